Background: an optimization exercise with open tools, aiming at a short achievable clock period and few clock cycles. Do not read the settings as production practice. Only simulation tests tie the RTL to the original design; equivalence was not proved. Order is by start time. A run may have started before the one above it ended, and the first run may already hold edits. Some runs may be left out. An edit can pass the tests and still lose a function that they never use.

File: flow/design.v
`timescale 1ns/1ns
package cpuPkg;
    typedef enum logic [5:0] {
        OP_RTYPE = 6'h00,
        OP_J     = 6'h02,
        OP_BEQ   = 6'h04,
        OP_ADDI  = 6'h08,
        OP_LW    = 6'h23,
        OP_SW    = 6'h2b
    } opcode_e;
    typedef enum logic [5:0] {
        FN_ADD = 6'h20,
        FN_SUB = 6'h22,
        FN_AND = 6'h24,
        FN_OR  = 6'h25,
        FN_SLT = 6'h2a
    } funct_e;
    typedef enum logic [2:0] {
        ALU_ADD,
        ALU_SUB,
        ALU_AND,
        ALU_OR,
        ALU_SLT
    } aluOp_e;
    typedef struct packed {
        opcode_e                opcode;
        logic [5-1:0] rs;
        logic [5-1:0] rt;
        logic [5-1:0] rd;
        logic [4:0]             shamt;
        funct_e                 funct;
    } rType_s;
    typedef struct packed {
        opcode_e                opcode;
        logic [5-1:0] rs;
        logic [5-1:0] rt;
        logic [15:0]            imm;
    } iType_s;
    typedef union packed {
        rType_s r;
        iType_s i;
    } instrWord_u;
    typedef struct packed {
        logic [32-1:0] pcPlus4;
        instrWord_u word;
    } ifId_s;
    typedef struct packed {
        aluOp_e aluOp;
        logic   useImm;
        logic   branch;
    } exCtrl_s;
    typedef struct packed {
        logic memRead;
        logic memWrite;
    } memCtrl_s;
    typedef struct packed {
        logic regWrite;
        logic memToReg;
    } wbCtrl_s;
    typedef struct packed {
        exCtrl_s                ex;
        memCtrl_s               mem;
        wbCtrl_s                wb;
        logic [5-1:0] rs;
        logic [5-1:0] rt;
        logic [5-1:0] dest;
        logic [32-1:0]       opA;
        logic [32-1:0]       opB;
        logic [32-1:0]       imm;
        logic [32-1:0]       branchTarget;
    } idEx_s;
    typedef struct packed {
        memCtrl_s               mem;
        wbCtrl_s                wb;
        logic [32-1:0]       aluResult;
        logic [32-1:0]       storeData;
        logic [5-1:0] dest;
    } exMem_s;
    typedef struct packed {
        wbCtrl_s                wb;
        logic [32-1:0]       aluResult;
        logic [32-1:0]       loadData;
        logic [5-1:0] dest;
    } memWb_s;
    typedef struct packed {
        logic                   en;
        logic [5-1:0] idx;
        logic [32-1:0]       data;
    } regWrite_s;
    typedef struct packed {
        logic             take;
        logic [32-1:0] target;
    } redirect_s;
    typedef enum logic [1:0] {
        FWD_REG   = 2'b00,
        FWD_MEMWB = 2'b01,
        FWD_EXMEM = 2'b10
    } fwdSel_e;
    typedef struct packed {
        logic             wr;
        logic             rd;
        logic [32-1:0] addr;
        logic [32-1:0] wdata;
    } perBus_s;
endpackage
`timescale 1ns/1ns
module fetchStage
(
    input  logic             clk,
    input  logic             reset,
    input  logic             stall,
    input  cpuPkg::redirect_s        branchRedirect,
    input  cpuPkg::redirect_s        jumpRedirect,
    input  cpuPkg::instrWord_u       instr,
    output logic [32-1:0] pc,
    output cpuPkg::ifId_s            ifId
);
    logic [32-1:0] pcPlus4;
    assign pcPlus4 = pc + 32'd4;
    always_ff @(posedge clk or negedge reset) begin
        if (!reset) begin
            pc <= 32'h0000_0000;
        end else if (branchRedirect.take) begin
            pc <= branchRedirect.target;
        end else if (jumpRedirect.take) begin
            pc <= jumpRedirect.target;
        end else if (!stall) begin
            pc <= pcPlus4;
        end
    end
    always_ff @(posedge clk or negedge reset) begin
        if (!reset) begin
            ifId <= '0;
        end else if (branchRedirect.take || jumpRedirect.take) begin
            ifId <= '0;
        end else if (!stall) begin
            ifId.pcPlus4 <= pcPlus4;
            ifId.word    <= instr;
        end
    end
endmodule
`timescale 1ns/1ns
module decodeStage
(
    input  logic      clk,
    input  logic      reset,
    input  cpuPkg::ifId_s     ifId,
    input  logic      stall,
    input  logic      branchTaken,
    input  cpuPkg::regWrite_s regWrite,
    output cpuPkg::idEx_s     idEx,
    output cpuPkg::redirect_s jumpRedirect
);
    cpuPkg::instrWord_u       word;
    logic [32-1:0] regs [32];
    logic [32-1:0] imm;
    logic             destIsRd;
    logic             isJump;
    cpuPkg::idEx_s            idExNext;
    assign word = ifId.word;
    assign imm  = {{(32-16){word.i.imm[15]}}, word.i.imm};
    always_comb begin
        idExNext = '0;
        destIsRd = 1'b0;
        isJump   = 1'b0;
        case (word.r.opcode)
            cpuPkg::OP_RTYPE: begin
                destIsRd             = 1'b1;
                idExNext.wb.regWrite = 1'b1;
                case (word.r.funct)
                    cpuPkg::FN_ADD:  idExNext.ex.aluOp = cpuPkg::ALU_ADD;
                    cpuPkg::FN_SUB:  idExNext.ex.aluOp = cpuPkg::ALU_SUB;
                    cpuPkg::FN_AND:  idExNext.ex.aluOp = cpuPkg::ALU_AND;
                    cpuPkg::FN_OR:   idExNext.ex.aluOp = cpuPkg::ALU_OR;
                    cpuPkg::FN_SLT:  idExNext.ex.aluOp = cpuPkg::ALU_SLT;
                    default: idExNext.wb.regWrite = 1'b0;
                endcase
            end
            cpuPkg::OP_ADDI: begin
                idExNext.ex.useImm   = 1'b1;
                idExNext.wb.regWrite = 1'b1;
            end
            cpuPkg::OP_LW: begin
                idExNext.ex.useImm   = 1'b1;
                idExNext.mem.memRead = 1'b1;
                idExNext.wb.regWrite = 1'b1;
                idExNext.wb.memToReg = 1'b1;
            end
            cpuPkg::OP_SW: begin
                idExNext.ex.useImm    = 1'b1;
                idExNext.mem.memWrite = 1'b1;
            end
            cpuPkg::OP_BEQ: begin
                idExNext.ex.aluOp  = cpuPkg::ALU_SUB;
                idExNext.ex.branch = 1'b1;
            end
            cpuPkg::OP_J:    isJump = 1'b1;
            default: ;
        endcase
        idExNext.rs   = word.i.rs;
        idExNext.rt   = word.i.rt;
        idExNext.dest = destIsRd ? word.r.rd : word.i.rt;
        if (word.i.rs == '0) begin
            idExNext.opA = '0;
        end else if (regWrite.en && regWrite.idx == word.i.rs) begin
            idExNext.opA = regWrite.data;
        end else begin
            idExNext.opA = regs[word.i.rs];
        end
        if (word.i.rt == '0) begin
            idExNext.opB = '0;
        end else if (regWrite.en && regWrite.idx == word.i.rt) begin
            idExNext.opB = regWrite.data;
        end else begin
            idExNext.opB = regs[word.i.rt];
        end
        idExNext.imm          = imm;
        idExNext.branchTarget = ifId.pcPlus4 + {imm[32-3:0], 2'b00};
    end
    always_ff @(posedge clk) begin
        if (regWrite.en) begin
            regs[regWrite.idx] <= regWrite.data;
        end
    end
    assign jumpRedirect.take   = isJump;
    assign jumpRedirect.target = {ifId.pcPlus4[32-1:28], word.i.rs, word.i.rt,
                                  word.i.imm, 2'b00};
    always_ff @(posedge clk or negedge reset) begin
        if (!reset) begin
            idEx <= '0;
        end else if (stall || branchTaken) begin
            idEx <= '0;
        end else begin
            idEx <= idExNext;
        end
    end
endmodule
`timescale 1ns/1ns
module hazardUnit
(
    input  cpuPkg::instrWord_u ifIdWord,
    input  cpuPkg::idEx_s      idEx,
    input  cpuPkg::regWrite_s  exMemFwd,
    input  cpuPkg::regWrite_s  memWbFwd,
    output logic       stall,
    output cpuPkg::fwdSel_e    forwardA,
    output cpuPkg::fwdSel_e    forwardB
);
    assign stall = idEx.mem.memRead && idEx.dest != '0 &&
                   (idEx.dest == ifIdWord.i.rs || idEx.dest == ifIdWord.i.rt);
    assign forwardA = (exMemFwd.en && exMemFwd.idx != '0 && exMemFwd.idx == idEx.rs) ?
                      cpuPkg::FWD_EXMEM :
                      (memWbFwd.en && memWbFwd.idx != '0 && memWbFwd.idx == idEx.rs) ?
                      cpuPkg::FWD_MEMWB : cpuPkg::FWD_REG;
    assign forwardB = (exMemFwd.en && exMemFwd.idx != '0 && exMemFwd.idx == idEx.rt) ?
                      cpuPkg::FWD_EXMEM :
                      (memWbFwd.en && memWbFwd.idx != '0 && memWbFwd.idx == idEx.rt) ?
                      cpuPkg::FWD_MEMWB : cpuPkg::FWD_REG;
endmodule
`timescale 1ns/1ns
module executeStage
(
    input  logic      clk,
    input  logic      reset,
    input  cpuPkg::idEx_s     idEx,
    input  cpuPkg::fwdSel_e   forwardA,
    input  cpuPkg::fwdSel_e   forwardB,
    input  cpuPkg::regWrite_s exMemFwd,
    input  cpuPkg::regWrite_s memWbFwd,
    output cpuPkg::exMem_s    exMem,
    output cpuPkg::redirect_s branchRedirect
);
    logic [32-1:0] srcA;
    logic [32-1:0] srcB;
    logic [32-1:0] aluB;
    logic [32-1:0] aluResult;
    always_comb begin
        case (forwardA)
            cpuPkg::FWD_EXMEM: srcA = exMemFwd.data;
            cpuPkg::FWD_MEMWB: srcA = memWbFwd.data;
            default:   srcA = idEx.opA;
        endcase
        case (forwardB)
            cpuPkg::FWD_EXMEM: srcB = exMemFwd.data;
            cpuPkg::FWD_MEMWB: srcB = memWbFwd.data;
            default:   srcB = idEx.opB;
        endcase
    end
    assign aluB = idEx.ex.useImm ? idEx.imm : srcB;
    always_comb begin
        case (idEx.ex.aluOp)
            cpuPkg::ALU_SUB: aluResult = srcA - aluB;
            cpuPkg::ALU_AND: aluResult = srcA & aluB;
            cpuPkg::ALU_OR:  aluResult = srcA | aluB;
            cpuPkg::ALU_SLT: aluResult = {{(32-1){1'b0}}, $signed(srcA) < $signed(aluB)};
            default: aluResult = srcA + aluB;
        endcase
    end
    assign branchRedirect.take   = idEx.ex.branch && (srcA == srcB);
    assign branchRedirect.target = idEx.branchTarget;
    always_ff @(posedge clk or negedge reset) begin
        if (!reset) begin
            exMem <= '0;
        end else begin
            exMem.mem       <= idEx.mem;
            exMem.wb        <= idEx.wb;
            exMem.aluResult <= aluResult;
            exMem.storeData <= srcB;
            exMem.dest      <= idEx.dest;
        end
    end
endmodule
`timescale 1ns/1ns
module memoryStage
(
    input  logic             clk,
    input  logic             reset,
    input  cpuPkg::exMem_s           exMem,
    input  logic [32-1:0] perRdData,
    output cpuPkg::perBus_s          perBus,
    output cpuPkg::regWrite_s        exMemFwd,
    output cpuPkg::regWrite_s        regWrite
);
    localparam int IDX_W = $clog2(64);
    logic [32-1:0] dmem [64];
    logic             isPer;
    logic [IDX_W-1:0] wordIdx;
    logic [32-1:0] loadData;
    cpuPkg::memWb_s           memWb;
    assign isPer   = exMem.aluResult[30];
    assign wordIdx = exMem.aluResult[IDX_W+1:2];
    always_ff @(posedge clk) begin
        if (exMem.mem.memWrite && !isPer) begin
            dmem[wordIdx] <= exMem.storeData;
        end
    end
    assign loadData = isPer ? perRdData : dmem[wordIdx];
    assign perBus.wr    = exMem.mem.memWrite && isPer;
    assign perBus.rd    = exMem.mem.memRead && isPer;
    assign perBus.addr  = exMem.aluResult;
    assign perBus.wdata = exMem.storeData;
    assign exMemFwd.en   = exMem.wb.regWrite;
    assign exMemFwd.idx  = exMem.dest;
    assign exMemFwd.data = exMem.aluResult;
    always_ff @(posedge clk or negedge reset) begin
        if (!reset) begin
            memWb <= '0;
        end else begin
            memWb.wb        <= exMem.wb;
            memWb.aluResult <= exMem.aluResult;
            memWb.loadData  <= loadData;
            memWb.dest      <= exMem.dest;
        end
    end
    assign regWrite.en   = memWb.wb.regWrite;
    assign regWrite.idx  = memWb.dest;
    assign regWrite.data = memWb.wb.memToReg ? memWb.loadData : memWb.aluResult;
endmodule
`timescale 1ns/1ns
module pipelineCpu
(
    input  logic             clk,
    input  logic             reset,
    input  logic [32-1:0] instr,
    input  logic [32-1:0] perRdData,
    output logic [32-1:0] pc,
    output logic             perWr,
    output logic             perRd,
    output logic [32-1:0] perAddr,
    output logic [32-1:0] perWdata
);
    cpuPkg::perBus_s   perBus;
    assign perWr    = perBus.wr;
    assign perRd    = perBus.rd;
    assign perAddr  = perBus.addr;
    assign perWdata = perBus.wdata;
    cpuPkg::ifId_s     ifId;
    cpuPkg::idEx_s     idEx;
    cpuPkg::exMem_s    exMem;
    cpuPkg::regWrite_s regWrite;
    cpuPkg::regWrite_s exMemFwd;
    cpuPkg::redirect_s branchRedirect;
    cpuPkg::redirect_s jumpRedirect;
    logic      stall;
    cpuPkg::fwdSel_e   forwardA;
    cpuPkg::fwdSel_e   forwardB;
    fetchStage fetchStage_inst (
        .clk            (clk),
        .reset          (reset),
        .stall          (stall),
        .branchRedirect (branchRedirect),
        .jumpRedirect   (jumpRedirect),
        .instr          (instr),
        .pc             (pc),
        .ifId           (ifId)
    );
    decodeStage decodeStage_inst (
        .clk          (clk),
        .reset        (reset),
        .ifId         (ifId),
        .stall        (stall),
        .branchTaken  (branchRedirect.take),
        .regWrite     (regWrite),
        .idEx         (idEx),
        .jumpRedirect (jumpRedirect)
    );
    hazardUnit hazardUnit_inst (
        .ifIdWord (ifId.word),
        .idEx     (idEx),
        .exMemFwd (exMemFwd),
        .memWbFwd (regWrite),
        .stall    (stall),
        .forwardA (forwardA),
        .forwardB (forwardB)
    );
    executeStage executeStage_inst (
        .clk            (clk),
        .reset          (reset),
        .idEx           (idEx),
        .forwardA       (forwardA),
        .forwardB       (forwardB),
        .exMemFwd       (exMemFwd),
        .memWbFwd       (regWrite),
        .exMem          (exMem),
        .branchRedirect (branchRedirect)
    );
    memoryStage memoryStage_inst (
        .clk       (clk),
        .reset     (reset),
        .exMem     (exMem),
        .perRdData (perRdData),
        .perBus    (perBus),
        .exMemFwd  (exMemFwd),
        .regWrite  (regWrite)
    );
endmodule
File: flow/run.sh
#!/bin/bash
# synth_recipe.tcl (not shown) runs the flow's synth.tcl, then flattens the netlist and writes it again
# the make line also repeats each setting of config.mk as NAME=value (left out here)
make -C /OpenROAD-flow-scripts/flow DESIGN_CONFIG=/design/flow/config.mk WORK_HOME=/design/flow/orfs CLKGATE_MAP_FILE= SYNTH_SCRIPT=/design/flow/synth_recipe.tcl finish
File: flow/config.mk
export PLATFORM = sky130hd
export DESIGN_NAME = pipelineCpu
export DESIGN_NICKNAME = pipelineCpu
export VERILOG_FILES = /design/flow/design.v
export SDC_FILE = /design/flow/constraint.sdc
export NUM_CORES = 4
export LEC_CHECK = 0
export CAP_MARGIN = 20
export CORE_MARGIN = 2
export CORE_UTILIZATION = 40
export PLACE_DENSITY = 0.6
export SLEW_MARGIN = 20
File: flow/constraint.sdc
create_clock -name core_clock -period 7.5 [get_ports {clk}]
set_input_delay 1.5000 -clock core_clock [delete_from_list [all_inputs] [get_ports {clk}]]
set_output_delay 1.5000 -clock core_clock [all_outputs]
set_load 0.01 [all_outputs]
==> results of run 1 <==
[area by class of cell]
type                    instances  area share
diodes                          8    0.000123
clock inverters               177      0.0105
repair buffers                447      0.0257
multi-input cells            4150       0.242
clock buffers                 433      0.0561
flip-flops and latches       3446       0.623
inverters                     247     0.00571
well taps                    4773      0.0366
[state kept, by name, summed over array words and instances, names as in the netlist]
signal	cells
fetchStage_inst.ifId	64
fetchStage_inst.pc	32
memoryStage_inst.dmem	2048
executeStage_inst.exMem	72
decodeStage_inst.idEx	135
memoryStage_inst.memWb	71
decodeStage_inst.regs	1024
[logic make-up (layout without fill, tap and decap cells)]
logic type / count (synthesis) / after routing / share of synthesized area
DFF: 3446 / 3446 / 0.705
xor gates and xnor gates: 153 / 153 / 0.00930
AOI/OAI and AO/OA: 1876 / 1876 / 0.0953
other: 0 / 8 / 0
muxes: 821 / 821 / 0.114
and+or+nand+nor: 1171 / 1171 / 0.0390
adders and majority gates: 129 / 129 / 0.0114
buffers and inverters: 913 / 1304 / 0.0261
[worst min-delay path by stage]
stage,start,to,slack [ns],cells after the start
2_1_floorplan,decodeStage_inst.idEx[144],executeStage_inst.exMem[70],0.33,0
3_3_place_gp,executeStage_inst.exMem[70],memoryStage_inst.memWb[70],0.39,0
3_5_place_dp,executeStage_inst.exMem[70],memoryStage_inst.memWb[70],0.39,0
4_1_cts,executeStage_inst.exMem[70],memoryStage_inst.memWb[70],0.40,0
5_1_grt,executeStage_inst.exMem[70],memoryStage_inst.memWb[70],0.42,0
6_report,executeStage_inst.exMem[70],memoryStage_inst.memWb[70],0.41,0
[cell usage after synthesis (20+ instances only)]
cell type  number  share of area
edfxtp_1     3072           0.64
dfrtp_1       374          0.065
nor2b_1        22        0.00096
buf_4          73         0.0038
o21bai_1       20         0.0010
a22o_1        164          0.010
mux2i_1        78         0.0054
o21ai_0       157         0.0055
clkbuf_1      432          0.011
buf_1         125         0.0033
a22oi_1       704          0.037
ha_1          126          0.011
nand2_1       249         0.0065
a21oi_1       184         0.0064
a31oi_1       126         0.0055
mux2_2        100         0.0078
a221oi_1      196          0.012
inv_1         245         0.0064
o221ai_1       69         0.0042
nor3_1         75         0.0026
nor4_1         48         0.0021
mux4_2        642           0.10
buf_2          33         0.0011
nor2_1        385          0.010
o211ai_1       92         0.0048
nand3_1       113         0.0039
a2111oi_0      29         0.0018
o22ai_1        21        0.00091
nand4_1       169         0.0073
a21o_1         33         0.0017
xor2_1         82         0.0050
xnor2_1        71         0.0043
[routing by layer]
metal  wire (µm)  up-vias
met5          54        -
met1      181000    45100
met2      223000     4426
met3       40200      931
li1            -    35100
met4       22800        8
[metrics by stage]
stage | cell area, µm² | setup slack, ns | cells
2_1_floorplan | 144000 | 2.69 | 8509
5_1_grt | 163000 | 0.700 | 13700
4_1_cts | 163000 | 1.31 | 13700
3_5_place_dp | 152000 | 1.34 | 13100
6_report | 163000 | 1.19 | 13700
3_3_place_gp | 152000 | 1.25 | 13100
[cells in the final DEF (no fill, tap or decap), types with 157 or more instances in the layout]
cell type        instances
a22o_1                 164
nor2_1                 288
a22oi_1                704
dfrtp_1                331
mux4_2                 642
nand2_1                249
a221oi_1               196
clkdlybuf4s50_1        162
clkbuf_16              352
buf_4                  248
a21oi_1                184
nand4_1                169
inv_1                  238
o21ai_0                157
edfxtp_1              3072
[critical path, cell delays in order, from the launching register on]
cell	delay (ns)
dfrtp_1	0.43
xnor2_1	0.19
nand2_1	0.10
or4_2	1.02
buf_4	0.42
o221ai_1	0.38
o21ai_0	0.18
ha_1	0.44
inv_1	0.12
a211oi_1	0.34
or3b_2	0.54
nand3_1	0.11
nand3_1	0.17
o31ai_1	0.71
a211oi_1	0.21
o311a_1	0.35
o311ai_0	0.31
and3b_1	0.21
==> reports/results.tsv, run 1 <==
metric	value	unit
syn avg cell area	16.9	µm²
CTS tree	built	
worst skew pair latency	0.91	ns
RD Place Congestion	0.923	
largest net degree at the start of global routing	154	
Async S/R FF share, synth	0.109	
unrepaired setup endpoints after global routing	false	
first-pass GRT wire length	653	mm
core area	359000	µm²
CP Launch Point	executeStage_inst.exMem[4]	
min cycle time layout	6.31	ns
Total Die Area	365000	µm²
DIE WIDTH	604	µm
fmax	159	MHz
CTS Buffer Depth	4	
final slew viol count	0	
FP Rows	220	
CP Max Fanout	38	
CTS buffer count	345	
Synth Warn #	4	
Seq. cell area	102000	µm²
post-CTS setup buffer count	0	
share of cells above drive strength 1	0.190	
die span in y	604	µm
register area share after synthesis	0.705	
clk root buf	clkbuf_16	
vias per cell	6.25	
Setup crit end	executeStage_inst.exMem[62]	
area growth from synthesis to layout	13.3	%
top_reg_cell synth	edfxtp_1	
DR iter-0 viols	11600	
dpl hpwl	275	mm
required time worst endpoint	8.35	ns
r2r worst-path depth	17	
number of flops mapped to enable cells by yosys	3072	
Fin. Hold Viols	0	
Routed Antenna Nets	0	
DRC	0	
Pre-antenna DRT Iters	8	
Syn Nets	8704	
quantity of gates resized following cts	0	
Fillers	30500	
Core Util, Final	0.455	
clk slew on worst S/H paths	0.06	ns
DR vias	85600	
I/O Buffers	163	
type of origin of the critical path	flop	
Sink Count	3446	
# nets final	8832	
num ports	164	
max_slew headroom	0.158	
Multi-input gate area	39600	µm²
CP endpoint kind	flop	
hold_buf cts	0	
final wirelength	467	mm
number of H-tree levels	5	
vias in the first global route	84100	
initial antenna violation count	16	
outcome	timing/DRC/antenna clean	
R2R Path End	executeStage_inst.exMem[62]	
GRT Total Usage	0.251	
R2R Path Start	executeStage_inst.exMem[4]	
# setup viols final	0	
Mapped Area	144000	µm²
Worst EP arrival	7.16	ns
layer with the highest usage	met2	
Min Hold Slack	0.406	ns
worst min path class	flop to flop	
final setup TNS	0	ns
met2 Use GR	0.404	
global routing usage on met3	0.0420	
part of the cycle the worst path needs	0.841	
Cells after Synth	8509	
worst-margin pin slew	1.25	ns
Layout Skew	0.0708	ns
Congestion Overflow GR	0	
Starting Density	0.402	
count of cell types in the netlist	87	
CP Class	flop to flop	
Max Cap Violations	0	
Synth Register Bits	3446	
reg2reg setup slack	1.19	ns
Avg WL per Cell	34.1	µm
M1 GR Usage	0.337	
Testbench counts, summed over its fixed seeds: cycles 34,758.
Power of run 1 is not shown: the default activity estimate is doubtful for this run.
==> run 2, diff against run 1 <==
==> flow/design.v (replaced) <==
`timescale 1ns/1ns
package cpuPkg;
    typedef enum logic [5:0] {
        OP_RTYPE = 6'h00,
        OP_J     = 6'h02,
        OP_BEQ   = 6'h04,
        OP_ADDI  = 6'h08,
        OP_LW    = 6'h23,
        OP_SW    = 6'h2b
    } opcode_e;
    typedef enum logic [5:0] {
        FN_ADD = 6'h20,
        FN_SUB = 6'h22,
        FN_AND = 6'h24,
        FN_OR  = 6'h25,
        FN_SLT = 6'h2a
    } funct_e;
    typedef enum logic [2:0] {
        ALU_ADD,
        ALU_SUB,
        ALU_AND,
        ALU_OR,
        ALU_SLT
    } aluOp_e;
    typedef struct packed {
        opcode_e                opcode;
        logic [5-1:0] rs;
        logic [5-1:0] rt;
        logic [5-1:0] rd;
        logic [4:0]             shamt;
        funct_e                 funct;
    } rType_s;
    typedef struct packed {
        opcode_e                opcode;
        logic [5-1:0] rs;
        logic [5-1:0] rt;
        logic [15:0]            imm;
    } iType_s;
    typedef union packed {
        rType_s r;
        iType_s i;
    } instrWord_u;
    typedef struct packed {
        logic [32-1:0] pcPlus4;
        instrWord_u word;
    } ifId_s;
    typedef struct packed {
        aluOp_e aluOp;
        logic   useImm;
        logic   branch;
    } exCtrl_s;
    typedef struct packed {
        logic memRead;
        logic memWrite;
    } memCtrl_s;
    typedef struct packed {
        logic regWrite;
        logic memToReg;
    } wbCtrl_s;
    typedef struct packed {
        exCtrl_s                ex;
        memCtrl_s               mem;
        wbCtrl_s                wb;
        logic [5-1:0] rs;
        logic [5-1:0] rt;
        logic [5-1:0] dest;
        logic [32-1:0]       opA;
        logic [32-1:0]       opB;
        logic [32-1:0]       imm;
        logic [32-1:0]       branchTarget;
    } idEx_s;
    typedef struct packed {
        memCtrl_s               mem;
        wbCtrl_s                wb;
        logic [32-1:0]       aluResult;
        logic [32-1:0]       storeData;
        logic [5-1:0] dest;
    } exMem_s;
    typedef struct packed {
        wbCtrl_s                wb;
        logic [32-1:0]       aluResult;
        logic [32-1:0]       loadData;
        logic [5-1:0] dest;
    } memWb_s;
    typedef struct packed {
        logic                   en;
        logic [5-1:0] idx;
        logic [32-1:0]       data;
    } regWrite_s;
    typedef struct packed {
        logic             take;
        logic [32-1:0] target;
    } redirect_s;
    typedef enum logic [1:0] {
        FWD_REG   = 2'b00,
        FWD_MEMWB = 2'b01,
        FWD_EXMEM = 2'b10
    } fwdSel_e;
    typedef struct packed {
        logic             wr;
        logic             rd;
        logic [32-1:0] addr;
        logic [32-1:0] wdata;
    } perBus_s;
endpackage
`timescale 1ns/1ns
module pipelineCpu
(
    input  logic             clk,
    input  logic             reset,
    input  logic [32-1:0] instr,
    input  logic [32-1:0] perRdData,
    output logic [32-1:0] pc,
    output logic             perWr,
    output logic             perRd,
    output logic [32-1:0] perAddr,
    output logic [32-1:0] perWdata
);
    logic        fdValid;
    logic [31:0] fdWord;
    logic [31:0] fdPc4;
    logic        deValid;
    logic        deRegWrite, deMemRead, deMemWrite, deBranch, deUseImm;
    logic [2:0]  deAluOp;       
    logic [4:0]  deDest;
    logic [31:0] deOpA, deOpB, deImm, deTarget;
    logic        deFwdAM, deFwdAW, deFwdBM, deFwdBW;
    logic        emRegWrite, emMemRead, emMemWrite;
    logic [4:0]  emDest;
    logic [31:0] emAlu, emStore;
    logic        emPerRd, emPerWr;
    logic        mwRegWrite;
    logic [4:0]  mwDest;
    logic [31:0] mwData;
    logic [31:0] regs [32];
    logic [31:0] dmem [64];
    logic        exTake;         
    logic [31:0] exTarget;
    logic        dTake;          
    logic [31:0] dTarget;
    logic        stall;          
    logic [31:0] pc4;
    logic        fJump;
    assign pc4   = pc + 32'd4;
    assign fJump = instr[31:26] == 6'h02;
    always_ff @(posedge clk or negedge reset) begin
        if (!reset) begin
            pc <= 32'h0000_0000;
        end else if (exTake) begin
            pc <= exTarget;
        end else if (dTake) begin
            pc <= dTarget;
        end else if (!stall) begin
            pc <= fJump ? {pc4[31:28], instr[25:0], 2'b00} : pc4;
        end
    end
    always_ff @(posedge clk or negedge reset) begin
        if (!reset) begin
            fdValid <= 1'b0;
        end else if (exTake || dTake) begin
            fdValid <= 1'b0;
        end else if (!stall) begin
            fdValid <= !fJump;
        end
    end
    always_ff @(posedge clk) begin
        if (!stall) begin
            fdWord <= instr;
            fdPc4  <= pc4;
        end
    end
    logic [5:0]  dOp, dFn;
    logic [4:0]  dRs, dRt, dRd;
    logic [31:0] dImm;
    logic        dRtype, dAlu, dAddi, dLw, dSw, dBeq;
    logic        dUseRs, dUseRt;
    logic        dRegWrite;
    logic [4:0]  dDest;
    logic [2:0]  dAluOp;
    logic [31:0] dOpA, dOpB;
    assign dOp  = fdWord[31:26];
    assign dFn  = fdWord[5:0];
    assign dRs  = fdWord[25:21];
    assign dRt  = fdWord[20:16];
    assign dRd  = fdWord[15:11];
    assign dImm = {{16{fdWord[15]}}, fdWord[15:0]};
    assign dRtype = dOp == 6'h00;
    assign dAlu   = dRtype && (dFn == 6'h20 || dFn == 6'h22 || dFn == 6'h24 ||
                               dFn == 6'h25 || dFn == 6'h2a);
    assign dAddi  = dOp == 6'h08;
    assign dLw    = dOp == 6'h23;
    assign dSw    = dOp == 6'h2b;
    assign dBeq   = dOp == 6'h04;
    assign dUseRs = dAlu || dAddi || dLw || dSw || (dBeq && dRs != dRt);
    assign dUseRt = dAlu || dSw || (dBeq && dRs != dRt);
    assign dRegWrite = (dAlu && dRd != 5'd0) || ((dAddi || dLw) && dRt != 5'd0);
    assign dDest     = dAlu ? dRd : dRt;
    always_comb begin
        case (dFn[3:0])
            4'h2:    dAluOp = 3'd1;
            4'h4:    dAluOp = 3'd2;
            4'h5:    dAluOp = 3'd3;
            4'ha:    dAluOp = 3'd4;
            default: dAluOp = 3'd0;
        endcase
        if (!dAlu) dAluOp = 3'd0;
    end
    assign dTake   = fdValid && dBeq && dRs == dRt && !exTake;
    assign dTarget = fdPc4 + {dImm[29:0], 2'b00};
    assign stall = fdValid && deValid && deMemRead && deRegWrite &&
                   ((dUseRs && deDest == dRs) || (dUseRt && deDest == dRt)) && !exTake;
    always_comb begin
        if (mwRegWrite && mwDest == dRs) dOpA = mwData;
        else dOpA = regs[dRs];
        if (dRs == 5'd0) dOpA = '0;
        if (mwRegWrite && mwDest == dRt) dOpB = mwData;
        else dOpB = regs[dRt];
        if (dRt == 5'd0) dOpB = '0;
    end
    always_ff @(posedge clk) begin
        if (mwRegWrite) regs[mwDest] <= mwData;
    end
    always_ff @(posedge clk or negedge reset) begin
        if (!reset) begin
            deValid    <= 1'b0;
            deRegWrite <= 1'b0;
            deMemRead  <= 1'b0;
            deMemWrite <= 1'b0;
            deBranch   <= 1'b0;
        end else begin
            deValid    <= fdValid && !stall && !exTake;
            deRegWrite <= dRegWrite;
            deMemRead  <= dLw;
            deMemWrite <= dSw;
            deBranch   <= dBeq && dRs != dRt;
        end
    end
    always_ff @(posedge clk) begin
        deUseImm <= dAddi || dLw || dSw;
        deAluOp  <= dAluOp;
        deDest   <= dDest;
        deOpA    <= dOpA;
        deOpB    <= dOpB;
        deImm    <= dImm;
        deTarget <= dTarget;
        deFwdAM  <= deValid && deRegWrite && deDest == dRs;
        deFwdBM  <= deValid && deRegWrite && deDest == dRt;
        deFwdAW  <= emRegWrite && emDest == dRs;
        deFwdBW  <= emRegWrite && emDest == dRt;
    end
    logic [31:0] srcA, srcB, aluB, aluRes, sum, diff;
    logic        lt;
    always_comb begin
        if (deFwdAM)      srcA = emAlu;
        else if (deFwdAW) srcA = mwData;
        else              srcA = deOpA;
        if (deFwdBM)      srcB = emAlu;
        else if (deFwdBW) srcB = mwData;
        else              srcB = deOpB;
    end
    assign aluB = deUseImm ? deImm : srcB;
    assign sum  = srcA + aluB;
    assign diff = srcA - srcB;
    assign lt   = (srcA[31] != srcB[31]) ? srcA[31] : diff[31];
    always_comb begin
        case (deAluOp)
            3'd1:    aluRes = diff;
            3'd2:    aluRes = srcA & srcB;
            3'd3:    aluRes = srcA | srcB;
            3'd4:    aluRes = {31'd0, lt};
            default: aluRes = sum;
        endcase
    end
    assign exTake   = deValid && deBranch && srcA == srcB;
    assign exTarget = deTarget;
    always_ff @(posedge clk or negedge reset) begin
        if (!reset) begin
            emRegWrite <= 1'b0;
            emMemRead  <= 1'b0;
            emMemWrite <= 1'b0;
            emPerRd    <= 1'b0;
            emPerWr    <= 1'b0;
        end else begin
            emRegWrite <= deValid && deRegWrite;
            emMemRead  <= deValid && deMemRead;
            emMemWrite <= deValid && deMemWrite;
            emPerRd    <= deValid && deMemRead && sum[30];
            emPerWr    <= deValid && deMemWrite && sum[30];
        end
    end
    always_ff @(posedge clk) begin
        emDest  <= deDest;
        emAlu   <= aluRes;
        emStore <= srcB;
    end
    logic [5:0]  mIdx;
    logic [31:0] mLoad;
    assign mIdx = emAlu[7:2];
    always_ff @(posedge clk) begin
        if (emMemWrite && !emPerWr) dmem[mIdx] <= emStore;
    end
    assign mLoad = emPerRd ? perRdData : dmem[mIdx];
    assign perWr    = emPerWr;
    assign perRd    = emPerRd;
    assign perAddr  = emAlu;
    assign perWdata = emStore;
    always_ff @(posedge clk or negedge reset) begin
        if (!reset) begin
            mwRegWrite <= 1'b0;
        end else begin
            mwRegWrite <= emRegWrite;
        end
    end
    always_ff @(posedge clk) begin
        mwDest <= emDest;
        mwData <= emMemRead ? mLoad : emAlu;
    end
endmodule
==> run 2 against run 1 <==
Synthesized area down 2.2%. Register-to-register slack better by 0.63 ns. Setup slack better by 0.63 ns. Routed wire length up 3.9%. Cell count down 1.8%. Synthesized cell count down 2.8%. Flip-flop and latch count down 35. Clock skew up 0.0040 ns. Maximum frequency up 11%. Global-route usage up 1.5 points. Non-clock buffer count up 24. Critical path type unchanged.
==> reports/results.tsv, run 2 <==
metric	value	unit
Sink Count	3411	
worst min path class	flop to flop	
type of origin of the critical path	flop	
dpl cell area	150000	µm²
final slew viol count	0	
Routed Antenna Nets	0	
slowest stage delay, CP	0.90	ns
biggest regs	dmem: 2048 flops, regs: 1024 flops	
Max Cap Violations	0	
Syn Nets	8500	
Pre-antenna DRT Iters	9	
CP Max Fanout	50	
clk slew on worst S/H paths	0.06	ns
min cycle time layout	5.68	ns
FP Rows	217	
share of cells above drive strength 1	0.185	
most common cell in the netlist	edfxtp_1	
Async S/R FF share, synth	0.0129	
DR vias	86500	
Starting Density	0.403	
Yosys top cell by area	edfxtp_1	
Fin. Hold Viols	0	
worst skew pair latency	0.98	ns
hold_buf cts	0	
worst-margin pin slew	1.23	ns
GRT Total Usage	0.266	
I/O Buffers	163	
top_reg_cell synth	edfxtp_1	
number of H-tree levels	5	
CTS buffer count	353	
Synth Warn #	1	
final wirelength	485	mm
Synth Register Bits	3411	
post-CTS setup buffer count	0	
Fillers	29600	
area growth from synthesis to layout	14.5	%
syn avg cell area	17.0	µm²
Avg WL per Cell	36.1	µm
Worst EP arrival	6.51	ns
DRC	0	
dpl hpwl	286	mm
commonest non-fill, non-tap cell in the layout	edfxtp_1	
quantity of gates resized following cts	0	
Cells after Synth	8274	
Layout Skew	0.0748	ns
largest register by flop count	dmem	
unrepaired setup endpoints after global routing	false	
CTS Buffer Depth	4	
vias per cell	6.44	
DIE WIDTH	598	µm
Total Die Area	357000	µm²
Synth top cells by count	edfxtp_1 (3136), a22oi_1 (723), mux4_2 (567)	
CP endpoint kind	flop	
CP Cell Sequence	mux2i_1 -> nor2_1 -> a21oi_1 -> ha_1 -> nor4_1 -> nand3_1 -> or4_1 -> buf_4 -> nand2_2 -> a311o_4 -> buf_4 -> o31ai_1 -> a32oi_1	
DR iter-0 viols	12600	
final setup TNS	0	ns
# nets final	8766	
most frequent CP cell	buf_4	
Congestion Overflow GR	0	
fmax	176	MHz
number of flip-flops in the largest register	2048	
CP Class	flop to flop	
number of flops mapped to enable cells by yosys	3136	
Multi-input gate area	39200	µm²
RD Place Congestion	0.922	
Critical-path top delay cell	dfxtp_2	
commonest non-fill, non-tap cells in the layout	edfxtp_1 (3136), a22oi_1 (723), mux4_2 (567)	
part of the cycle the worst path needs	0.757	
die span in y	598	µm
vias in the first global route	84300	
register area share after synthesis	0.709	
CTS tree	built	
initial antenna violation count	32	
Yosys top cell area share	0.668	
core area	350000	µm²
required time worst endpoint	8.34	ns
Seq. cell area	100000	µm²
max_slew headroom	0.175	
post-route cell area	161000	µm²
outcome	timing/DRC/antenna clean	
first-pass GRT wire length	670	mm
largest net degree at the start of global routing	110	
clk root buf	clkbuf_16	
count of cell types in the netlist	89	
Mapped Area	141000	µm²
# setup viols final	0	
ranking of synthesized cells by area	edfxtp_1 (67%), mux4_2 (9.1%), a22oi_1 (3.9%), dfxtp_1 (3.3%), mux2i_1 (1.7%)	
num ports	164	
## run 2: cell types whose count changed after synthesis, moves of 70 or more
cell / before / now
dfrtp_1: 374 / 44
dfxtp_1: 0 / 231
mux2i_1: 78 / 241
inv_1: 245 / 134
clkbuf_1: 432 / 348
a211oi_1: 15 / 96
mux4_2: 642 / 567
buf_4: 73 / 3
## run 2: cells by family after synthesis
group / synth area share
compound gates: 0.104
mux: 0.112
xor+xnor: 0.00895
simple gates: 0.0327
fa+ha+maj: 0.0147
flops: 0.709
buf+inv: 0.0194
## run 2: through the flow
step                      instances  setup WS [ns]   util  hold WS, ns
after detailed placement      12800           1.80  0.428        0.364
after global placement        12800           1.91  0.428        0.355
after floorplan                8274           2.62      -        0.349
after CTS                     13400           1.78  0.461        0.377
final                         13400           1.82  0.461        0.373
after global routing          13400           1.57  0.461        0.397
## run 2: final cells by class
class                      count  share of cell area
sequential                  3411               0.620
multi-input combinational   4166               0.243
clock inverter               183              0.0113
antenna                        9            0.000140
tap                         4599              0.0357
clock buffer                 460              0.0597
timing repair buffer         471              0.0274
inverter                     137             0.00319
## run 2: worst paths after layout
check,startpoint,end,slack (ns),cells past startpoint
hold reg to reg,fdPc4[1],deTarget[1],0.37,0
setup / recovery,deFwdBW,pc[2],1.82,13
max in group asynchronous,reset,emMemRead,6.28,2
setup reg to reg,deFwdBW,pc[2],1.82,13
hold / removal,fdPc4[1],deTarget[1],0.37,0
min in group asynchronous,reset,pc[1],0.69,2
## run 2: layer usage
layer,track usage,part of all wire,vias up
li1,-,-,34800
met1,0.360,0.39,45500
met2,0.420,0.46,5201
met3,0.0575,0.10,963
met4,0.106,0.045,18
met5,0,0.00026,-
## run 2: worst max-delay path: cells and delay by family (launching register included)
kind / cells / cell delay [ns]
buffers and inverters: 2 / 0.88
flip-flops: 1 / 0.90
AO/OA/AOI/OAI: 4 / 1.03
AND/OR/NAND/NOR: 5 / 2.01
adder cells (fa/ha/maj): 1 / 0.39
multiplexers: 1 / 0.29
Testbench counts for the RTL of run 2, summed over its fixed seeds: cycles 32,116.
Power of run 2 is not shown: the default activity estimate is doubtful for this run.
==> run 3, diff against run 2 <==
--- a/flow/config.mk
+++ b/flow/config.mk
@@ -5,8 +5,11 @@
 export SDC_FILE = /design/flow/constraint.sdc
 export NUM_CORES = 4
 export LEC_CHECK = 0
+export ABC_CLOCK_PERIOD_IN_PS = 2500
 export CAP_MARGIN = 20
 export CORE_MARGIN = 2
 export CORE_UTILIZATION = 40
 export PLACE_DENSITY = 0.6
+export SETUP_SLACK_MARGIN = 4.5
 export SLEW_MARGIN = 20
+export TNS_END_PERCENT = 100
==> run 3 against run 2 <==
Synthesized cell count unchanged. Die area stayed put. Cell count grew 5.0%. Routed wire length grew 13%. Clock skew is 0.033 ns higher. Critical path type unchanged. Critical endpoint is now emAlu[31].
==> reports/results.tsv, run 3 <==
metric	value	unit
Synth top cells by count	edfxtp_1 (3136), a22oi_1 (723), mux4_2 (567)	
min cycle time layout	4.67	ns
die span in y	598	µm
Routed Antenna Nets	0	
hold_buf cts	0	
worst min path class	flop to flop	
type of origin of the critical path	flop	
Worst EP arrival	5.48	ns
multiplexer area fraction after synthesis	0.112	
ranking of synthesized cells by area	edfxtp_1 (67%), mux4_2 (9.1%), a22oi_1 (3.9%), dfxtp_1 (3.3%), mux2i_1 (1.7%)	
max_slew headroom	0.207	
dpl hpwl	280	mm
biggest regs	dmem: 2048 flops, regs: 1024 flops	
DR vias	93600	
FP Rows	217	
post-synthesis xor/xnor area fraction	0.00895	
area growth from synthesis to layout	25.1	%
CTS tree	built	
commonest non-fill, non-tap cell in the layout	edfxtp_1	
largest net degree at the start of global routing	109	
Yosys top cell by area	edfxtp_1	
CTS buffer count	358	
final wirelength	549	mm
required time worst endpoint	8.31	ns
DRC	0	
Mapped Area	141000	µm²
# nets final	9427	
Avg WL per Cell	38.9	µm
fmax	214	MHz
DIE WIDTH	598	µm
num ports	164	
vias per cell	6.64	
Max Cap Violations	0	
worst skew pair latency	1.01	ns
CP Max Fanout	7	
clk slew on worst S/H paths	0.06	ns
CP Class	flop to flop	
most common cell in the netlist	edfxtp_1	
Total Die Area	357000	µm²
Yosys top cell area share	0.668	
DR iter-0 viols	15800	
largest register by flop count	dmem	
number of H-tree levels	5	
initial antenna violation count	35	
CP endpoint kind	flop	
Synth Register Bits	3411	
first-pass GRT wire length	739	mm
CTS Buffer Depth	4	
worst-margin pin slew	1.18	ns
Syn Nets	8500	
Congestion Overflow GR	0	
Sink Count	3411	
Starting Density	0.403	
final setup TNS	0	ns
clk root buf	clkbuf_16	
Fin. Hold Viols	0	
Pre-antenna DRT Iters	9	
I/O Buffers	163	
final slew viol count	0	
number of flops mapped to enable cells by yosys	3136	
largest family of logic cells by synthesized area	multiplexers	
part of the cycle the worst path needs	0.622	
unrepaired setup endpoints after global routing	true	
# setup viols final	0	
core area	350000	µm²
Adder-Cell Fraction of Synth Area	0.0147	
outcome	timing/DRC/antenna clean	
number of flip-flops in the largest register	2048	
share of cells above drive strength 1	0.321	
Simple-Gate Fraction of Synth Area	0.0327	
commonest non-fill, non-tap cells in the layout	edfxtp_1 (3136), a22oi_1 (673), mux4_2 (567)	
Compound-Gate Fraction of Synth Area	0.104	
syn avg cell area	17.0	µm²
count of cell types in the netlist	89	
register area share after synthesis	0.709	
top_reg_cell synth	edfxtp_1	
Layout Skew	0.108	ns
Synth Warn #	1	
vias in the first global route	89300	
RD Place Congestion	0.930	
GRT Total Usage	0.298	
Async S/R FF share, synth	0.0129	
Cells after Synth	8274	
run 3: cell counts after synthesis:
No cell type changed its count.
run 3: timing repair:
action	CTS	global route
gates cloned	113	25
setup endpoints to repair	2525	933
resized for setup	1589	446
pin swaps	261	251
setup buffers	375	156
run 3: logic make-up (layout without fill, tap and decap cells):
group                      Yosys count  after routing
muxes                              858            858
buffers and inverters              697           1905
AOI/OAI and AO/OA                 2023           2026
adders and majority gates          164            164
and+or+nand+nor                    977            986
xor gates and xnor gates           144            144
other                                0             19
DFF                               3411           3411
run 3: worst max-delay path, cell delays in order, from the launching register on:
cell and delay [ns]:
dfxtp_4 0.42, buf_12 0.16, mux2i_1 0.20, nor2_1 0.07, a21oi_2 0.22, ha_4 0.25, or4_4 0.54, or2_4 0.25
a211oi_4 0.23, nor3_4 0.12, a211oi_4 0.33, o41ai_4 0.14, o31ai_2 0.32, a21oi_2 0.13, o21bai_2 0.19, fa_1 0.45
nor2_2 0.11, a21oi_1 0.05, a22oi_1 0.21, o22ai_1 0.13
run 3: final timing paths:
path                       slack, ns      from  cells after the start     endpoint
min reg2reg                     0.38  fdPc4[1]                      0  deTarget[1]
max                             2.83   deFwdBW                     19    emAlu[31]
max in group asynchronous       6.26     reset                      2    emMemRead
min in group asynchronous       0.70     reset                      2    deMemRead
max reg2reg                     2.83   deFwdBW                     19    emAlu[31]
min                             0.38  fdPc4[1]                      0  deTarget[1]
run 3: area by class of cell:
type,count,area [µm²]
sequential,3411,100000
inverter,137,539
clock buffer,452,9560
timing repair buffer,1115,14700
multi-input combinational,4178,43500
tap,4599,5750
fill,27900,174000
antenna,19,47.5
clock inverter,201,1970
run 3: per-stage QoR:
step	hold slack (ns)	setup slack, ns	std cells	cell area (µm²)	util
floorplan	0.349	3.39	8274	142000	-
global placement	0.356	2.06	12800	150000	0.428
detailed placement	0.365	1.98	12800	150000	0.428
CTS	0.375	2.94	13900	172000	0.493
global route	0.385	2.74	14100	176000	0.504
finish	0.377	2.83	14100	176000	0.504
run 3: metal layers:
metal,up-vias,track usage,part of all wire
li1,36300,-,-
met1,48500,0.400,0.36
met2,7396,0.436,0.43
met3,1436,0.0924,0.14
met4,26,0.151,0.060
met5,-,0,0.00034
Power of run 3 is not shown: the default activity estimate is doubtful for this run.
==> run 4, diff against run 3 <==
==> flow/design.v (replaced) <==
`timescale 1ns/1ns
package cpuPkg;
    typedef enum logic [5:0] {
        OP_RTYPE = 6'h00,
        OP_J     = 6'h02,
        OP_BEQ   = 6'h04,
        OP_ADDI  = 6'h08,
        OP_LW    = 6'h23,
        OP_SW    = 6'h2b
    } opcode_e;
    typedef enum logic [5:0] {
        FN_ADD = 6'h20,
        FN_SUB = 6'h22,
        FN_AND = 6'h24,
        FN_OR  = 6'h25,
        FN_SLT = 6'h2a
    } funct_e;
    typedef enum logic [2:0] {
        ALU_ADD,
        ALU_SUB,
        ALU_AND,
        ALU_OR,
        ALU_SLT
    } aluOp_e;
    typedef struct packed {
        opcode_e                opcode;
        logic [5-1:0] rs;
        logic [5-1:0] rt;
        logic [5-1:0] rd;
        logic [4:0]             shamt;
        funct_e                 funct;
    } rType_s;
    typedef struct packed {
        opcode_e                opcode;
        logic [5-1:0] rs;
        logic [5-1:0] rt;
        logic [15:0]            imm;
    } iType_s;
    typedef union packed {
        rType_s r;
        iType_s i;
    } instrWord_u;
    typedef struct packed {
        logic [32-1:0] pcPlus4;
        instrWord_u word;
    } ifId_s;
    typedef struct packed {
        aluOp_e aluOp;
        logic   useImm;
        logic   branch;
    } exCtrl_s;
    typedef struct packed {
        logic memRead;
        logic memWrite;
    } memCtrl_s;
    typedef struct packed {
        logic regWrite;
        logic memToReg;
    } wbCtrl_s;
    typedef struct packed {
        exCtrl_s                ex;
        memCtrl_s               mem;
        wbCtrl_s                wb;
        logic [5-1:0] rs;
        logic [5-1:0] rt;
        logic [5-1:0] dest;
        logic [32-1:0]       opA;
        logic [32-1:0]       opB;
        logic [32-1:0]       imm;
        logic [32-1:0]       branchTarget;
    } idEx_s;
    typedef struct packed {
        memCtrl_s               mem;
        wbCtrl_s                wb;
        logic [32-1:0]       aluResult;
        logic [32-1:0]       storeData;
        logic [5-1:0] dest;
    } exMem_s;
    typedef struct packed {
        wbCtrl_s                wb;
        logic [32-1:0]       aluResult;
        logic [32-1:0]       loadData;
        logic [5-1:0] dest;
    } memWb_s;
    typedef struct packed {
        logic                   en;
        logic [5-1:0] idx;
        logic [32-1:0]       data;
    } regWrite_s;
    typedef struct packed {
        logic             take;
        logic [32-1:0] target;
    } redirect_s;
    typedef enum logic [1:0] {
        FWD_REG   = 2'b00,
        FWD_MEMWB = 2'b01,
        FWD_EXMEM = 2'b10
    } fwdSel_e;
    typedef struct packed {
        logic             wr;
        logic             rd;
        logic [32-1:0] addr;
        logic [32-1:0] wdata;
    } perBus_s;
endpackage
`timescale 1ns/1ns
module pipelineCpu
(
    input  logic             clk,
    input  logic             reset,
    input  logic [32-1:0] instr,
    input  logic [32-1:0] perRdData,
    output logic [32-1:0] pc,
    output logic             perWr,
    output logic             perRd,
    output logic [32-1:0] perAddr,
    output logic [32-1:0] perWdata
);
    localparam logic [2:0] OP_ADD = 3'd0, OP_SUB = 3'd1, OP_AND = 3'd2, OP_OR = 3'd3,
                           OP_SLT = 3'd4;
    logic        fdValid;
    logic [31:0] fdWord;
    logic [31:0] fdPc4;
    logic        deValid;
    logic        deRegWrite, deMemRead, deMemWrite, deBranch, deUseImm;
    logic [2:0]  deAluOp;
    logic [4:0]  deDest;
    logic [31:0] deOpA, deOpB, deImm, deTarget;
    logic        xxValid;
    logic        xxRegWrite, xxMemRead, xxMemWrite, xxBranch, xxUseImm;
    logic [2:0]  xxAluOp;
    logic [4:0]  xxDest;
    logic [15:0] xxResLo, xxStoreLo;
    logic [5:0]  xxIdx;
    logic        xxCAdd, xxCSub, xxEqLo;
    logic [15:0] xxAHi, xxBHi, xxImmHi;
    logic [31:0] xxTarget;
    logic        xxHiAM, xxHiBM;
    logic        emRegWrite, emMemRead, emMemWrite;
    logic [4:0]  emDest;
    logic [31:0] emAlu, emStore, emLoad;
    logic [5:0]  emIdx;
    logic [31:0] emPerAddr, emPerWdata;
    logic        emPerRd, emPerWr;
    logic        mwRegWrite;
    logic [4:0]  mwDest;
    logic [31:0] mwData;
    logic [31:1][31:0]             regs;
    logic [64-1:0][31:0]  dmem;
    logic        exTake;         
    logic        stall;          
    logic [31:0] pc4;
    logic        fJump, fBeqSame;
    logic [31:0] fTarget;
    logic [13:0] pcHiP1, pcHiM1;
    logic [16:0] pcLoInc;
    pfxAdd #(14) pcHiInc (.a(pc[31:18]), .b(14'd0), .cin(1'b1), .s(pcHiP1));
    pfxAdd #(14) pcHiDec (.a(pc[31:18]), .b(14'h3fff), .cin(1'b0), .s(pcHiM1));
    pfxAdd #(17) pcLoAdd (.a({1'b0, pc[17:2]}), .b(17'd0), .cin(1'b1), .s(pcLoInc));
    assign pc4 = {pcLoInc[16] ? pcHiP1 : pc[31:18], pcLoInc[15:0], pc[1:0]};
    assign fJump    = instr[31:26] == 6'h02;
    assign fBeqSame = instr[31:26] == 6'h04 && instr[25:21] == instr[20:16];
    logic [16:0] fTgtLo;
    pfxAdd #(17) fTgtLoAdd (.a({1'b0, pc[17:2]}), .b({1'b0, instr[15:0]}), .cin(1'b1),
                            .s(fTgtLo));
    always_comb begin
        case ({instr[15], fTgtLo[16]})
            2'b01:   fTarget[31:18] = pcHiP1;
            2'b10:   fTarget[31:18] = pcHiM1;
            default: fTarget[31:18] = pc[31:18];
        endcase
    end
    assign fTarget[17:0] = {fTgtLo[15:0], pc[1:0]};
    always_ff @(posedge clk or negedge reset) begin
        if (!reset) begin
            pc <= 32'h0000_0000;
        end else if (exTake) begin
            pc <= xxTarget;
        end else if (!stall) begin
            if (fJump)         pc <= {pc4[31:28], instr[25:0], 2'b00};
            else if (fBeqSame) pc <= fTarget;
            else               pc <= pc4;
        end
    end
    always_ff @(posedge clk or negedge reset) begin
        if (!reset) begin
            fdValid <= 1'b0;
        end else if (exTake) begin
            fdValid <= 1'b0;
        end else if (!stall) begin
            fdValid <= !fJump && !fBeqSame;
        end
    end
    logic [31:0] fdRsHot, fdRtHot;
    always_ff @(posedge clk) begin
        if (!stall) begin
            fdWord  <= instr;
            fdPc4   <= pc4;
            fdRsHot <= 32'd1 << instr[25:21];
            fdRtHot <= 32'd1 << instr[20:16];
        end
    end
    logic [5:0]  dOp, dFn;
    logic [4:0]  dRs, dRt, dRd;
    logic [31:0] dImm, dTarget;
    logic        dAlu, dAddi, dLw, dSw, dBeq;
    logic        dUseRs, dUseRt;
    logic        dRegWrite;
    logic [4:0]  dDest;
    logic [2:0]  dAluOp;
    logic [31:0] dOpA, dOpB;
    assign dOp  = fdWord[31:26];
    assign dFn  = fdWord[5:0];
    assign dRs  = fdWord[25:21];
    assign dRt  = fdWord[20:16];
    assign dRd  = fdWord[15:11];
    assign dImm = {{16{fdWord[15]}}, fdWord[15:0]};
    assign dAlu  = dOp == 6'h00 && (dFn == 6'h20 || dFn == 6'h22 || dFn == 6'h24 ||
                                    dFn == 6'h25 || dFn == 6'h2a);
    assign dAddi = dOp == 6'h08;
    assign dLw   = dOp == 6'h23;
    assign dSw   = dOp == 6'h2b;
    assign dBeq  = dOp == 6'h04;
    assign dUseRs = dAlu || dAddi || dLw || dSw || (dBeq && dRs != dRt);
    assign dUseRt = dAlu || dSw || (dBeq && dRs != dRt);
    assign dRegWrite = (dAlu && dRd != 5'd0) || ((dAddi || dLw) && dRt != 5'd0);
    assign dDest     = dAlu ? dRd : dRt;
    always_comb begin
        case (dFn[3:0])
            4'h2:    dAluOp = OP_SUB;
            4'h4:    dAluOp = OP_AND;
            4'h5:    dAluOp = OP_OR;
            4'ha:    dAluOp = OP_SLT;
            default: dAluOp = OP_ADD;
        endcase
        if (!dAlu) dAluOp = OP_ADD;
    end
    pfxAdd #(30) dTgtAdd (.a(fdPc4[31:2]), .b(dImm[29:0]), .cin(1'b0), .s(dTarget[31:2]));
    assign dTarget[1:0] = fdPc4[1:0];
    logic        stallR;
    logic [5:0]  fOp, fFn;
    logic        fAlu, fUseRs, fUseRt;
    logic        fNeedsD, fNeedsE, dNeedsE;
    assign fOp    = instr[31:26];
    assign fFn    = instr[5:0];
    assign fAlu   = fOp == 6'h00 && (fFn == 6'h20 || fFn == 6'h22 || fFn == 6'h24 ||
                                     fFn == 6'h25 || fFn == 6'h2a);
    assign fUseRs = fAlu || fOp == 6'h08 || fOp == 6'h23 || fOp == 6'h2b ||
                    (fOp == 6'h04 && instr[25:21] != instr[20:16]);
    assign fUseRt = fAlu || fOp == 6'h2b || (fOp == 6'h04 && instr[25:21] != instr[20:16]);
    assign fNeedsD = (fUseRs && instr[25:21] == dDest) || (fUseRt && instr[20:16] == dDest);
    assign fNeedsE = (fUseRs && instr[25:21] == deDest) || (fUseRt && instr[20:16] == deDest);
    assign dNeedsE = (dUseRs && dRs == deDest) || (dUseRt && dRt == deDest);
    always_ff @(posedge clk or negedge reset) begin
        if (!reset) begin
            stallR <= 1'b0;
        end else if (exTake) begin
            stallR <= 1'b0;
        end else if (stall) begin
            stallR <= deValid && deMemRead && deRegWrite && dNeedsE;
        end else begin
            stallR <= (fdValid && dRegWrite && (dLw || dAluOp == OP_SLT) && fNeedsD) ||
                      (deValid && deMemRead && deRegWrite && fNeedsE);
        end
    end
    assign stall = stallR;
    logic [31:0] rdA, rdB;
    always_comb begin
        rdA = '0;
        rdB = '0;
        for (int i = 1; i < 32; i++) begin
            rdA = rdA | (regs[i] & {32{fdRsHot[i]}});
            rdB = rdB | (regs[i] & {32{fdRtHot[i]}});
        end
        if (mwRegWrite && mwDest == dRs && dRs != 5'd0) dOpA = mwData;
        else dOpA = rdA;
        if (mwRegWrite && mwDest == dRt && dRt != 5'd0) dOpB = mwData;
        else dOpB = rdB;
    end
    for (genvar r = 1; r < 32; r++) begin : rf
        always_ff @(posedge clk) begin
            if (mwRegWrite && mwDest == r) regs[r] <= mwData;
        end
    end
    always_ff @(posedge clk or negedge reset) begin
        if (!reset) begin
            deValid    <= 1'b0;
            deRegWrite <= 1'b0;
            deMemRead  <= 1'b0;
            deMemWrite <= 1'b0;
            deBranch   <= 1'b0;
        end else begin
            deValid    <= fdValid && !stall && !exTake;
            deRegWrite <= dRegWrite;
            deMemRead  <= dLw;
            deMemWrite <= dSw;
            deBranch   <= dBeq && dRs != dRt;
        end
    end
    logic pX, pM, pW;
    logic mXA, mMA, mWA, mXB, mMB, mWB;
    logic dUseImm;
    assign pX = deValid && deRegWrite;
    assign pM = xxValid && xxRegWrite;
    assign pW = emRegWrite;
    assign mXA = pX && deDest == dRs;
    assign mMA = pM && xxDest == dRs;
    assign mWA = pW && emDest == dRs;
    assign mXB = pX && deDest == dRt;
    assign mMB = pM && xxDest == dRt;
    assign mWB = pW && emDest == dRt;
    assign dUseImm = dAddi || dLw || dSw;
    logic [31:0] deOpC;
    logic        dSubtract;
    assign dSubtract = dAluOp == OP_SUB || dAluOp == OP_SLT;
    logic deLoAX, deLoAM, deLoAW, deLoAR, deAM, deAW, deAR, deHiAM;
    logic deLoBX, deLoBM, deLoBW, deLoBR, deBM, deBW, deBR, deHiBM;
    logic deLoCX, deLoCM, deLoCW, deLoCR, deCM, deCW, deCR, deHiCM;
    logic deIsAdd, deIsSub, deIsAnd, deIsOr, deIsSlt;
    always_ff @(posedge clk) begin
        deUseImm <= dUseImm;
        deAluOp  <= dAluOp;
        deDest   <= dDest;
        deOpA    <= dOpA;
        deOpB    <= dOpB;
        deOpC    <= dUseImm ? dImm : (dSubtract ? ~dOpB : dOpB);
        deImm    <= dImm;
        deTarget <= dTarget;
        deLoAX   <= mXA;
        deLoAM   <= !mXA && mMA;
        deLoAW   <= !mXA && !mMA && mWA;
        deLoAR   <= !mXA && !mMA && !mWA;
        deAM     <= mMA;
        deAW     <= !mMA && mWA;
        deAR     <= !mMA && !mWA;
        deHiAM   <= mXA;
        deLoBX   <= mXB;
        deLoBM   <= !mXB && mMB;
        deLoBW   <= !mXB && !mMB && mWB;
        deLoBR   <= !mXB && !mMB && !mWB;
        deBM     <= mMB;
        deBW     <= !mMB && mWB;
        deBR     <= !mMB && !mWB;
        deHiBM   <= mXB;
        deLoCX   <= !dUseImm && mXB;
        deLoCM   <= !dUseImm && !mXB && mMB;
        deLoCW   <= !dUseImm && !mXB && !mMB && mWB;
        deLoCR   <= dUseImm || (!mXB && !mMB && !mWB);
        deCM     <= !dUseImm && mMB;
        deCW     <= !dUseImm && !mMB && mWB;
        deCR     <= dUseImm || (!mMB && !mWB);
        deHiCM   <= !dUseImm && mXB;
        deIsAdd  <= dAluOp == OP_ADD || dAluOp == OP_SUB;
        deIsSub  <= dSubtract;
        deIsAnd  <= dAluOp == OP_AND;
        deIsOr   <= dAluOp == OP_OR;
        deIsSlt  <= dAluOp == OP_SLT;
    end
    logic        x1Valid;
    logic [31:0] aFwd, bFwd, cFwd;
    logic [15:0] aLo, bLo, cLo, resLo;
    logic [16:0] sumLo;
    assign x1Valid = deValid && !exTake;
    assign aFwd = (emAlu & {32{deAM}}) | (mwData & {32{deAW}}) | (deOpA & {32{deAR}});
    assign bFwd = (emAlu & {32{deBM}}) | (mwData & {32{deBW}}) | (deOpB & {32{deBR}});
    assign cFwd = (((emAlu & {32{deCM}}) | (mwData & {32{deCW}})) ^ {32{deIsSub && !deCR}}) |
                  (deOpC & {32{deCR}});
    assign aLo  = (xxResLo & {16{deLoAX}}) | (emAlu[15:0] & {16{deLoAM}}) |
                  (mwData[15:0] & {16{deLoAW}}) | (deOpA[15:0] & {16{deLoAR}});
    assign bLo  = (xxResLo & {16{deLoBX}}) | (emAlu[15:0] & {16{deLoBM}}) |
                  (mwData[15:0] & {16{deLoBW}}) | (deOpB[15:0] & {16{deLoBR}});
    assign cLo  = (((xxResLo & {16{deLoCX}}) | (emAlu[15:0] & {16{deLoCM}}) |
                    (mwData[15:0] & {16{deLoCW}})) ^ {16{deIsSub && !deLoCR}}) |
                  (deOpC[15:0] & {16{deLoCR}});
    pfxAdd #(17) addLo (.a({1'b0, aLo}), .b({1'b0, cLo}), .cin(deIsSub), .s(sumLo));
    assign resLo = (sumLo[15:0] & {16{deIsAdd}}) |
                   (aLo & bLo & {16{deIsAnd}}) | ((aLo | bLo) & {16{deIsOr}});
    logic [15:0] xxCHi;
    logic        xxEqHi;
    logic        xxHiCM;
    logic        xxIsAdd, xxIsSub, xxIsAnd, xxIsOr, xxIsSlt;
    logic [64-1:0] xxIdxHot;
    always_ff @(posedge clk or negedge reset) begin
        if (!reset) begin
            xxValid    <= 1'b0;
            xxRegWrite <= 1'b0;
            xxMemRead  <= 1'b0;
            xxMemWrite <= 1'b0;
            xxBranch   <= 1'b0;
        end else begin
            xxValid    <= x1Valid;
            xxRegWrite <= deRegWrite;
            xxMemRead  <= deMemRead;
            xxMemWrite <= deMemWrite;
            xxBranch   <= deBranch;
        end
    end
    always_ff @(posedge clk) begin
        xxUseImm  <= deUseImm;
        xxAluOp   <= deAluOp;
        xxDest    <= deDest;
        xxResLo   <= resLo;
        xxStoreLo <= bLo;
        xxCAdd    <= sumLo[16];
        xxEqLo    <= aLo == bLo;
        xxEqHi    <= aFwd[31:16] == bFwd[31:16];
        xxAHi     <= aFwd[31:16];
        xxBHi     <= bFwd[31:16];
        xxCHi     <= cFwd[31:16];
        xxImmHi   <= deImm[31:16];
        xxTarget  <= deTarget;
        xxHiAM    <= deHiAM;
        xxHiBM    <= deHiBM;
        xxHiCM    <= deHiCM;
        xxIsAdd   <= deIsAdd;
        xxIsSub   <= deIsSub;
        xxIsAnd   <= deIsAnd;
        xxIsOr    <= deIsOr;
        xxIsSlt   <= deIsSlt;
        if (deMemRead || deMemWrite) begin
            xxIdx    <= sumLo[7:2];
            xxIdxHot <= 64'(1) << sumLo[7:2];
        end
    end
    logic [15:0] aHi, bHi, cHi, sumHi, diffHi;
    logic        lt;
    logic [31:0] res;
    assign aHi = xxHiAM ? emAlu[31:16] : xxAHi;
    assign bHi = xxHiBM ? emAlu[31:16] : xxBHi;
    assign cHi = xxHiCM ? emAlu[31:16] ^ {16{xxIsSub}} : xxCHi;
    logic [15:0] sumHi0, sumHi1;
    pfxAdd #(16) addHi0 (.a(aHi), .b(cHi), .cin(1'b0), .s(sumHi0));
    pfxAdd #(16) addHi1 (.a(aHi), .b(cHi), .cin(1'b1), .s(sumHi1));
    assign sumHi = xxCAdd ? sumHi1 : sumHi0;
    assign lt = (aHi[15] != bHi[15]) ? aHi[15] : sumHi[15];
    assign res = ({sumHi, xxResLo} & {32{xxIsAdd}}) |
                 ({aHi & bHi, xxResLo} & {32{xxIsAnd}}) | ({aHi | bHi, xxResLo} & {32{xxIsOr}}) |
                 ({31'd0, lt} & {32{xxIsSlt}});
    logic eqHi;
    always_comb begin
        case ({xxHiAM, xxHiBM})
            2'b00:   eqHi = xxEqHi;
            2'b10:   eqHi = emAlu[31:16] == xxBHi;
            2'b01:   eqHi = xxAHi == emAlu[31:16];
            default: eqHi = 1'b1;
        endcase
    end
    assign exTake = xxValid && xxBranch && xxEqLo && eqHi;
    always_ff @(posedge clk or negedge reset) begin
        if (!reset) begin
            emRegWrite <= 1'b0;
            emMemRead  <= 1'b0;
            emMemWrite <= 1'b0;
            emPerRd    <= 1'b0;
            emPerWr    <= 1'b0;
        end else begin
            emRegWrite <= xxValid && xxRegWrite;
            emMemRead  <= xxValid && xxMemRead;
            emMemWrite <= xxValid && xxMemWrite;
            emPerRd    <= xxValid && xxMemRead && sumHi[30-16];
            emPerWr    <= xxValid && xxMemWrite && sumHi[30-16];
        end
    end
    logic [31:0] xxRead;
    always_comb begin
        xxRead = '0;
        for (int w = 0; w < 64; w++)
            xxRead = xxRead | (dmem[w] & {32{xxIdxHot[w]}});
    end
    always_ff @(posedge clk) begin
        emDest  <= xxDest;
        emAlu   <= res;
        emStore <= {bHi, xxStoreLo};
        emIdx   <= xxIdx;
        if (emMemWrite && !emPerWr && emIdx == xxIdx) emLoad <= emStore;
        else emLoad <= xxRead;
    end
    always_ff @(posedge clk) begin
        emPerAddr  <= {sumHi, xxResLo};
        emPerWdata <= {bHi, xxStoreLo} & {32{xxMemWrite}};
    end
    logic [31:0] mLoad;
    for (genvar w = 0; w < 64; w++) begin : dm
        always_ff @(posedge clk) begin
            if (emMemWrite && !emPerWr && emIdx == w) dmem[w] <= emStore;
        end
    end
    assign mLoad = emPerRd ? perRdData : emLoad;
    assign perWr    = emPerWr;
    assign perRd    = emPerRd;
    assign perAddr  = emPerAddr;
    assign perWdata = emPerWdata;
    always_ff @(posedge clk or negedge reset) begin
        if (!reset) begin
            mwRegWrite <= 1'b0;
        end else begin
            mwRegWrite <= emRegWrite;
        end
    end
    always_ff @(posedge clk) begin
        mwDest <= emDest;
        mwData <= emMemRead ? mLoad : emAlu;
    end
endmodule
module pfxAdd #(parameter int W = 32)
(
    input  logic [W-1:0] a,
    input  logic [W-1:0] b,
    input  logic         cin,
    output logic [W-1:0] s
);
    localparam int L = $clog2(W);
    logic [W-1:0] p0;
    logic [W-1:0] g [L+1];
    logic [W-1:0] p [L+1];
    assign p0   = a ^ b;
    assign g[0] = (a & b) | {{(W-1){1'b0}}, p0[0] & cin};
    assign p[0] = p0;
    for (genvar k = 0; k < L; k++) begin : lvl
        for (genvar i = 0; i < W; i++) begin : bit_
            if (i >= (1 << k)) begin : comb
                assign g[k+1][i] = g[k][i] | (p[k][i] & g[k][i-(1<<k)]);
                assign p[k+1][i] = p[k][i] & p[k][i-(1<<k)];
            end else begin : pass
                assign g[k+1][i] = g[k][i];
                assign p[k+1][i] = p[k][i];
            end
        end
    end
    assign s = p0 ^ {g[L][W-2:0], cin};
endmodule
--- a/flow/config.mk
+++ b/flow/config.mk
@@ -8,8 +8,8 @@
 export ABC_CLOCK_PERIOD_IN_PS = 2500
 export CAP_MARGIN = 20
 export CORE_MARGIN = 2
-export CORE_UTILIZATION = 40
-export PLACE_DENSITY = 0.6
-export SETUP_SLACK_MARGIN = 4.5
+export CORE_UTILIZATION = 30
+export PLACE_DENSITY = 0.5
+export SETUP_SLACK_MARGIN = 4.7
 export SLEW_MARGIN = 20
 export TNS_END_PERCENT = 100
==> run 4 against run 3 <==
Still clean. Synthesized area is 2.8% higher. Global-route usage down 2.3 points. Via count is 13% higher. Non-clock buffer count decreased by 214. Maximum frequency is 32% higher. Core utilization shrank 14 points. Critical path depth is 4 lower. Design area fell by 0.29%. Cell count up 18%. First-iteration DRC count is 21% higher. Setup slack improved by 1.1 ns. Clock skew decreased by 0.011 ns.
==> reports/results.tsv, run 4 <==
metric	value	unit
outcome	timing/DRC/antenna clean	
dpl hpwl	387	mm
Congestion Overflow GR	0	
part of the cycle the worst path needs	0.473	
largest register by flop count	dmem	
CP Launch Point	deHiCM	
Layout Skew	0.0973	ns
final wirelength	702	mm
number of flip-flops in the largest register	2048	
worst-margin pin slew	1.28	ns
M1 WL	247	mm
I/O Buffers	163	
CTS tree	built	
R2R Path Start	deHiCM	
Syn Nets	9373	
CP endpoint kind	flop	
num ports	164	
unrepaired setup endpoints after global routing	true	
GRT Total Usage	0.275	
number of flops mapped to enable cells by yosys	3236	
type of origin of the critical path	flop	
hold_buf cts	0	
max_slew headroom	0.123	
# nets final	10100	
Pre-antenna DRT Iters	13	
DRC	0	
final worst slack	3.95	ns
met3 wire length	93.7	mm
Adder-Cell Fraction of Synth Area	0.0106	
Async S/R FF share, synth	0.0132	
most common cell in the netlist	edfxtp_1	
vias in the first global route	98900	
Yosys top cell by area	edfxtp_1	
DR vias	106000	
clk root buf	clkbuf_16	
required time worst endpoint	8.35	ns
WL met2	307	mm
number of H-tree levels	5	
post-synthesis xor/xnor area fraction	0.0173	
worst min path class	flop to flop	
Worst EP arrival	4.40	ns
commonest non-fill, non-tap cells in the layout	edfxtp_1 (3236), a22oi_1 (685), a22o_1 (666)	
Simple-Gate Fraction of Synth Area	0.0510	
share of cells above drive strength 1	0.206	
top_reg_cell synth	edfxtp_1	
DIE WIDTH	699	µm
clk slew on worst S/H paths	0.06	ns
final slew viol count	0	
ranking of synthesized cells by area	edfxtp_1 (67%), dfxtp_1 (6.8%), a221oi_1 (4.0%), a22o_1 (4.0%), a22oi_1 (3.6%)	
first-pass GRT wire length	915	mm
hold_sp	deTarget[4]	
commonest non-fill, non-tap cell in the layout	edfxtp_1	
syn avg cell area	15.8	µm²
worst slack, placed	2.13	ns
count of cell types in the netlist	79	
Routed Antenna Nets	0	
Total Die Area	488000	µm²
final setup TNS	0	ns
fmax	282	MHz
Yosys top cell area share	0.671	
Max Cap Violations	0	
# setup viols final	0	
min cycle time layout	3.55	ns
RD Place Congestion	0.907	
Synth Register Bits	3781	
core area	481000	µm²
CTS Buffer Depth	4	
DR iter-0 viols	19100	
reg2reg setup slack	3.95	ns
Compound-Gate Fraction of Synth Area	0.146	
Cells after Synth	9187	
Starting Density	0.301	
Core Util, Final	0.365	
top routing layer used	met5	
Sink Count	3781	
worst skew pair latency	1.09	ns
initial antenna violation count	57	
Fin. Hold Viols	0	
area growth from synthesis to layout	21.4	%
Avg WL per Cell	42.1	µm
Mapped Area	145000	µm²
CP Class	flop to flop	
die span in y	699	µm
Fillers	45100	
Synth Warn #	14	
FP Rows	255	
CP Max Fanout	7	
largest family of logic cells by synthesized area	compound AO/OA/AOI/OAI gates	
vias per cell	6.34	
Synth top cells by count	edfxtp_1 (3236), a22oi_1 (685), a221oi_1 (669)	
multiplexer area fraction after synthesis	0.00725	
register area share after synthesis	0.748	
biggest regs	dmem: 2048 flops, regs: 992 flops, xxIdxHot: 64 flops	
largest net degree at the start of global routing	79	
CTS buffer count	395	
[run 4: worst max-delay path, stage by stage, from the launching register on]
cell      delay [ns]
dfxtp_4         0.39
buf_6           0.16
a222oi_1        0.39
buf_4           0.19
inv_1           0.04
o21ai_0         0.12
o21ai_0         0.15
ha_1            0.33
and3_1          0.20
a21oi_2         0.16
o21ai_2         0.08
o41a_1          0.37
a211o_1         0.35
a21oi_2         0.16
xor2_1          0.15
o221ai_1        0.11
[run 4: path summary, 6_finish.rpt]
path                               end  cells past startpoint
setup / recovery           xxResLo[15]                     15
hold / removal             xxTarget[4]                      0
setup reg to reg           xxResLo[15]                     15
hold reg to reg            xxTarget[4]                      0
max in group asynchronous      emPerRd                      2
min in group asynchronous       pc[13]                      2
[run 4: per-stage QoR]
step / hold WS (ns) / instances / instance area, µm²
after detailed placement: 0.313 / 15600 / 156000
after floorplan: 0.310 / 9187 / 145000
after CTS: 0.323 / 16500 / 173000
final: 0.320 / 16700 / 176000
after global placement: 0.310 / 15600 / 156000
after global routing: 0.333 / 16700 / 176000
[run 4: repair_timing]
item	CTS	global route
resized for setup	1057	333
setup endpoints to repair	1739	689
gates cloned	7	3
setup buffers	218	122
pin swaps	128	153
[run 4: cell type report]
cell class,count,area [µm²],area share
antenna,20,50.0,0.000285
clock buffer,532,11200,0.0637
clock inverter,202,2100,0.0119
inverter,148,581,0.00330
multi-input combinational,4676,36800,0.209
sequential,3781,109000,0.618
tap,6425,8040,0.0457
timing repair buffer,901,8390,0.0477
[run 4: logic make-up after synthesis]
kind of cell    count (synthesis)
flops                        3781
xor+xnor                      286
simple gates                 1506
buf+inv                       730
fa+ha+maj                     120
mux                           101
compound gates               2663
[run 4: metal layers]
metal | global-route usage | up-vias
met5 | 0 | -
met4 | 0.164 | 26
met3 | 0.0878 | 2551
met2 | 0.423 | 9309
met1 | 0.338 | 54600
li1 | - | 39300
Testbench counts for the RTL of run 4, summed over its fixed seeds: cycles 31,492.
Power of run 4 is not shown: the default activity estimate is doubtful for this run.
==> run 5, diff against run 4 <==
--- a/flow/design.v
+++ b/flow/design.v
@@ -316,14 +316,14 @@
     logic deLoAX, deLoAM, deLoAW, deLoAR, deAM, deAW, deAR, deHiAM;
     logic deLoBX, deLoBM, deLoBW, deLoBR, deBM, deBW, deBR, deHiBM;
     logic deLoCX, deLoCM, deLoCW, deLoCR, deCM, deCW, deCR, deHiCM;
-    logic deIsAdd, deIsSub, deIsAnd, deIsOr, deIsSlt;
+    logic deIsAdd, deIsSub, deIsAnd, deIsOr, deIsSlt, deSelSum, deSelDiff;
     always_ff @(posedge clk) begin
         deUseImm <= dUseImm;
         deAluOp  <= dAluOp;
         deDest   <= dDest;
         deOpA    <= dOpA;
         deOpB    <= dOpB;
-        deOpC    <= dUseImm ? dImm : (dSubtract ? ~dOpB : dOpB);
+        deOpC    <= dUseImm ? dImm : dOpB;
         deImm    <= dImm;
         deTarget <= dTarget;
         deLoAX   <= mXA;
@@ -352,6 +352,8 @@
         deHiCM   <= !dUseImm && mXB;
         deIsAdd  <= dAluOp == OP_ADD || dAluOp == OP_SUB;
         deIsSub  <= dSubtract;
+        deSelSum <= dAluOp == OP_ADD;
+        deSelDiff <= dAluOp == OP_SUB;
         deIsAnd  <= dAluOp == OP_AND;
         deIsOr   <= dAluOp == OP_OR;
         deIsSlt  <= dAluOp == OP_SLT;
@@ -363,17 +365,19 @@
     assign x1Valid = deValid && !exTake;
     assign aFwd = (emAlu & {32{deAM}}) | (mwData & {32{deAW}}) | (deOpA & {32{deAR}});
     assign bFwd = (emAlu & {32{deBM}}) | (mwData & {32{deBW}}) | (deOpB & {32{deBR}});
-    assign cFwd = (((emAlu & {32{deCM}}) | (mwData & {32{deCW}})) ^ {32{deIsSub && !deCR}}) |
-                  (deOpC & {32{deCR}});
+    assign cFwd = (emAlu & {32{deCM}}) | (mwData & {32{deCW}}) | (deOpC & {32{deCR}});
     assign aLo  = (xxResLo & {16{deLoAX}}) | (emAlu[15:0] & {16{deLoAM}}) |
                   (mwData[15:0] & {16{deLoAW}}) | (deOpA[15:0] & {16{deLoAR}});
     assign bLo  = (xxResLo & {16{deLoBX}}) | (emAlu[15:0] & {16{deLoBM}}) |
                   (mwData[15:0] & {16{deLoBW}}) | (deOpB[15:0] & {16{deLoBR}});
-    assign cLo  = (((xxResLo & {16{deLoCX}}) | (emAlu[15:0] & {16{deLoCM}}) |
-                    (mwData[15:0] & {16{deLoCW}})) ^ {16{deIsSub && !deLoCR}}) |
-                  (deOpC[15:0] & {16{deLoCR}});
-    pfxAdd #(17) addLo (.a({1'b0, aLo}), .b({1'b0, cLo}), .cin(deIsSub), .s(sumLo));
-    assign resLo = (sumLo[15:0] & {16{deIsAdd}}) |
+    assign cLo  = (xxResLo & {16{deLoCX}}) | (emAlu[15:0] & {16{deLoCM}}) |
+                  (mwData[15:0] & {16{deLoCW}}) | (deOpC[15:0] & {16{deLoCR}});
+    logic [16:0] diffLo;
+    logic [7:0]  idxSum;
+    pfxAdd #(17) addLo (.a({1'b0, aLo}), .b({1'b0, cLo}), .cin(1'b0), .s(sumLo));
+    pfxAdd #(17) subLo (.a({1'b0, aLo}), .b({1'b0, ~bLo}), .cin(1'b1), .s(diffLo));
+    pfxAdd #(8) idxAdd (.a(aLo[7:0]), .b(deImm[7:0]), .cin(1'b0), .s(idxSum));
+    assign resLo = (sumLo[15:0] & {16{deSelSum}}) | (diffLo[15:0] & {16{deSelDiff}}) |
                    (aLo & bLo & {16{deIsAnd}}) | ((aLo | bLo) & {16{deIsOr}});
     logic [15:0] xxCHi;
     logic        xxEqHi;
@@ -401,12 +405,12 @@
         xxDest    <= deDest;
         xxResLo   <= resLo;
         xxStoreLo <= bLo;
-        xxCAdd    <= sumLo[16];
+        xxCAdd    <= deIsSub ? diffLo[16] : sumLo[16];
         xxEqLo    <= aLo == bLo;
         xxEqHi    <= aFwd[31:16] == bFwd[31:16];
         xxAHi     <= aFwd[31:16];
         xxBHi     <= bFwd[31:16];
-        xxCHi     <= cFwd[31:16];
+        xxCHi     <= deIsSub ? ~bFwd[31:16] : cFwd[31:16];
         xxImmHi   <= deImm[31:16];
         xxTarget  <= deTarget;
         xxHiAM    <= deHiAM;
@@ -418,8 +422,8 @@
         xxIsOr    <= deIsOr;
         xxIsSlt   <= deIsSlt;
         if (deMemRead || deMemWrite) begin
-            xxIdx    <= sumLo[7:2];
-            xxIdxHot <= 64'(1) << sumLo[7:2];
+            xxIdx    <= idxSum[7:2];
+            xxIdxHot <= 64'(1) << idxSum[7:2];
         end
     end
     logic [15:0] aHi, bHi, cHi, sumHi, diffHi;
==> run 5 against run 4 <==
Clock skew rose by 0.021 ns. Core utilization barely moved. First-iteration DRC count increased by 7.3%. Die area increased by 0.77%. Routed wire length grew 2.1%. Critical path type is now flop to output port. Global-route usage increased by 0.43 points. Register-to-register slack improved by 0.44 ns. Maximum frequency grew 13%. Critical path depth fell by 13. Worst hold slack better by 0.0027 ns. Cell count grew 1.3%. Synthesized cell count grew 1.7%.
==> reports/results.tsv, run 5 <==
metric	value	unit
Yosys top cell by area	edfxtp_1	
Syn Nets	9551	
Fin. Hold Viols	0	
num ports	164	
slowest stage delay, CP	0.41	ns
Avg WL per Cell	42.4	µm
hold_sp	deTarget[7]	
vias in the first global route	100000	
number of flip-flops in the largest register	2048	
CTS Buffer Depth	4	
commonest non-fill, non-tap cells in the layout	edfxtp_1 (3236), a22oi_1 (741), a22o_1 (649)	
FP Rows	256	
CP Launch Point	pc[2]	
hold_buf cts	0	
max_slew headroom	0.160	
most frequent CP cell	buf_6	
Cell Count, Final, Fillers Out	16900	
outcome	timing/DRC/antenna clean	
largest register by flop count	dmem	
Sink Count	3791	
number of flops mapped to enable cells by yosys	3236	
commonest non-fill, non-tap cell in the layout	edfxtp_1	
reg2reg setup slack	4.39	ns
Pre-antenna DRT Iters	11	
area growth from synthesis to layout	21.5	%
I/O Buffers	163	
DR vias	108000	
first-pass GRT wire length	931	mm
required time worst endpoint	6.00	ns
CTS buffer count	403	
worst min path class	flop to flop	
Core Util, Final	0.366	
largest net degree at the start of global routing	75	
part of the cycle the worst path needs	0.419	
Routed Antenna Nets	0	
clk root buf	clkbuf_16	
GRT Total Usage	0.279	
Layout Skew	0.118	ns
hold path endpoint	xxTarget[7]	
dpl hpwl	392	mm
initial antenna violation count	56	
Total Die Area	492000	µm²
Synth Warn #	17	
ranking of synthesized cells by area	edfxtp_1 (67%), dfxtp_1 (6.9%), a221oi_1 (3.9%), a22o_1 (3.9%), a22oi_1 (3.9%)	
CP Class	flop to output port	
# setup viols final	0	
Fillers	45400	
type of origin of the critical path	flop	
Max Cap Violations	0	
Async S/R FF share, synth	0.0132	
CP endpoint kind	output port	
biggest regs	dmem: 2048 flops, regs: 992 flops, xxIdxHot: 64 flops	
CP Max Fanout	2	
R2R Path Start	deHiAM	
number of H-tree levels	5	
worst skew pair latency	1.07	ns
DRC	0	
vias per cell	6.37	
Congestion Overflow GR	0	
count of cell types in the netlist	97	
Critical-path top delay cell	dfrtp_2	
DR iter-0 viols	20400	
unrepaired setup endpoints after global routing	true	
final wirelength	717	mm
# nets final	10300	
min cycle time layout	3.15	ns
most common cell in the netlist	edfxtp_1	
clk slew on worst S/H paths	0.06	ns
RD Place Congestion	0.930	
Yosys top cell area share	0.666	
placed instance count	15800	
Cells after Synth	9342	
Mapped Area	146000	µm²
Synth top cells by count	edfxtp_1 (3236), a22oi_1 (753), a221oi_1 (651)	
register area share after synthesis	0.744	
Worst Hold Path Cells	0	
final slew viol count	0	
Synth Register Bits	3791	
r2r worst-path depth	13	
core area	485000	µm²
DIE WIDTH	702	µm
Starting Density	0.301	
fmax	318	MHz
die span in y	702	µm
Min Hold Slack	0.322	ns
final setup TNS	0	ns
syn avg cell area	15.6	µm²
worst-margin pin slew	1.26	ns
top_reg_cell synth	edfxtp_1	
share of cells above drive strength 1	0.205	
R2R Path End	xxCAdd	
CP Cell Sequence	buf_6 -> buf_6	
Worst EP arrival	1.65	ns
CTS tree	built	
[run 5: cell count changes in the layout (fill, tap and decap cells not counted), sizes merged, moves of 28 or more]
cell	before	now
diode	20	48
xnor2	194	147
a22oi	685	753
inv	158	114
o21ai	84	127
nand2	183	312
nor2	504	458
[run 5: cell families after synthesis]
logic type      synth area share
flops                      0.744
compound gates             0.147
simple gates              0.0564
buf+inv                   0.0182
xor+xnor                  0.0139
fa+ha+maj                 0.0125
mux                      0.00818
[run 5: how the worst max path moves through the flow]
stage	slack (ns)	to	depth (start not counted)
floorplan	3.70	pc[18]	12
global placement	1.94	pc[24]	9
detailed placement	2.02	pc[24]	9
CTS	4.29	perWr	1
global route	4.29	xxCAdd	13
finish	4.35	pc[2]	2
[run 5: final cells by class]
cell class,instances,area (µm²),share of cell area
inverters,103,417,0.00235
diodes,48,120,0.000677
clock buffers,518,10800,0.0611
well taps,6450,8070,0.0455
multi-input cells,4867,38300,0.216
clock inverters,236,2420,0.0137
repair buffers,883,8320,0.0469
flip-flops and latches,3791,109000,0.614
[run 5: worst max-delay path: cells and delay by family, from the launching register on]
kind,cells,cell delay (ns)
buffers and inverters,2,0.24
flip-flops,1,0.41
[run 5: layer usage]
layer / wire (µm) / global-route usage
met5: 200 / 0.000686
met4: 53100 / 0.165
met3: 94300 / 0.0807
met2: 319000 / 0.434
met1: 251000 / 0.345
[run 5: repair_timing]
item                        CTS  global route
gates cloned                  9             2
gates resized for setup    1084           359
setup endpoints to repair  1485           582
setup buffers               221            97
pin swaps                   107           145
[run 5: stage by stage]
stage                     setup slack, ns  area [µm²]
after floorplan                      3.70      147000
after global placement               1.94      157000
after detailed placement             2.02      158000
after CTS                            4.29      175000
after global routing                 4.29      177000
final                                4.35      177000
Testbench counts for the RTL of run 5, summed over its fixed seeds: cycles 31,492.
Power of run 5 is not shown: the default activity estimate is doubtful for this run.
==> run 6, diff against run 5 <==
--- a/flow/config.mk
+++ b/flow/config.mk
@@ -8,8 +8,8 @@
 export ABC_CLOCK_PERIOD_IN_PS = 2500
 export CAP_MARGIN = 20
 export CORE_MARGIN = 2
-export CORE_UTILIZATION = 30
-export PLACE_DENSITY = 0.5
+export CORE_UTILIZATION = 35
+export PLACE_DENSITY = 0.55
 export SETUP_SLACK_MARGIN = 4.7
 export SLEW_MARGIN = 20
 export TNS_END_PERCENT = 100
==> run 6 against run 5 <==
Highest routed layer unchanged. Largest cell class unchanged. Clock-buffer cell count rose by 18. Global-route usage rose by 4.0 points. Critical endpoint is now xxCAdd. Setup slack got worse by 0.039 ns. Critical path type is now flop to flop. Core utilization rose by 5.8 points. Still clean on timing, DRC and antenna.
==> reports/results.tsv, run 6 <==
metric	value	unit
CP Launch Point	deLoAW	
fmax	314	MHz
final slew viol count	0	
CTS Buffer Depth	4	
CP delay by family, top	compound AO/OA/AOI/OAI gates	
dpl cell area	156000	µm²
largest register by flop count	dmem	
R2R Path End	xxCAdd	
clk slew on worst S/H paths	0.06	ns
min cycle time layout	3.18	ns
Multi-input gate area	38300	µm²
Starting Density	0.351	
RD Place Congestion	0.936	
Mapped Area	146000	µm²
Yosys top cell by area	edfxtp_1	
num ports	164	
max_slew headroom	0.160	
part of the cycle the worst path needs	0.425	
Worst EP arrival	4.06	ns
worst path bufs/invs	0	
Seq. cell area	109000	µm²
Synth Warn #	17	
GRT Total Usage	0.319	
number of cells on the critical path	12	
Total Die Area	422000	µm²
Routed Antenna Nets	0	
DIE WIDTH	650	µm
worst slack, placed	2.22	ns
final worst slack	4.32	ns
worst-margin pin slew	1.26	ns
worst min path class	flop to flop	
R2R Path Start	deLoAW	
Async S/R FF share, synth	0.0132	
register area share after synthesis	0.744	
DRC	0	
DR vias	109000	
initial antenna violation count	53	
Synth Register Bits	3791	
vias in the first global route	101000	
Fillers	37000	
die span in y	650	µm
number of flops mapped to enable cells by yosys	3236	
final setup TNS	0	ns
CP Class	flop to flop	
worst skew pair latency	1.03	ns
reg2reg setup slack	4.32	ns
unrepaired setup endpoints after global routing	true	
I/O Buffers	163	
biggest regs	dmem: 2048 flops, regs: 992 flops, xxIdxHot: 64 flops	
final wirelength	704	mm
most common cell in the netlist	edfxtp_1	
CP Cell Sequence	a22oi_2 -> nand2_2 -> ha_4 -> fa_2 -> a21o_1 -> a21o_1 -> a211oi_2 -> o31a_1 -> o21ai_2 -> a2111o_1 -> and3_4 -> o31a_1	
commonest non-fill, non-tap cell in the layout	edfxtp_1	
CP endpoint kind	flop	
count of cell types in the netlist	97	
Setup crit end	xxCAdd	
clk root buf	clkbuf_16	
ranking of synthesized cells by area	edfxtp_1 (67%), dfxtp_1 (6.9%), a221oi_1 (3.9%), a22o_1 (3.9%), a22oi_1 (3.9%)	
number of H-tree levels	5	
outcome	timing/DRC/antenna clean	
slowest stage delay, CP	0.37	ns
Sink Count	3791	
number of flip-flops in the largest register	2048	
Pre-antenna DRT Iters	11	
syn avg cell area	15.6	µm²
FP Rows	237	
share of cells above drive strength 1	0.209	
required time worst endpoint	8.38	ns
Cells after Synth	9342	
Critical-path top delay cell	dfxtp_4	
# nets final	10300	
CP Max Fanout	4	
vias per cell	6.84	
Avg WL per Cell	44.2	µm
post-route cell area	176000	µm²
CTS tree	built	
dpl hpwl	384	mm
Synth top cells by count	edfxtp_1 (3236), a22oi_1 (753), a221oi_1 (651)	
first-pass GRT wire length	918	mm
DR iter-0 viols	22100	
top_reg_cell synth	edfxtp_1	
Layout Skew	0.0872	ns
type of origin of the critical path	flop	
Syn Nets	9551	
core area	416000	µm²
Yosys top cell area share	0.666	
r2r worst-path depth	12	
area growth from synthesis to layout	20.6	%
Max Cap Violations	0	
largest net degree at the start of global routing	74	
Congestion Overflow GR	0	
# setup viols final	0	
CTS buffer count	394	
Fin. Hold Viols	0	
commonest non-fill, non-tap cells in the layout	edfxtp_1 (3236), a22oi_1 (739), a22o_1 (649)	
## run 6: cells by family (layout without fill, tap and decap cells)
group,count (synthesis),count (layout),share of synthesized area
xor gates and xnor gates,230,230,0.0139
other,0,45,0
and+or+nand+nor,1664,1666,0.0564
buffers and inverters,687,1730,0.0182
DFF,3791,3791,0.744
muxes,115,115,0.00818
AOI/OAI and AO/OA,2712,2713,0.147
adders and majority gates,143,143,0.0125
## run 6: layer usage
| layer | vias up | part of all wire | routed length, µm | track usage |
|---|---|---|---|---|
| met5 | - | 0.00051 | 361 | 0.00158 |
| met4 | 32 | 0.098 | 68700 | 0.241 |
| met3 | 3238 | 0.14 | 101000 | 0.103 |
| met2 | 10800 | 0.43 | 304000 | 0.483 |
| met1 | 55000 | 0.33 | 230000 | 0.379 |
| li1 | 39900 | - | - | - |
## run 6: stage by stage
step | std cells | util | hold WS, ns
2_1_floorplan | 9342 | - | 0.310
3_3_place_gp | 14800 | 0.375 | 0.311
3_5_place_dp | 14800 | 0.375 | 0.312
4_1_cts | 15800 | 0.417 | 0.325
5_1_grt | 15900 | 0.423 | 0.328
6_report | 15900 | 0.423 | 0.325
## run 6: final cells by class
| cell class | count | share of cell area |
|---|---|---|
| antenna | 45 | 0.000640 |
| clock inverter | 196 | 0.0103 |
| timing repair buffer | 893 | 0.0486 |
| sequential | 3791 | 0.618 |
| inverter | 103 | 0.00254 |
| tap | 5497 | 0.0391 |
| multi-input combinational | 4867 | 0.218 |
| clock buffer | 536 | 0.0626 |
| timing repair inverter | 2 | 0.000156 |
## run 6: how the worst min path moves through the flow
stage | startpoint | end | slack [ns] | cells past startpoint
floorplan | deIsAdd | xxIsAdd | 0.31 | 0
global placement | deTarget[0] | xxTarget[0] | 0.31 | 0
detailed placement | deIsAdd | xxIsAdd | 0.31 | 0
CTS | deTarget[13] | xxTarget[13] | 0.33 | 0
global route | deTarget[9] | xxTarget[9] | 0.33 | 0
finish | deTarget[20] | xxTarget[20] | 0.32 | 0
## run 6: repair_timing
item | 4_1_cts | 5_1_grt
setup buffers | 240 | 96
pin swaps | 135 | 140
gates cloned | 10 | 6
hold buffers | 0 | 0
hold endpoints to repair | 0 | 0
gates resized for setup | 1147 | 369
setup endpoints to repair | 1597 | 554
Power of run 6 is not shown: the default activity estimate is doubtful for this run.

==> re-timing with driven ports <==
Ports are ideal in the flow. The routed layouts listed here were re-timed in OpenROAD.
Step 1 assumes that a clkbuf_16 drives the clock port and a buf_2 every other input.
Step 2 adds t to the input delays and takes it off the output delays; t is the mean of the earliest and latest rising clock arrival at the registers after step 1. Input paths then give back, and output paths get back, about the clock's delay inside the block.
Slacks: no drivers / after step 1 / after step 2; pairs: no drivers / after step 1.
| run | t (ns) | setup WS [ns] | hold slack, ns | worst setup path after step 2 | worst slew at a driven data input, ns |
|---|---|---|---|---|---|
| run 1 | 0.981 | 1.193 / 1.193 / 1.193 | 0.406 / 0.406 / 0.406 | register to register | 0.11 |
| run 2 | 1.055 | 1.822 / 1.822 / 1.822 | 0.373 / 0.373 / 0.373 | register to register | 0.25 |
| run 3 | 1.071 | 2.833 / 2.833 / 2.539 | 0.377 / 0.377 / 0.377 | input to register | 0.13 |
| run 4 | 1.140 | 3.955 / 3.955 / 3.174 | 0.320 / 0.320 / 0.320 | input to register | 0.20 |
| run 5 | 1.147 | 4.355 / 4.230 / 3.310 | 0.322 / 0.322 / 0.322 | input to register | 0.21 |
| run 6 | 1.113 | 4.316 / 4.227 / 3.297 | 0.325 / 0.325 / 0.325 | input to register | 0.29 |
After both steps every run listed still meets setup and hold. The setup slack of run 5, which loses most, moves by -0.125 ns with the drivers and by -1.045 ns with both steps.
